Background: an optimization exercise with open tools, aiming at small area. Do not read the settings as production practice.
In this exercise RTL edits were held to simulation tests only and were not proved equivalent to the original.
Order is by start time. A run may have started before the one above it ended, and the first run may already hold edits.
Some runs may be left out. An edit can pass the tests and still lose a function that they never use.
The clock port is modelled as an ideal driver; clocking choices that lean on that would not hold on a real chip.
No activity file was given, so power comes from the tool's default toggle rates.

$ cat design.v
`timescale 1ns/10ps
package rvPkg;
    localparam logic [6:0] opLoad  = 7'b0000011;
    localparam logic [6:0] opImm   = 7'b0010011;
    localparam logic [6:0] opStore = 7'b0100011;
    localparam logic [6:0] opReg   = 7'b0110011;
    typedef logic [3:0] aluOpE;
    localparam logic [3:0] aluAdd = 4'b0000;
    localparam logic [3:0] aluSll = 4'b0001;
    localparam logic [3:0] aluXor = 4'b0100;
    localparam logic [3:0] aluSrl = 4'b0101;
    localparam logic [3:0] aluOr  = 4'b0110;
    localparam logic [3:0] aluAnd = 4'b0111;
    localparam logic [3:0] aluSub = 4'b1000;
    localparam logic [3:0] aluSra = 4'b1101;
    typedef logic wbSrcE;
    localparam logic       wbAlu = 1'b0;
    localparam logic       wbMem = 1'b1;
    typedef struct packed {
        logic             valid;
        logic [32-1:0] word;
    } instrInT;
    typedef struct packed {
        logic                   valid;
        logic                   regWrite;
        logic                   memRead;
        logic                   memWrite;
        wbSrcE                  wbSrc;
        aluOpE                  aluOp;
        logic                   useImm;    
        logic [5-1:0] rd;
        logic [32-1:0]       rs1Val;
        logic [32-1:0]       rs2Val;
        logic [32-1:0]       imm;
    } idExT;
    typedef struct packed {
        logic                   valid;
        logic                   regWrite;
        logic                   memRead;
        logic                   memWrite;
        wbSrcE                  wbSrc;
        logic [5-1:0] rd;
        logic [32-1:0]       aluResult;   
        logic [32-1:0]       storeData;
    } exMemT;
    typedef struct packed {
        logic                   valid;
        logic [5-1:0] rd;
        logic [32-1:0]       data;
    } wbT;
endpackage
`timescale 1ns/10ps
module registerFile (
    input  logic                   clock,
    input  logic                   arstN,
    input  logic [5-1:0] rs1Addr,
    input  logic [5-1:0] rs2Addr,
    output logic [32-1:0]       rs1Data,
    output logic [32-1:0]       rs2Data,
    input  rvPkg::wbT              wr
);
    logic [32-1:0] regs [32];
    always_ff @(posedge clock or negedge arstN) begin
        if (!arstN) begin
            for (int i = 0; i < 32; i++) begin
                regs[i] <= '0;
            end
        end else if (wr.valid && (wr.rd != '0)) begin
            regs[wr.rd] <= wr.data;
        end
    end
    assign rs1Data = regs[rs1Addr];
    assign rs2Data = regs[rs2Addr];
endmodule
`timescale 1ns/10ps
module decodeStage (
    input  logic                   clock,
    input  logic                   arstN,
    input  rvPkg::instrInT         instr,
    output logic [5-1:0] rs1Addr,
    output logic [5-1:0] rs2Addr,
    input  logic [32-1:0]       rs1Data,
    input  logic [32-1:0]       rs2Data,
    output rvPkg::idExT            idEx
);
    logic                   instrValidQ;
    logic [32-1:0]       instrWordQ;
    logic [6:0]             opcode;
    logic [2:0]             funct3;
    logic                   bit30;
    logic [5-1:0] rd;
    logic                   regWrite;
    logic                   memRead;
    logic                   memWrite;
    logic                   wbSrc;
    logic [3:0]             aluOp;
    logic                   useImm;
    logic [32-1:0]       imm;
    logic [3:0]             ctrlQ;    
    rvPkg::idExT            dataQ;    
    function automatic logic [3:0] aluSel(input logic [2:0] f3, input logic alt);
        case (f3)
            3'b000:  aluSel = alt ? rvPkg::aluSub : rvPkg::aluAdd;
            3'b001:  aluSel = rvPkg::aluSll;
            3'b100:  aluSel = rvPkg::aluXor;
            3'b101:  aluSel = alt ? rvPkg::aluSra : rvPkg::aluSrl;
            3'b110:  aluSel = rvPkg::aluOr;
            3'b111:  aluSel = rvPkg::aluAnd;
            default: aluSel = rvPkg::aluAdd;    
        endcase
    endfunction
    always_ff @(posedge clock or negedge arstN) begin
        if (!arstN) begin
            instrValidQ <= 1'b0;
        end else begin
            instrValidQ <= instr.valid;
        end
    end
    always_ff @(posedge clock) begin
        instrWordQ <= instr.word;
    end
    assign opcode  = instrWordQ[6:0];
    assign funct3  = instrWordQ[14:12];
    assign bit30   = instrWordQ[30];
    assign rd      = instrWordQ[11:7];
    assign rs1Addr = instrWordQ[19:15];
    assign rs2Addr = instrWordQ[24:20];
    always_comb begin
        regWrite = 1'b0;
        memRead  = 1'b0;
        memWrite = 1'b0;
        wbSrc    = rvPkg::wbAlu;
        aluOp    = rvPkg::aluAdd;    
        useImm   = 1'b0;
        imm      = {{20{instrWordQ[31]}}, instrWordQ[31:20]};
        case (opcode)
            rvPkg::opLoad: begin
                regWrite = 1'b1;
                memRead  = 1'b1;
                wbSrc    = rvPkg::wbMem;
                useImm   = 1'b1;
            end
            rvPkg::opImm: begin
                regWrite = 1'b1;
                useImm   = 1'b1;
                aluOp    = aluSel(funct3, (funct3 == 3'b101) && bit30);
            end
            rvPkg::opStore: begin
                memWrite = 1'b1;
                useImm   = 1'b1;
                imm      = {{20{instrWordQ[31]}}, instrWordQ[31:25], instrWordQ[11:7]};
            end
            rvPkg::opReg: begin
                regWrite = 1'b1;
                aluOp    = aluSel(funct3, bit30);
            end
            default: ;    
        endcase
    end
    always_ff @(posedge clock or negedge arstN) begin
        if (!arstN) begin
            ctrlQ <= '0;
        end else begin
            ctrlQ <= {instrValidQ,
                      instrValidQ && regWrite && (rd != '0),
                      instrValidQ && memRead,
                      instrValidQ && memWrite};
        end
    end
    always_ff @(posedge clock) begin
        dataQ.wbSrc  <= wbSrc;
        dataQ.aluOp  <= aluOp;
        dataQ.useImm <= useImm;
        dataQ.rd     <= rd;
        dataQ.rs1Val <= rs1Data;
        dataQ.rs2Val <= rs2Data;
        dataQ.imm    <= imm;
    end
    always_comb begin
        idEx          = dataQ;
        idEx.valid    = ctrlQ[3];
        idEx.regWrite = ctrlQ[2];
        idEx.memRead  = ctrlQ[1];
        idEx.memWrite = ctrlQ[0];
    end
endmodule
`timescale 1ns/10ps
module executeStage (
    input  logic         clock,
    input  logic         arstN,
    input  rvPkg::idExT  idEx,
    output rvPkg::exMemT exMem
);
    logic [32-1:0] opB;
    logic [4:0]       shamt;
    logic [32-1:0] aluResult;
    logic [3:0]       ctrlQ;    
    rvPkg::exMemT     dataQ;    
    assign opB   = idEx.useImm ? idEx.imm : idEx.rs2Val;
    assign shamt = opB[4:0];    
    always_comb begin
        case (idEx.aluOp)
            rvPkg::aluAdd: aluResult = idEx.rs1Val + opB;
            rvPkg::aluSub: aluResult = idEx.rs1Val - opB;
            rvPkg::aluAnd: aluResult = idEx.rs1Val & opB;
            rvPkg::aluOr:  aluResult = idEx.rs1Val | opB;
            rvPkg::aluXor: aluResult = idEx.rs1Val ^ opB;
            rvPkg::aluSll: aluResult = idEx.rs1Val << shamt;
            rvPkg::aluSrl: aluResult = idEx.rs1Val >> shamt;
            rvPkg::aluSra: aluResult = $signed(idEx.rs1Val) >>> shamt;
            default:       aluResult = '0;
        endcase
    end
    always_ff @(posedge clock or negedge arstN) begin
        if (!arstN) begin
            ctrlQ <= '0;
        end else begin
            ctrlQ <= {idEx.valid, idEx.regWrite, idEx.memRead, idEx.memWrite};
        end
    end
    always_ff @(posedge clock) begin
        dataQ.wbSrc     <= idEx.wbSrc;
        dataQ.rd        <= idEx.rd;
        dataQ.aluResult <= aluResult;
        dataQ.storeData <= idEx.rs2Val;    
    end
    always_comb begin
        exMem          = dataQ;
        exMem.valid    = ctrlQ[3];
        exMem.regWrite = ctrlQ[2];
        exMem.memRead  = ctrlQ[1];
        exMem.memWrite = ctrlQ[0];
    end
endmodule
`timescale 1ns/10ps
module memoryStage (
    input  logic         clock,
    input  logic         arstN,
    input  rvPkg::exMemT exMem,
    output rvPkg::wbT    wb
);
    localparam int IdxW = $clog2(16);
    logic [32-1:0]       dmem [16];
    logic [IdxW-1:0]        wordIdx;
    logic [32-1:0]       rdData;
    logic                   validQ;
    logic [5-1:0] rdQ;
    logic [32-1:0]       dataQ;
    assign wordIdx = exMem.aluResult[IdxW+1:2];    
    always_ff @(posedge clock) begin
        if (exMem.valid && exMem.memWrite) begin
            dmem[wordIdx] <= exMem.storeData;
        end
    end
    assign rdData = dmem[wordIdx];
    always_ff @(posedge clock or negedge arstN) begin
        if (!arstN) begin
            validQ <= 1'b0;
        end else begin
            validQ <= exMem.valid && exMem.regWrite;
        end
    end
    always_ff @(posedge clock) begin
        rdQ   <= exMem.rd;
        dataQ <= (exMem.wbSrc == rvPkg::wbMem) ? rdData : exMem.aluResult;
    end
    assign wb = {validQ, rdQ, dataQ};
endmodule
`timescale 1ns/10ps
module rvPipeline (
    input  logic           clock,
    input  logic           arstN,
    input  rvPkg::instrInT instr,
    output rvPkg::wbT      wb
);
    logic [5-1:0] rs1Addr;
    logic [5-1:0] rs2Addr;
    logic [32-1:0]       rs1Data;
    logic [32-1:0]       rs2Data;
    rvPkg::idExT            idEx;
    rvPkg::exMemT           exMem;
    registerFile regFile (
        .clock   (clock),
        .arstN   (arstN),
        .rs1Addr (rs1Addr),
        .rs2Addr (rs2Addr),
        .rs1Data (rs1Data),
        .rs2Data (rs2Data),
        .wr      (wb)    
    );
    decodeStage decode (
        .clock   (clock),
        .arstN   (arstN),
        .instr   (instr),
        .rs1Addr (rs1Addr),
        .rs2Addr (rs2Addr),
        .rs1Data (rs1Data),
        .rs2Data (rs2Data),
        .idEx    (idEx)
    );
    executeStage execute (
        .clock (clock),
        .arstN (arstN),
        .idEx  (idEx),
        .exMem (exMem)
    );
    memoryStage memory (
        .clock (clock),
        .arstN (arstN),
        .exMem (exMem),
        .wb    (wb)
    );
endmodule
`timescale 1ns/10ps
module rvCore (
    input  logic                   clock,
    input  logic                   arstN,
    input  logic                   instrValid,
    input  logic [32-1:0]       instrWord,
    output logic                   wbValid,
    output logic [5-1:0] wbRd,
    output logic [32-1:0]       wbData
);
    rvPkg::instrInT instr;
    rvPkg::wbT      wb;
    assign instr = {instrValid, instrWord};
    rvPipeline pipeline (
        .clock (clock),
        .arstN (arstN),
        .instr (instr),
        .wb    (wb)
    );
    assign wbValid = wb.valid;
    assign wbRd    = wb.rd;
    assign wbData  = wb.data;
endmodule
$ cat run.sh
#!/bin/bash
# synth_recipe.tcl (not shown) runs the flow's synth.tcl, then flattens the netlist and writes it again
# the make line also repeats each setting of config.mk as NAME=value (left out here)
make -C /OpenROAD-flow-scripts/flow DESIGN_CONFIG=/design/flow/config.mk WORK_HOME=/design/flow/orfs CLKGATE_MAP_FILE= SYNTH_SCRIPT=/design/flow/synth_recipe.tcl finish
$ cat config.mk
export PLATFORM = sky130hd
export DESIGN_NAME = rvCore
export DESIGN_NICKNAME = rvCore
export VERILOG_FILES = /design/flow/design.v
export SDC_FILE = /design/flow/constraint.sdc
export NUM_CORES = 4
export LEC_CHECK = 0
export CAP_MARGIN = 20
export CORE_MARGIN = 2
export CORE_UTILIZATION = 40
export SLEW_MARGIN = 20
$ cat constraint.sdc
create_clock -name core_clock -period 8.0 [get_ports {clock}]
set_input_delay 1.6000 -clock core_clock [delete_from_list [all_inputs] [get_ports {clock}]]
set_output_delay 1.6000 -clock core_clock [all_outputs]
set_load 0.01 [all_outputs]
==> summary.txt, run 1 <==
SETUP PATH
----------------------------------------------------------------------------------------
Crit Reg-Reg Startpoint ................................................... pipeline.decode.dataQ[101]
Slowest cell delay on critical path .......................................      0.60 ns
Worst Setup End Kind ......................................................         flop
Data required time of the worst path ......................................      8.77 ns
Origin of the worst setup path ............................................ pipeline.decode.dataQ[101]
Worst-path cell chain ..................................................... buf_4, mux2i_4, buf_4, ha_1, nand4_4, nor4_4, o211ai_2, o31ai_4, nand2_2, xnor2_1, ha_1, nand2_1, o21ai_0, nor3_1, a211oi_1, o211ai_1, a211o_1, nand3_1
Count of cells along the worst register-to-register path ..................           18
Largest fanout on the critical path .......................................           45
CP Data Arrival Time ......................................................      6.53 ns
Crit Path Class ...........................................................      reg2reg
Max stage delay cell, worst path .......................................... sky130_fd_sc_hd__a211oi_1
Critical R2R Capture ...................................................... pipeline.execute.dataQ[63]
Setup slack on the worst flop-to-flop path ................................      2.25 ns
Critical Path Source Type .................................................         flop

DETAILED ROUTING
----------------------------------------------------------------------------------------
DRC violations left .......................................................            0
Routed len/inst ...........................................................      39.6 µm
Number of search-and-repair iterations in the first detailed-routing pass .            7
Wl on met1 ................................................................   132,000 µm
Post-DRT Antenna Nets .....................................................            0
Final WL ..................................................................   351,000 µm
DR WL met3 ................................................................    49,100 µm
Via density ...............................................................         7.10
Top metal layer carrying routed signals ...................................         met5
Violation count after the first detailed-routing iteration ................       10,900
Number of vias after detailed routing .....................................       62,900
Wire length on met2 .......................................................   144,000 µm

LOGIC SYNTHESIS
----------------------------------------------------------------------------------------
Count of state elements after synthesis ...................................        1,770
Sequential share of the synthesized area ..................................        0.557
Mean cell area of the mapped netlist ......................................     13.4 µm²
Fraction of synthesized cell area in xor and xnor cells ...................      0.00596
Instance count of the mapped netlist ......................................        6,139
Multiplexer share of the synthesized area .................................        0.203
Simple-gate share of the synthesized area .................................       0.0434
Compound-Gate Fraction of Synth Area ......................................        0.144
Synth Flop Type ........................................................... sky130_fd_sc_hd__dfrtp_1
Unique cell type count in the Yosys netlist ...............................           90
Warning count from the yosys run ..........................................            5
Syn Nets ..................................................................        6,273
Post-synthesis adder-cell area fraction ...................................       0.0152
Dominant combinational cell family by area after synthesis ................ multiplexers
Combined area of all synthesized cells ....................................   82,000 µm²
Fraction of synthesis flops using an asynchronous set or reset pin ........        0.583
Number of flops mapped to enable cells by yosys ...........................          512

PWR
----------------------------------------------------------------------------------------
Leakage power total .......................................................      39.3 nW
Power per cell area .......................................................   223 nW/µm²
Max IR drop VDD ...........................................................   0.000254 V

TIMING
----------------------------------------------------------------------------------------
Final critical-path required period .......................................      5.75 ns
RSZ-0062 raised after global routing ......................................           no
Slew Viols, Final .........................................................            0
Worst Clk Skew ............................................................    0.0394 ns
Relative max-transition margin ............................................        0.106
Total setup violations reported at the end of the flow ....................            0
Final sum of negative setup slack .........................................         0 ns
Ratio of final minimum period to clock period .............................        0.719
Achievable frequency ......................................................    0.174 GHz
Total count of hold-check failures in the final report ....................            0
Transition time of the tightest slew-check pin ............................      1.34 ns
Worst setup margin ........................................................      2.25 ns

GLOBAL ROUTING
----------------------------------------------------------------------------------------
Total global routing track utilization ....................................        0.326
Initial antenna violation count ...........................................           34
First-pass GRT wire length ................................................   482,000 µm
Via count of the first global-routing pass ................................       60,300
Maximum number of pins on one net before global-route repair ..............          176
Total gr overflow .........................................................            0

WORST HOLD PATH
----------------------------------------------------------------------------------------
Min-Delay Endpoint ........................................................ pipeline.execute.dataQ[67]
Hold WC Path Type .........................................................      reg2reg
Origin of the worst min-delay path ........................................ pipeline.decode.dataQ[99]
Hold Crit Depth ...........................................................            0

LAYOUT
----------------------------------------------------------------------------------------
Final cell count without fillers ..........................................        8,868
Finished layout cell area .................................................   92,300 µm²
Multi-input gate area in the final layout .................................   34,600 µm²
Register Area .............................................................   45,800 µm²
Share of cells above drive strength 1 .....................................        0.293
NumNets Final .............................................................        6,140
Most used cells in the layout excluding fill and tap cells ................ sky130_fd_sc_hd__dfrtp_1, sky130_fd_sc_hd__mux2_2, sky130_fd_sc_hd__edfxtp_1
Layout overhead on the synthesized area ...................................        12.6%
Most common cell after layout, fill and taps aside ........................ sky130_fd_sc_hd__dfrtp_1
Layout fillers ............................................................       18,100

CLOCK NETWORK
----------------------------------------------------------------------------------------
Clk Latency, worst-skew pair ..............................................      0.86 ns
Bufs on Longest Clock Path ................................................            3
Number of levels in the clock H-tree ......................................            4
Count of hold buffers inserted by post-cts repair .........................            0
Root Buffer ............................................................... sky130_fd_sc_hd__clkbuf_16
Number of gates resized after CTS .........................................            0
Post-CTS setup-driven buffer insertion count ..............................            0
Number of buffers created by CTS ..........................................          182
Clk sink count ............................................................        1,770
Clock tree from TritonCTS .................................................         done
Clock-pin slew of the registers on the worst-case setup and hold paths ....      0.06 ns

JOB
----------------------------------------------------------------------------------------
Max-cap viol count ........................................................            0

STATUS
----------------------------------------------------------------------------------------
Result of the run ......................................................... complete, no violations

DIE
----------------------------------------------------------------------------------------
Core Region ...............................................................  204,000 µm²
Placement row count .......................................................          166
Die Outline Area ..........................................................  209,000 µm²
Initial core utilization ..................................................        0.402
Width of the chip .........................................................       457 µm
Top-Level Pins ............................................................           73
Die span in y .............................................................       457 µm

PLACED DESIGN
----------------------------------------------------------------------------------------
Post-placement cell area ..................................................   86,100 µm²
DPL Wire Length ...........................................................   192,000 µm
# placed instances ........................................................        8,510
Port-buffer cells .........................................................           72
Pre-CTS worst setup slack .................................................      2.22 ns
Weighted congestion at the end of routability-driven global placement .....        0.974

cell type report:
| class | instances | share of cell area |
|---|---|---|
| diodes | 20 | 0.000542 |
| clock buffers | 258 | 0.0562 |
| clock inverters | 80 | 0.0102 |
| inverters | 81 | 0.00329 |
| multi-input cells | 3720 | 0.374 |
| flip-flops and latches | 1770 | 0.496 |
| well taps | 2688 | 0.0364 |
| repair buffers | 251 | 0.0233 |
sequential cells by signal, summed over array words and instances, names as in the netlist:
register and cells:
pipeline.memory.dataQ 32, pipeline.decode.instrValidQ 1, pipeline.decode.instrWordQ 32, pipeline.execute.ctrlQ 3
pipeline.memory.validQ 1, pipeline.regFile.regs 1024, pipeline.decode.dataQ 87, pipeline.memory.rdQ 5
pipeline.decode.ctrlQ 3, pipeline.memory.dmem 512, pipeline.execute.dataQ 70
metrics by stage:
step,utilization,hold WS [ns],power (W)
after floorplan,-,0.310,0.0109
after global placement,0.422,0.310,0.0119
final,0.452,0.325,0.0206
after global routing,0.452,0.332,0.0211
after detailed placement,0.422,0.314,0.0119
after CTS,0.452,0.327,0.0206
worst max-delay path by stage:
stage	slack, ns	to	cells after the start
floorplan	3.13	pipeline.execute.dataQ[59]	22
global placement	2.26	pipeline.execute.dataQ[59]	18
detailed placement	2.22	pipeline.execute.dataQ[59]	18
CTS	2.25	pipeline.execute.dataQ[63]	18
global route	1.87	pipeline.execute.dataQ[59]	18
finish	2.25	pipeline.execute.dataQ[63]	18
worst max-delay path: cells and delay by family (launching register included):
family          cells  cell delay, ns
compound gates      6            2.02
buf+inv             2            1.03
fa+ha+maj           2            0.85
simple gates        6            0.84
flops               1            0.47
mux                 1            0.29
xor+xnor            1            0.16
where the power goes:
group          total, W  internal [W]  switching, W
logic           0.00195      0.000655       0.00130
clock network   0.00879       0.00500       0.00379
registers       0.00987       0.00944      0.000438
total            0.0206        0.0151       0.00552
kinds of logic after synthesis:
group | count (synthesis)
AOI/OAI and AO/OA | 1513
xor gates and xnor gates | 55
adders and majority gates | 99
buffers and inverters | 649
DFF | 1770
muxes | 1335
and+or+nand+nor | 718
cell usage after synthesis (all sizes together) (12+ instances only):
master	n	area, µm²
nand4	138	885
o32a	64	641
nand3	93	465
mux2	1040	11700
mux4	159	3580
a221oi	346	3030
nor3	25	125
a31oi	16	100
o211ai	29	223
o221ai	15	131
xnor2	42	375
a21oi	171	856
nor2	202	761
mux2i	136	1400
dfrtp	1032	25800
edfxtp	512	15400
clkbuf	449	1690
dfxtp	226	4520
inv	81	304
a21o	13	97.6
a22oi	328	2460
ha	98	1230
a22o	321	2810
o22ai	20	125
buf	119	528
nand2	166	631
xor2	13	114
nand2b	12	75.1
o21ai	97	497
a211oi	20	150
layer usage:
metal / vias to the layer above / track usage
met5: - / 0.0161
met4: 40 / 0.192
met3: 1695 / 0.131
met2: 5223 / 0.461
met1: 32100 / 0.419
li1: 23900 / -
==> run 2, diff against run 1 <==
==> design.v (replaced) <==
`timescale 1ns/10ps
package rvPkg;
    localparam logic [6:0] opLoad  = 7'b0000011;
    localparam logic [6:0] opImm   = 7'b0010011;
    localparam logic [6:0] opStore = 7'b0100011;
    localparam logic [6:0] opReg   = 7'b0110011;
    typedef logic [3:0] aluOpE;
    localparam logic [3:0] aluAdd = 4'b0000;
    localparam logic [3:0] aluSll = 4'b0001;
    localparam logic [3:0] aluXor = 4'b0100;
    localparam logic [3:0] aluSrl = 4'b0101;
    localparam logic [3:0] aluOr  = 4'b0110;
    localparam logic [3:0] aluAnd = 4'b0111;
    localparam logic [3:0] aluSub = 4'b1000;
    localparam logic [3:0] aluSra = 4'b1101;
    typedef logic wbSrcE;
    localparam logic       wbAlu = 1'b0;
    localparam logic       wbMem = 1'b1;
    typedef struct packed {
        logic             valid;
        logic [32-1:0] word;
    } instrInT;
    typedef struct packed {
        logic                   valid;
        logic                   regWrite;
        logic                   memRead;
        logic                   memWrite;
        wbSrcE                  wbSrc;
        aluOpE                  aluOp;
        logic                   useImm;    
        logic [5-1:0] rd;
        logic [32-1:0]       rs1Val;
        logic [32-1:0]       rs2Val;
        logic [32-1:0]       imm;
    } idExT;
    typedef struct packed {
        logic                   valid;
        logic                   regWrite;
        logic                   memRead;
        logic                   memWrite;
        wbSrcE                  wbSrc;
        logic [5-1:0] rd;
        logic [32-1:0]       aluResult;   
        logic [32-1:0]       storeData;
    } exMemT;
    typedef struct packed {
        logic                   valid;
        logic [5-1:0] rd;
        logic [32-1:0]       data;
    } wbT;
endpackage
`timescale 1ns/10ps
module aoi3 (
    input  logic s0, d0, s1, d1, s2, d2,
    output logic y
);
    assign y = ~((s0 & d0) | (s1 & d1) | (s2 & d2));
endmodule
module rdSlice31 (
    input  logic [30:0] s,
    input  logic [30:0] d,
    output logic        y
);
    logic [10:0] t;
    for (genvar j = 0; j < 10; j++) begin : g
        aoi3 u (.s0(s[3*j]), .d0(d[3*j]), .s1(s[3*j+1]), .d1(d[3*j+1]),
                .s2(s[3*j+2]), .d2(d[3*j+2]), .y(t[j]));
    end
    assign t[10] = ~(s[30] & d[30]);
    assign y = ~(&t);
endmodule
module rdSlice16 (
    input  logic [15:0] s,
    input  logic [15:0] d,
    output logic        y
);
    logic [5:0] t;
    for (genvar j = 0; j < 5; j++) begin : g
        aoi3 u (.s0(s[3*j]), .d0(d[3*j]), .s1(s[3*j+1]), .d1(d[3*j+1]),
                .s2(s[3*j+2]), .d2(d[3*j+2]), .y(t[j]));
    end
    assign t[5] = ~(s[15] & d[15]);
    assign y = ~(&t);
endmodule
`timescale 1ns/10ps
module rvCore (
    input  logic        clock,
    input  logic        arstN,
    input  logic        instrValid,
    input  logic [31:0] instrWord,
    output logic        wbValid,
    output logic [4:0]  wbRd,
    output logic [31:0] wbData
);
    logic [6:0] opc;
    logic       inLoad, inImm, inStore, inReg;
    assign opc     = instrWord[6:0];
    assign inLoad  = (opc == 7'b0000011);
    assign inImm   = (opc == 7'b0010011);
    assign inStore = (opc == 7'b0100011);
    assign inReg   = (opc == 7'b0110011);
    logic        dW, dS;        
    logic        dLd, dR;       
    logic [24:0] dI;            
    always_ff @(posedge clock or negedge arstN) begin
        if (!arstN) begin
            dW <= 1'b0;
            dS <= 1'b0;
        end else begin
            dW <= instrValid && (inLoad || inImm || inReg) && (instrWord[11:7] != 5'd0);
            dS <= instrValid && inStore;
        end
    end
    always_ff @(posedge clock) begin
        dLd <= inLoad;
        dR  <= inReg;
        dI  <= instrWord[31:7];
    end
    logic [4:0]  rdD, rs1A, rs2A;
    logic [2:0]  f3;
    logic        b30;
    assign rdD  = dI[4:0];
    assign f3   = dI[7:5];
    assign rs1A = dI[12:8];
    assign rs2A = dI[17:13];
    assign b30  = dI[23];
    logic [31:0] regs [1:31];
    logic [31:1] rValid;
    logic        wV;
    logic [4:0]  wRd;
    logic [31:0] wData;
    always_ff @(posedge clock) begin
        if (wV) regs[wRd] <= wData;
    end
    always_ff @(posedge clock or negedge arstN) begin
        if (!arstN) begin
            rValid <= '0;
        end else if (wV) begin
            rValid[wRd] <= 1'b1;
        end
    end
    logic [31:0] rs1, rs2;
    logic [31:1] sel1, sel2;
    for (genvar i = 1; i < 32; i++) begin : gSel
        assign sel1[i] = (rs1A == 5'(i)) && rValid[i];
        assign sel2[i] = (rs2A == 5'(i)) && rValid[i];
    end
    for (genvar b = 0; b < 32; b++) begin : gRd
        logic [31:1] col;
        for (genvar i = 1; i < 32; i++) begin : gCol
            assign col[i] = regs[i][b];
        end
        rdSlice31 u1 (.s(sel1), .d(col), .y(rs1[b]));
        rdSlice31 u2 (.s(sel2), .d(col), .y(rs2[b]));
    end
    logic [31:0] imm, opB, sum, shl, shr, res;
    logic        sub, arith;
    logic [4:0]  shamt;
    assign imm   = dS ? {{20{dI[24]}}, dI[24:18], dI[4:0]} : {{20{dI[24]}}, dI[24:13]};
    assign opB   = dR ? rs2 : imm;
    assign sub   = dR && b30 && (f3 == 3'b000);
    assign arith = b30;
    assign sum   = rs1 + (sub ? ~opB : opB) + {31'd0, sub};
    assign shamt = opB[4:0];
    assign shl   = rs1 << shamt;
    assign shr   = 32'($signed({arith & rs1[31], rs1}) >>> shamt);
    always_comb begin
        case (f3)
            3'b001:  res = shl;
            3'b100:  res = rs1 ^ opB;
            3'b101:  res = shr;
            3'b110:  res = rs1 | opB;
            3'b111:  res = rs1 & opB;
            default: res = sum;
        endcase
    end
    logic        w1, s1, w2, s2;
    logic        ld1, ld2;
    logic [4:0]  rd1, rd2;
    logic [31:0] d1, d2;
    logic [3:0]  a1, a2;
    always_ff @(posedge clock or negedge arstN) begin
        if (!arstN) begin
            w1 <= 1'b0;
            s1 <= 1'b0;
            w2 <= 1'b0;
            s2 <= 1'b0;
        end else begin
            w1 <= dW;
            s1 <= dS;
            w2 <= w1;
            s2 <= s1;
        end
    end
    always_ff @(posedge clock) begin
        ld1 <= dLd;
        rd1 <= rdD;
        d1  <= dS ? rs2 : res;
        a1  <= sum[5:2];
        ld2 <= ld1;
        rd2 <= rd1;
        d2  <= d1;
        a2  <= a1;
    end
    logic [31:0] dmem [16];
    always_ff @(posedge clock) begin
        if (s2) dmem[a2] <= d2;
    end
    always_ff @(posedge clock or negedge arstN) begin
        if (!arstN) begin
            wV <= 1'b0;
        end else begin
            wV <= w2;
        end
    end
    logic [15:0] mSel;
    logic [31:0] mData;
    for (genvar i = 0; i < 16; i++) begin : gMSel
        assign mSel[i] = (a2 == 4'(i));
    end
    for (genvar b = 0; b < 32; b++) begin : gMRd
        logic [15:0] col;
        for (genvar i = 0; i < 16; i++) begin : gCol
            assign col[i] = dmem[i][b];
        end
        rdSlice16 u (.s(mSel), .d(col), .y(mData[b]));
    end
    always_ff @(posedge clock) begin
        wRd   <= rd2;
        wData <= ld2 ? mData : d2;
    end
    assign wbValid = wV;
    assign wbRd    = wRd;
    assign wbData  = wData;
endmodule
--- a/config.mk
+++ b/config.mk
@@ -9,3 +9,4 @@
 export CORE_MARGIN = 2
 export CORE_UTILIZATION = 40
 export SLEW_MARGIN = 20
+export SYNTH_HIERARCHICAL = 1
==> run 2 against run 1 <==
  * Combinational power shrank 56%
  * Sequential share of layout area is 12 points higher
  * Routed wire length fell by 27%
  * Sequential power up 0.7%
  * Cell area decreased by 13%
  * Non-clock buffer count increased by 10
  * Clock-buffer cell count is 38 lower
  * Highest routed layer unchanged
==> summary.txt, run 2 <==
LOGIC SYNTHESIS
----------------------------------------------------------------------------------------
Unique cell type count in the Yosys netlist ...............................           86   -4.4%
Dominant cell by count in the synthesized netlist ......................... sky130_fd_sc_hd__edfxtp_1
Count of state elements after synthesis ...................................        1,690   -4.5%
Syn Nets ..................................................................        4,532   -28%
Combined area of all synthesized cells ....................................   69,700 µm²   -15%
Warning count from the yosys run ..........................................            7   +2
Mean cell area of the mapped netlist ......................................     15.9 µm²   +19%
Largest cells by area after synthesis ..................................... sky130_fd_sc_hd__edfxtp_1, sky130_fd_sc_hd__a222oi_1, sky130_fd_sc_hd__dfxtp_1, sky130_fd_sc_hd__ha_1, sky130_fd_sc_hd__nand4_1
Number of flops mapped to enable cells by yosys ...........................        1,504   +190%
Leading post-synthesis cells by instance count ............................ sky130_fd_sc_hd__edfxtp_1, sky130_fd_sc_hd__a222oi_1, sky130_fd_sc_hd__nand2_1, sky130_fd_sc_hd__nor2_1, sky130_fd_sc_hd__nand4_1
Instance count of the mapped netlist ......................................        4,389   -29%
Cell type with the highest aggregate area in the netlist .................. sky130_fd_sc_hd__edfxtp_1
Share of the synthesized area in the top cell type ........................        0.648   +0.333
Synth Flop Type ........................................................... sky130_fd_sc_hd__edfxtp_1
Sequential share of the synthesized area ..................................        0.704   +0.146
Fraction of synthesis flops using an asynchronous set or reset pin ........       0.0225   -0.561

LAYOUT
----------------------------------------------------------------------------------------
Most common cell after layout, fill and taps aside ........................ sky130_fd_sc_hd__edfxtp_1
Layout fillers ............................................................       15,000   -17%
Most used cells in the layout excluding fill and tap cells ................ sky130_fd_sc_hd__edfxtp_1, sky130_fd_sc_hd__a222oi_1, sky130_fd_sc_hd__nand2_1
NumNets Final .............................................................        4,856   -21%
Layout overhead on the synthesized area ...................................        15.3%
Largest registers ......................................................... regs x992, dmem x512
Share of cells above drive strength 1 .....................................        0.121   -0.171
Reg with most FFs .........................................................         regs
Flip-flop count of the largest register, all copies and words added .......          992   -3.1%

DIE
----------------------------------------------------------------------------------------
Placement row count .......................................................          153   -7.8%
Die Outline Area ..........................................................  178,000 µm²   -15%
Width of the chip .........................................................       421 µm   -7.7%
Top-Level Pins ............................................................           73   unchanged
Die span in y .............................................................       421 µm   -7.7%
Core Region ...............................................................  173,000 µm²   -15%
Initial core utilization ..................................................        0.402   about the same

CLOCK NETWORK
----------------------------------------------------------------------------------------
Clock tree from TritonCTS .................................................         done
Bufs on Longest Clock Path ................................................            3   unchanged
Number of levels in the clock H-tree ......................................            4   unchanged
Post-CTS setup-driven buffer insertion count ..............................            0   unchanged
Clock-pin slew of the registers on the worst-case setup and hold paths ....      0.07 ns   about the same
Count of hold buffers inserted by post-cts repair .........................            0   unchanged
Root Buffer ............................................................... sky130_fd_sc_hd__clkbuf_16
Number of gates resized after CTS .........................................            0   unchanged
Number of buffers created by CTS ..........................................          169   -7.1%
Clk sink count ............................................................        1,690   -4.5%
Clk Latency, worst-skew pair ..............................................      0.82 ns   -0.04 ns

SETUP PATH
----------------------------------------------------------------------------------------
CP Data Arrival Time ......................................................      7.43 ns   +0.90 ns
Critical Path Source Type .................................................         flop
Crit Path Class ...........................................................      reg2reg
Worst-path cell chain ..................................................... nor2b_1, and3_1, a222oi_1, nand4_1, a2111o_1, nand2b_1, o211ai_1, a21boi_0, fa_1, nor2b_1, o311ai_1, buf_4, a2111oi_2, o21ai_0, a311oi_1, a31oi_1, or4_1, o211ai_1
Data required time of the worst path ......................................      8.74 ns   -0.03 ns
Max stage delay cell, worst path .......................................... sky130_fd_sc_hd__and3_1
Worst Setup End Kind ......................................................         flop
Slowest cell delay on critical path .......................................      0.75 ns   +0.15 ns
Count of cells along the worst register-to-register path ..................           18   unchanged
Largest fanout on the critical path .......................................           13   -71%

DETAILED ROUTING
----------------------------------------------------------------------------------------
Violation count after the first detailed-routing iteration ................       10,700   -1.6%
Post-DRT Antenna Nets .....................................................            0   unchanged
Number of search-and-repair iterations in the first detailed-routing pass .           12   +5
Routed len/inst ...........................................................      35.5 µm   -10%
Via density ...............................................................         6.92   -2.4%
DRC violations left .......................................................            0   unchanged
Final WL ..................................................................   255,000 µm   -27%
Number of vias after detailed routing .....................................       49,700   -21%

GLOBAL ROUTING
----------------------------------------------------------------------------------------
First-pass GRT wire length ................................................   356,000 µm   -26%
Via count of the first global-routing pass ................................       47,000   -22%
Total global routing track utilization ....................................        0.277   -0.0493
Total gr overflow .........................................................            0   unchanged
Maximum number of pins on one net before global-route repair ..............           57   -68%
Initial antenna violation count ...........................................           10   -71%

TIMING
----------------------------------------------------------------------------------------
Relative max-transition margin ............................................        0.277   +0.172
Ratio of final minimum period to clock period .............................        0.836   +0.117
Transition time of the tightest slew-check pin ............................      1.06 ns   -0.282 ns
Worst Clk Skew ............................................................    0.0299 ns   -0.00952 ns
Achievable frequency ......................................................    0.149 GHz   -14%
Total count of hold-check failures in the final report ....................            0   unchanged
Slew Viols, Final .........................................................            0   unchanged
Total setup violations reported at the end of the flow ....................            0   unchanged
RSZ-0062 raised after global routing ......................................           no
Final critical-path required period .......................................      6.69 ns   +0.938 ns
Worst setup margin ........................................................      1.31 ns   -0.938 ns
Final sum of negative setup slack .........................................         0 ns   unchanged

PWR
----------------------------------------------------------------------------------------
Fraction of power consumed by sequential logic ............................        0.529   +0.050
Clock network fraction of design power ....................................        0.425   about the same
Max IR drop VDD ...........................................................   0.000248 V   -2.1%
Switching Fraction ........................................................        0.222   -0.0461
Switching power summed over all nets ......................................    0.00416 W   -25%
Power per cell area .......................................................   234 nW/µm²   +4.6%
Power Internal ............................................................     0.0146 W   -3.2%
Leakage power total .......................................................      27.2 nW   -31%
Combinational power share .................................................        0.046   -0.049

PLACED DESIGN
----------------------------------------------------------------------------------------
Port-buffer cells .........................................................           72   unchanged
Pre-CTS worst setup slack .................................................      1.67 ns   -0.556 ns
Weighted congestion at the end of routability-driven global placement .....         1.03   +5.4%
DPL Wire Length ...........................................................   163,000 µm   -15%

STATUS
----------------------------------------------------------------------------------------
Result of the run ......................................................... complete, no violations

WORST HOLD PATH
----------------------------------------------------------------------------------------
Hold Crit Depth ...........................................................            0   unchanged
Hold WC Path Type .........................................................      reg2reg

JOB
----------------------------------------------------------------------------------------
Max-cap viol count ........................................................            0   unchanged

## run 2: changes by cell type after synthesis, sizes merged, moves of 308 or more
cell / before / now
clkbuf: 449 / 67
dfrtp: 1032 / 38
a221oi: 346 / 8
edfxtp: 512 / 1504
a222oi: 3 / 801
a22oi: 328 / 20
mux2: 1040 / 41
a22o: 321 / 4
## run 2: cells by family (layout without fill, tap and decap cells)
logic type | count (synthesis) | in the layout | synth area share
flops | 1690 | 1690 | 0.704
compound gates | 1353 | 1353 | 0.173
simple gates | 840 | 840 | 0.0606
buf+inv | 193 | 663 | 0.0115
mux | 147 | 147 | 0.0237
fa+ha+maj | 108 | 108 | 0.0195
xor+xnor | 58 | 58 | 0.00729
other cells | 0 | 1 | 0
## run 2: modules after synthesis, one instance, submodules excluded
module     times used  area, µm²
aoi3              800       10.0
rvCore              1      59400
rdSlice16          32       16.3
rdSlice31          64       27.5
## run 2: routing by layer
metal  up-vias  GRT usage  wire [µm]
met4         6     0.0812       8290
li1      20400          -          -
met1     25300      0.375      98100
met5         -          0         41
met2      3523      0.438     117000
met3       508     0.0745      31700
## run 2: worst paths after layout
| path | startpoint | end | slack, ns |
|---|---|---|---|
| max reg2reg | dI[13] | d1[30] | 1.31 |
| min reg2reg | d1[6] | d2[6] | 0.32 |
| max in group asynchronous | arstN | dS | 6.38 |
| min in group asynchronous | arstN | s1 | 0.95 |
| max | dI[13] | d1[30] | 1.31 |
| min | d1[6] | d2[6] | 0.32 |
## run 2: layout make-up
| type | instances | area, µm² | share of cell area |
|---|---|---|---|
| multi-input cells | 2506 | 20300 | 0.253 |
| well taps | 2325 | 2910 | 0.0362 |
| inverters | 85 | 322 | 0.00400 |
| clock inverters | 97 | 986 | 0.0123 |
| diodes | 1 | 2.50 | 0.0000311 |
| repair buffers | 261 | 2150 | 0.0267 |
| flip-flops and latches | 1690 | 49100 | 0.611 |
| clock buffers | 220 | 4600 | 0.0572 |
## run 2: critical path: cells and delay by family (launching register included)
family / cells / cell delay [ns]
DFF: 1 / 0.43
adders and majority gates: 1 / 0.43
and+or+nand+nor: 6 / 2.65
AOI/OAI and AO/OA: 10 / 2.91
buffers and inverters: 1 / 0.19
## run 2: metrics by stage
stage	hold WS [ns]	area, µm²	util	power [W]	cells
2_1_floorplan	0.310	69700	-	0.0105	4389
3_3_place_gp	0.310	74800	0.431	0.0110	6866
3_5_place_dp	0.312	74800	0.431	0.0110	6866
4_1_cts	0.321	80400	0.463	0.0189	7183
5_1_grt	0.329	80400	0.463	0.0193	7184
6_report	0.316	80400	0.463	0.0188	7185
## run 2: power by group through the flow
stage	combinational [W]	sequential [W]	clock (W)
6_report	0.000866	0.00994	0.00798
5_1_grt	0.000910	0.00995	0.00841
4_1_cts	0.000851	0.00994	0.00807
3_5_place_dp	0.000847	0.0101	0
3_3_place_gp	0.000842	0.0101	0
2_1_floorplan	0.000340	0.0102	0
==> run 3, diff against run 2 <==
--- a/design.v
+++ b/design.v
@@ -56,6 +56,19 @@
 );
     assign y = ~((s0 & d0) | (s1 & d1) | (s2 & d2));
 endmodule
+module rdSlice32 (
+    input  logic [31:0] s,
+    input  logic [31:0] d,
+    output logic        y
+);
+    logic [10:0] t;
+    for (genvar j = 0; j < 10; j++) begin : g
+        aoi3 u (.s0(s[3*j]), .d0(d[3*j]), .s1(s[3*j+1]), .d1(d[3*j+1]),
+                .s2(s[3*j+2]), .d2(d[3*j+2]), .y(t[j]));
+    end
+    assign t[10] = ~((s[30] & d[30]) | (s[31] & d[31]));
+    assign y = ~(&t);
+endmodule
 module rdSlice31 (
     input  logic [30:0] s,
     input  logic [30:0] d,
@@ -69,9 +82,9 @@
     assign t[10] = ~(s[30] & d[30]);
     assign y = ~(&t);
 endmodule
-module rdSlice16 (
-    input  logic [15:0] s,
-    input  logic [15:0] d,
+module rdSlice17 (
+    input  logic [16:0] s,
+    input  logic [16:0] d,
     output logic        y
 );
     logic [5:0] t;
@@ -79,7 +92,17 @@
         aoi3 u (.s0(s[3*j]), .d0(d[3*j]), .s1(s[3*j+1]), .d1(d[3*j+1]),
                 .s2(s[3*j+2]), .d2(d[3*j+2]), .y(t[j]));
     end
-    assign t[5] = ~(s[15] & d[15]);
+    assign t[5] = ~((s[15] & d[15]) | (s[16] & d[16]));
+    assign y = ~(&t);
+endmodule
+module resSlice (
+    input  logic [5:0] s,
+    input  logic [5:0] d,
+    output logic       y
+);
+    logic [1:0] t;
+    aoi3 u0 (.s0(s[0]), .d0(d[0]), .s1(s[1]), .d1(d[1]), .s2(s[2]), .d2(d[2]), .y(t[0]));
+    aoi3 u1 (.s0(s[3]), .d0(d[3]), .s1(s[4]), .d1(d[4]), .s2(s[5]), .d2(d[5]), .y(t[1]));
     assign y = ~(&t);
 endmodule
 `timescale 1ns/10ps
@@ -118,12 +141,13 @@
     end
     logic [4:0]  rdD, rs1A, rs2A;
     logic [2:0]  f3;
-    logic        b30;
-    assign rdD  = dI[4:0];
-    assign f3   = dI[7:5];
-    assign rs1A = dI[12:8];
-    assign rs2A = dI[17:13];
-    assign b30  = dI[23];
+    logic        b30, useImm;
+    assign rdD    = dI[4:0];
+    assign f3     = dI[7:5];
+    assign rs1A   = dI[12:8];
+    assign rs2A   = dI[17:13];
+    assign b30    = dI[23];
+    assign useImm = !dR && !dS;    
     logic [31:0] regs [1:31];
     logic [31:1] rValid;
     logic        wV;
@@ -139,11 +163,12 @@
             rValid[wRd] <= 1'b1;
         end
     end
-    logic [31:0] rs1, rs2;
+    logic [31:0] rs1, opB, immI;
     logic [31:1] sel1, sel2;
+    assign immI = {{20{dI[24]}}, dI[24:13]};
     for (genvar i = 1; i < 32; i++) begin : gSel
         assign sel1[i] = (rs1A == 5'(i)) && rValid[i];
-        assign sel2[i] = (rs2A == 5'(i)) && rValid[i];
+        assign sel2[i] = (rs2A == 5'(i)) && rValid[i] && !useImm;
     end
     for (genvar b = 0; b < 32; b++) begin : gRd
         logic [31:1] col;
@@ -151,29 +176,39 @@
             assign col[i] = regs[i][b];
         end
         rdSlice31 u1 (.s(sel1), .d(col), .y(rs1[b]));
-        rdSlice31 u2 (.s(sel2), .d(col), .y(rs2[b]));
-    end
-    logic [31:0] imm, opB, sum, shl, shr, res;
-    logic        sub, arith;
+        rdSlice32 u2 (.s({useImm, sel2}), .d({immI[b], col}), .y(opB[b]));
+    end
+    logic        sub, left;
+    logic [31:0] bx, sum, shIn, shr, res;
+    logic [32:0] sumX;
     logic [4:0]  shamt;
-    assign imm   = dS ? {{20{dI[24]}}, dI[24:18], dI[4:0]} : {{20{dI[24]}}, dI[24:13]};
-    assign opB   = dR ? rs2 : imm;
+    logic        fill;
+    logic [5:0]  rSel;
     assign sub   = dR && b30 && (f3 == 3'b000);
-    assign arith = b30;
-    assign sum   = rs1 + (sub ? ~opB : opB) + {31'd0, sub};
+    assign bx    = opB ^ {32{sub}};
+    assign sumX  = {rs1, 1'b1} + {bx, sub};
+    assign sum   = sumX[32:1];
+    assign left  = (f3 == 3'b001);
     assign shamt = opB[4:0];
-    assign shl   = rs1 << shamt;
-    assign shr   = 32'($signed({arith & rs1[31], rs1}) >>> shamt);
-    always_comb begin
-        case (f3)
-            3'b001:  res = shl;
-            3'b100:  res = rs1 ^ opB;
-            3'b101:  res = shr;
-            3'b110:  res = rs1 | opB;
-            3'b111:  res = rs1 & opB;
-            default: res = sum;
-        endcase
-    end
+    for (genvar b = 0; b < 32; b++) begin : gRev
+        assign shIn[b] = left ? rs1[31-b] : rs1[b];
+    end
+    assign fill  = b30 && !left && rs1[31];
+    assign shr   = 32'({fill, shIn} >> shamt) | ~(32'hffffffff >> shamt) & {32{fill}};
+    assign rSel[0] = !dS && (f3 == 3'b000 || f3 == 3'b010 || f3 == 3'b011);
+    assign rSel[1] = !dS && (f3 == 3'b100 || f3 == 3'b110);
+    assign rSel[2] = !dS && (f3 == 3'b110 || f3 == 3'b111);
+    assign rSel[3] = !dS && (f3 == 3'b101);
+    assign rSel[4] = !dS && left;
+    assign rSel[5] = dS;
+    for (genvar b = 0; b < 32; b++) begin : gRes
+        resSlice u (.s(rSel),
+                    .d({opB[b], shr[31-b], shr[b], rs1[b] & bx[b], rs1[b] ^ bx[b], sum[b]}),
+                    .y(res[b]));
+    end
+    logic [5:0] immLo, addr;
+    assign immLo = {dI[18], dS ? dI[4:0] : dI[17:13]};
+    assign addr  = rs1[5:0] + immLo;
     logic        w1, s1, w2, s2;
     logic        ld1, ld2;
     logic [4:0]  rd1, rd2;
@@ -195,8 +230,8 @@
     always_ff @(posedge clock) begin
         ld1 <= dLd;
         rd1 <= rdD;
-        d1  <= dS ? rs2 : res;
-        a1  <= sum[5:2];
+        d1  <= res;
+        a1  <= addr[5:2];
         ld2 <= ld1;
         rd2 <= rd1;
         d2  <= d1;
@@ -206,28 +241,28 @@
     always_ff @(posedge clock) begin
         if (s2) dmem[a2] <= d2;
     end
-    always_ff @(posedge clock or negedge arstN) begin
-        if (!arstN) begin
-            wV <= 1'b0;
-        end else begin
-            wV <= w2;
-        end
-    end
     logic [15:0] mSel;
-    logic [31:0] mData;
+    logic [31:0] wNext;
     for (genvar i = 0; i < 16; i++) begin : gMSel
-        assign mSel[i] = (a2 == 4'(i));
+        assign mSel[i] = (a2 == 4'(i)) && ld2;
     end
     for (genvar b = 0; b < 32; b++) begin : gMRd
         logic [15:0] col;
         for (genvar i = 0; i < 16; i++) begin : gCol
             assign col[i] = dmem[i][b];
         end
-        rdSlice16 u (.s(mSel), .d(col), .y(mData[b]));
+        rdSlice17 u (.s({!ld2, mSel}), .d({d2[b], col}), .y(wNext[b]));
+    end
+    always_ff @(posedge clock or negedge arstN) begin
+        if (!arstN) begin
+            wV <= 1'b0;
+        end else begin
+            wV <= w2;
+        end
     end
     always_ff @(posedge clock) begin
         wRd   <= rd2;
-        wData <= ld2 ? mData : d2;
+        wData <= wNext;
     end
     assign wbValid = wV;
     assign wbRd    = wRd;
==> flow/run.sh (new file) <==
#!/bin/bash
# The standard layout with a leaner clock tree: small leaf clock buffers in
# small clusters, no dummy loads, then only the leaves whose sinks see a slow
# clock edge are upsized (flow/clkfix.tcl). Ports get minimum-size buffers.
# The make run's full output goes to standard_flow.log in the work folder;
# ORFS keeps each step's log under orfs/logs.
set -euo pipefail
HERE=$(pwd)
CTS="-sink_clustering_enable -repair_clock_nets -dont_use_dummy_load -buf_list sky130_fd_sc_hd__clkbuf_4 -sink_clustering_size 10 -sink_clustering_max_diameter 50"
bash standard.sh "CTS_ARGS=$CTS" "POST_CTS_TCL=$HERE/flow/clkfix.tcl" \
  "BUFFER_PORTS_ARGS=-buffer_cell sky130_fd_sc_hd__buf_1" finish > standard_flow.log 2>&1
==> flow/clkfix.tcl (new file) <==
# Upsize clock buffers whose sinks see a slow clock edge, smallest first
proc clk_sink_slew { inst } {
  set mx 0.0
  set net [get_nets -of_objects [get_pins [get_full_name $inst]/X]]
  foreach p [get_pins -of_objects $net -filter "direction==input"] {
    set s [get_property $p slew_max]
    if { $s > $mx } { set mx $s }
  }
  return $mx
}
proc clk_upsize { target } {
  set sizes {sky130_fd_sc_hd__clkbuf_1 sky130_fd_sc_hd__clkbuf_2 sky130_fd_sc_hd__clkbuf_4 sky130_fd_sc_hd__clkbuf_8 sky130_fd_sc_hd__clkbuf_16}
  for { set it 0 } { $it < 12 } { incr it } {
    estimate_parasitics -placement
    set changed 0
    foreach inst [get_cells *] {
      set m [get_property $inst ref_name]
      set i [lsearch $sizes $m]
      if { $i < 0 || $i >= [llength $sizes] - 1 } { continue }
      if { [clk_sink_slew $inst] > $target } {
        replace_cell [get_full_name $inst] [lindex $sizes [expr $i + 1]]
        incr changed
      }
    }
    puts "clk_upsize iteration $it: upsized $changed"
    if { $changed == 0 } { break }
  }
}

# Run after CTS: upsize leaf clock buffers until every clock sink's estimated
# slew is under the target, then legalize the placement again.
clk_upsize 0.105
detailed_placement
check_placement -verbose
==> standard.sh (new file) <==
#!/bin/bash
# synth_recipe.tcl (not shown) runs the flow's synth.tcl, then flattens the netlist and writes it again
# the make line also repeats each setting of config.mk as NAME=value (left out here)
make -C /OpenROAD-flow-scripts/flow DESIGN_CONFIG=/design/flow/config.mk WORK_HOME=/design/flow/orfs CLKGATE_MAP_FILE= SYNTH_SCRIPT=/design/flow/synth_recipe.tcl "${@:-finish}"
removed: run.sh
==> run 3 against run 2 <==
  * Global-route usage is 0.59 points lower
  * Sequential share of layout area is 5.6 points higher
  * Utilization is 2.2 points lower
  * Critical path type unchanged
  * Cell area is 8.4% lower
  * Die area is 4.0% lower
==> summary.txt, run 3 <==
STATUS
----------------------------------------------------------------------------------------
Result of the run ......................................................... complete, no violations

DETAILED ROUTING
----------------------------------------------------------------------------------------
Final WL ..................................................................   237,000 µm   -6.9%
DRC violations left .......................................................            0   unchanged
Violation count after the first detailed-routing iteration ................       11,000   +2.5%
Post-DRT Antenna Nets .....................................................            0   unchanged
Via density ...............................................................         7.21   +4.1%
Routed len/inst ...........................................................      36.5 µm   +2.7%
Number of vias after detailed routing .....................................       46,900   -5.7%
Number of search-and-repair iterations in the first detailed-routing pass .           14   +2

WORST HOLD PATH
----------------------------------------------------------------------------------------
Hold Crit Depth ...........................................................            0   unchanged
Hold WC Path Type .........................................................      reg2reg

SETUP PATH
----------------------------------------------------------------------------------------
Family with the most delay on the worst path .............................. compound AO/OA/AOI/OAI gates
Crit Path Class ...........................................................      reg2reg
Worst Setup End Kind ......................................................         flop
Setup slack on the worst flop-to-flop path ................................      0.80 ns   -0.51 ns
Critical Path Source Type .................................................         flop
CP Data Arrival Time ......................................................      7.87 ns   +0.44 ns
Slowest cell delay on critical path .......................................      0.92 ns   +0.17 ns
Largest fanout on the critical path .......................................           35   +22
Bufs and invs on worst path ...............................................            2   +1
Data required time of the worst path ......................................      8.67 ns   -0.07 ns
Crit path depth ...........................................................           21   +3
Count of cells along the worst register-to-register path ..................           21   +3
Worst-path cell chain ..................................................... o21ai_0, nor2_1, and3_2, buf_4, a222oi_1, nand4_1, or4_4, clkinv_1, xnor2_1, ha_1, nand2_1, or2_2, a31oi_1, o21a_1, a22oi_1, a211oi_1, or2_2, a21boi_1, xnor2_1, a222oi_1, nand2_1
Max stage delay cell, worst path .......................................... sky130_fd_sc_hd__o21ai_0

PLACED DESIGN
----------------------------------------------------------------------------------------
# placed instances ........................................................        6,308   -8.1%
Weighted congestion at the end of routability-driven global placement .....        0.951   -7.3%
DPL Wire Length ...........................................................   147,000 µm   -9.4%
Port-buffer cells .........................................................           72   unchanged

JOB
----------------------------------------------------------------------------------------
Max-cap viol count ........................................................            0   unchanged

LOGIC SYNTHESIS
----------------------------------------------------------------------------------------
Count of state elements after synthesis ...................................        1,690   unchanged
Syn Nets ..................................................................        4,010   -12%
Cell type with the highest aggregate area in the netlist .................. sky130_fd_sc_hd__edfxtp_1
Sequential share of the synthesized area ..................................        0.733   +0.0294
Instance count of the mapped netlist ......................................        3,927   -11%
Share of the synthesized area in the top cell type ........................        0.675   +0.0271
Warning count from the yosys run ..........................................            7   unchanged
Unique cell type count in the Yosys netlist ...............................           80   -7.0%
Leading post-synthesis cells by instance count ............................ sky130_fd_sc_hd__edfxtp_1, sky130_fd_sc_hd__a222oi_1, sky130_fd_sc_hd__nand2_1, sky130_fd_sc_hd__dfxtp_1, sky130_fd_sc_hd__nand4_1
Synth Flop Type ........................................................... sky130_fd_sc_hd__edfxtp_1
Fraction of synthesis flops using an asynchronous set or reset pin ........       0.0225   unchanged
Dominant cell by count in the synthesized netlist ......................... sky130_fd_sc_hd__edfxtp_1
Mean cell area of the mapped netlist ......................................     17.0 µm²   +7.3%
Combined area of all synthesized cells ....................................   66,900 µm²   -4.0%
Number of flops mapped to enable cells by yosys ...........................        1,504   unchanged
Largest cells by area after synthesis ..................................... sky130_fd_sc_hd__edfxtp_1, sky130_fd_sc_hd__a222oi_1, sky130_fd_sc_hd__dfxtp_1, sky130_fd_sc_hd__mux2i_1, sky130_fd_sc_hd__dfrtp_1

GLOBAL ROUTING
----------------------------------------------------------------------------------------
Maximum number of pins on one net before global-route repair ..............           50   -12%
Total global routing track utilization ....................................        0.271   -0.00592
Total gr overflow .........................................................            0   unchanged
Via count of the first global-routing pass ................................       43,700   -6.9%
First-pass GRT wire length ................................................   331,000 µm   -7.0%
Initial antenna violation count ...........................................           14   +4

TIMING
----------------------------------------------------------------------------------------
Final sum of negative setup slack .........................................         0 ns   unchanged
Achievable frequency ......................................................    0.139 GHz   -7.1%
Total setup violations reported at the end of the flow ....................            0   unchanged
RSZ-0062 raised after global routing ......................................           no
Final critical-path required period .......................................      7.20 ns   +0.510 ns
Slew Viols, Final .........................................................            0   unchanged
Relative max-transition margin ............................................        0.138   -0.140
Ratio of final minimum period to clock period .............................        0.900   +0.0638
Transition time of the tightest slew-check pin ............................      1.29 ns   +0.237 ns
Worst Clk Skew ............................................................    0.0950 ns   +0.0650 ns
Total count of hold-check failures in the final report ....................            0   unchanged

PWR
----------------------------------------------------------------------------------------
Max IR drop VDD ...........................................................   0.000249 V   +0.27%
Power per cell area .......................................................   202 nW/µm²   -14%
Fraction of power consumed by sequential logic ............................        0.665   +0.136
Power Internal ............................................................     0.0116 W   -21%
Leakage power total .......................................................      24.9 nW   -8.7%
Switching power summed over all nets ......................................    0.00328 W   -21%
Combinational power share .................................................        0.039   -0.007
Switching Fraction ........................................................        0.221   -0.000607
Clock network fraction of design power ....................................        0.296   -0.129

LAYOUT
----------------------------------------------------------------------------------------
Largest registers ......................................................... regs x992, dmem x512
Most used cells in the layout excluding fill and tap cells ................ sky130_fd_sc_hd__edfxtp_1, sky130_fd_sc_hd__a222oi_1, sky130_fd_sc_hd__nand2_1
Reg with most FFs .........................................................         regs
Final cell count without fillers ..........................................        6,508   -9.4%
Layout overhead on the synthesized area ...................................        10.0%
Most common cell after layout, fill and taps aside ........................ sky130_fd_sc_hd__edfxtp_1
NumNets Final .............................................................        4,386   -9.7%
Share of cells above drive strength 1 .....................................        0.133   +0.0122
Flip-flop count of the largest register, all copies and words added .......          992   unchanged
Layout fillers ............................................................       14,600   -2.8%
Multi-input gate area in the final layout .................................   18,100 µm²   -11%
Register Area .............................................................   49,100 µm²   about the same

CLOCK NETWORK
----------------------------------------------------------------------------------------
Clk sink count ............................................................        1,690   unchanged
Clk Latency, worst-skew pair ..............................................      0.83 ns   about the same
Clock tree from TritonCTS .................................................         done
Clock-pin slew of the registers on the worst-case setup and hold paths ....      0.10 ns   +0.03 ns

DIE
----------------------------------------------------------------------------------------
Top-Level Pins ............................................................           73   unchanged
Core Region ...............................................................  167,000 µm²   -3.9%
Die span in y .............................................................       413 µm   -2.0%
Placement row count .......................................................          150   -2.0%
Initial core utilization ..................................................        0.402   -0.000437
Width of the chip .........................................................       413 µm   -2.0%
Die Outline Area ..........................................................  171,000 µm²   -4.0%

[run 3: through the flow]
stage | setup WS [ns] | hold WS (ns) | utilization | power (W) | instance area (µm²)
floorplan | 0.583 | 0.310 | - | 0.0103 | 66900
global placement | 1.19 | 0.310 | 0.429 | 0.0106 | 71500
detailed placement | 1.19 | 0.312 | 0.429 | 0.0106 | 71500
global route | 0.557 | 0.272 | 0.442 | 0.0153 | 73600
finish | 0.798 | 0.279 | 0.442 | 0.0149 | 73600
[run 3: power by group through the flow]
| stage | registers (W) | clock network (W) | logic (W) |
|---|---|---|---|
| floorplan | 0.0101 | 0 | 0.000223 |
| global placement | 0.0101 | 0 | 0.000556 |
| detailed placement | 0.0101 | 0 | 0.000559 |
| global route | 0.00989 | 0.00481 | 0.000608 |
| finish | 0.00987 | 0.00440 | 0.000578 |
[run 3: area by class of cell]
class | count | area share
Timing Repair Buffer | 238 | 0.0212
Multi-Input combinational cell | 2158 | 0.246
Sequential cell | 1690 | 0.667
Inverter | 19 | 0.000968
Antenna cell | 3 | 0.000102
Tap cell | 2204 | 0.0374
Clock buffer | 196 | 0.0279
[run 3: per-layer routing]
layer / global-route usage / wire length, µm
met1: 0.373 / 89900
met2: 0.404 / 104000
met3: 0.0927 / 36000
met4: 0.0840 / 8070
met5: 0 / 39
[run 3: modules after synthesis (local to each module, per instance)]
module | flip-flops and latches | times used | cells | area (µm²)
resSlice | 0 | 32 | 1 | 3.75
aoi3 | 0 | 864 | 1 | 10.0
rdSlice32 | 0 | 32 | 5 | 36.3
rdSlice31 | 0 | 32 | 4 | 27.5
rdSlice17 | 0 | 32 | 4 | 23.8
rvCore | 1690 | 1 | 2615 | 55300
[run 3: cells by family (layout without fill, tap and decap cells)]
family,Yosys count,count (layout),share of synthesized area
multiplexers,112,112,0.0178
flip-flops,1690,1690,0.733
buffers and inverters,79,453,0.00482
XOR/XNOR,67,67,0.00877
AO/OA/AOI/OAI,1201,1201,0.168
adder cells (fa/ha/maj),48,48,0.00897
other,0,3,0
AND/OR/NAND/NOR,730,730,0.0587
[run 3: final timing paths]
kind	startpoint	end
worst min-delay path	d1[11]	d2[11]
worst max-delay path	dS	d1[27]
min in group asynchronous	arstN	rValid[27]
max in group asynchronous	arstN	dS
worst min register to register	d1[11]	d2[11]
worst max register to register	dS	d1[27]
==> run 4, diff against run 3 <==
--- a/config.mk
+++ b/config.mk
@@ -7,6 +7,7 @@
 export LEC_CHECK = 0
 export CAP_MARGIN = 20
 export CORE_MARGIN = 2
-export CORE_UTILIZATION = 40
+export CORE_UTILIZATION = 55
+export PLACE_DENSITY = 0.75
 export SLEW_MARGIN = 20
 export SYNTH_HIERARCHICAL = 1
==> run 4 against run 3 <==
  * Critical path depth increased by 1
  * Global-route usage up 6.9 points
  * Non-clock buffer count rose by 6
  * Register-to-register slack got worse by 0.096 ns
  * Synthesized cell count unchanged
  * Sequential cell count stayed put
  * First-iteration DRC count up 12%
==> summary.txt, run 4 <==
STATUS
----------------------------------------------------------------------------------------
Result of the run ......................................................... complete, no violations

DETAILED ROUTING
----------------------------------------------------------------------------------------
Final WL ..................................................................   218,000 µm   -8.1%
Via density ...............................................................         7.97   +11%
Post-DRT Antenna Nets .....................................................            0   unchanged
Number of vias after detailed routing .....................................       47,200   +0.59%
Routed len/inst ...........................................................      36.9 µm   +1.1%
Number of search-and-repair iterations in the first detailed-routing pass .           17   +3
Violation count after the first detailed-routing iteration ................       12,300   +12%
DRC violations left .......................................................            0   unchanged

PLACED DESIGN
----------------------------------------------------------------------------------------
Port-buffer cells .........................................................           72   unchanged
DPL Wire Length ...........................................................   133,000 µm   -9.8%
Weighted congestion at the end of routability-driven global placement .....        0.986   +3.7%
Pre-CTS worst setup slack .................................................      1.23 ns   +0.0387 ns

WORST HOLD PATH
----------------------------------------------------------------------------------------
Hold WC Path Type .........................................................      reg2reg
Hold Crit Depth ...........................................................            0   unchanged

PWR
----------------------------------------------------------------------------------------
Leakage power total .......................................................      24.9 nW   -0.13%
Power Internal ............................................................     0.0114 W   -1.5%
Tot Pwr ...................................................................     0.0146 W   -2.0%
Max IR drop VDD ...........................................................   0.000222 V   -11%
Fraction of power consumed by sequential logic ............................        0.677   +0.012
Clock network fraction of design power ....................................        0.284   -0.012
Switching Fraction ........................................................        0.217   -0.00363
Switching power summed over all nets ......................................    0.00317 W   -3.6%
Power per cell area .......................................................   200 nW/µm²   -0.62%
Combinational power share .................................................        0.039   about the same

LOGIC SYNTHESIS
----------------------------------------------------------------------------------------
Unique cell type count in the Yosys netlist ...............................           80   unchanged
Combined area of all synthesized cells ....................................   66,900 µm²   unchanged
Cell type with the highest aggregate area in the netlist .................. sky130_fd_sc_hd__edfxtp_1
Largest cells by area after synthesis ..................................... sky130_fd_sc_hd__edfxtp_1, sky130_fd_sc_hd__a222oi_1, sky130_fd_sc_hd__dfxtp_1, sky130_fd_sc_hd__mux2i_1, sky130_fd_sc_hd__dfrtp_1
Mean cell area of the mapped netlist ......................................     17.0 µm²   unchanged
Fraction of synthesis flops using an asynchronous set or reset pin ........       0.0225   unchanged
Instance count of the mapped netlist ......................................        3,927   unchanged
Warning count from the yosys run ..........................................            7   unchanged
Sequential share of the synthesized area ..................................        0.733   unchanged
Synth Flop Type ........................................................... sky130_fd_sc_hd__edfxtp_1
Dominant cell by count in the synthesized netlist ......................... sky130_fd_sc_hd__edfxtp_1
Count of state elements after synthesis ...................................        1,690   unchanged
Syn Nets ..................................................................        4,010   unchanged
Leading post-synthesis cells by instance count ............................ sky130_fd_sc_hd__edfxtp_1, sky130_fd_sc_hd__a222oi_1, sky130_fd_sc_hd__nand2_1, sky130_fd_sc_hd__dfxtp_1, sky130_fd_sc_hd__nand4_1
Number of flops mapped to enable cells by yosys ...........................        1,504   unchanged
Share of the synthesized area in the top cell type ........................        0.675   unchanged

SETUP PATH
----------------------------------------------------------------------------------------
Data required time of the worst path ......................................      8.62 ns   -0.05 ns
Count of cells along the worst register-to-register path ..................           22   +4.8%
Critical Path Source Type .................................................         flop
CP Data Arrival Time ......................................................      7.92 ns   +0.05 ns
Largest fanout on the critical path .......................................           40   +14%
Worst Setup End Kind ......................................................         flop
Crit Path Class ...........................................................      reg2reg

GLOBAL ROUTING
----------------------------------------------------------------------------------------
Most used routing layer in global routing .................................         met2
Via count of the first global-routing pass ................................       44,600   +1.9%
Total gr overflow .........................................................            0   unchanged
Total global routing track utilization ....................................        0.340   +0.0691
Met2 demand-to-capacity share in global routing ...........................        0.528   +0.123
Initial antenna violation count ...........................................           10   -4
Global routing usage on met1 ..............................................        0.440   +0.0669
Met3 Track Usage GR .......................................................        0.118   +0.0250
First-pass GRT wire length ................................................   309,000 µm   -6.7%
Maximum number of pins on one net before global-route repair ..............           43   -14%

DIE
----------------------------------------------------------------------------------------
Width of the chip .........................................................       353 µm   -15%
Die span in y .............................................................       353 µm   -15%
Top-Level Pins ............................................................           73   unchanged
Die Outline Area ..........................................................  124,000 µm²   -27%
Core Region ...............................................................  120,000 µm²   -28%
Initial core utilization ..................................................        0.556   +0.155
Placement row count .......................................................          127   -15%

TIMING
----------------------------------------------------------------------------------------
Final critical-path required period .......................................      7.30 ns   +0.0962 ns
Ratio of final minimum period to clock period .............................        0.912   +0.0120
RSZ-0062 raised after global routing ......................................           no
Total setup violations reported at the end of the flow ....................            0   unchanged
Worst setup margin ........................................................     0.702 ns   -0.0962 ns
Worst Clk Skew ............................................................    0.0793 ns   -0.0156 ns
Slew Viols, Final .........................................................            0   unchanged
Relative max-transition margin ............................................        0.244   +0.106
Total count of hold-check failures in the final report ....................            0   unchanged
Achievable frequency ......................................................    0.137 GHz   -1.3%
Hold Slack ................................................................     0.285 ns   +0.00585 ns
Transition time of the tightest slew-check pin ............................      1.13 ns   -0.159 ns
Final sum of negative setup slack .........................................         0 ns   unchanged

LAYOUT
----------------------------------------------------------------------------------------
Share of cells above drive strength 1 .....................................        0.122   -0.0117
Flip-flop count of the largest register, all copies and words added .......          992   unchanged
Layout overhead on the synthesized area ...................................        8.57%
NumNets Final .............................................................        4,389   +0.068%
Largest registers ......................................................... regs x992, dmem x512
Reg with most FFs .........................................................         regs
Most common cell after layout, fill and taps aside ........................ sky130_fd_sc_hd__edfxtp_1
Most used cells in the layout excluding fill and tap cells ................ sky130_fd_sc_hd__edfxtp_1, sky130_fd_sc_hd__a222oi_1, sky130_fd_sc_hd__nand2_1

CLOCK NETWORK
----------------------------------------------------------------------------------------
Clk Latency, worst-skew pair ..............................................      0.78 ns   -0.05 ns
Clk sink count ............................................................        1,690   unchanged
Clock-pin slew of the registers on the worst-case setup and hold paths ....      0.10 ns   about the same
Clock tree from TritonCTS .................................................         done

JOB
----------------------------------------------------------------------------------------
Max-cap viol count ........................................................            0   unchanged

-- run 4: cell counts after synthesis --
Identical to the previous run, type by type.
-- run 4: metal layers --
layer	up-vias	wire length, µm
li1	18900	-
met1	23000	72700
met2	4461	98900
met4	6	10600
met3	801	36000
met5	-	37
-- run 4: per-module statistics from Yosys, one instance, submodules excluded --
module	copies in the design	cell area, µm²	cells
aoi3	864	10.0	1
rdSlice17	32	23.8	4
rdSlice31	32	27.5	4
rdSlice32	32	36.3	5
resSlice	32	3.75	1
rvCore	1	55300	2615
-- run 4: path summary, 6_finish.rpt --
path | start | end | slack [ns]
worst max-delay path | dS | d1[31] | 0.70
worst min-delay path | rd1[4] | rd2[4] | 0.29
worst max register to register | dS | d1[31] | 0.70
worst min register to register | rd1[4] | rd2[4] | 0.29
max in group asynchronous | arstN | s1 | 7.07
min in group asynchronous | arstN | dW | 0.70
-- run 4: final cells by class --
type / instances / area, µm²
antenna: 2 / 5.00
clock buffer: 193 / 1850
fill: 8825 / 47600
inverter: 19 / 71.3
multi-input combinational: 2158 / 18000
sequential: 1690 / 49100
tap: 1612 / 2020
timing repair buffer: 244 / 1580
-- run 4: cell families (layout without fill, tap and decap cells) --
family	after synthesis	after routing	synth area share
and+or+nand+nor	730	730	0.0587
buffers and inverters	79	456	0.00482
DFF	1690	1690	0.733
xor gates and xnor gates	67	67	0.00877
other	0	2	0
AOI/OAI and AO/OA	1201	1201	0.168
adders and majority gates	48	48	0.00897
muxes	112	112	0.0178
-- run 4: power groups by stage --
stage	Combinational (W)	Clock [W]	Sequential (W)
2_1_floorplan	0.000223	0	0.0101
3_3_place_gp	0.000533	0	0.0100
3_5_place_dp	0.000542	0	0.0101
5_1_grt	0.000590	0.00448	0.00987
6_report	0.000568	0.00414	0.00986
-- run 4: per-stage QoR --
| stage | cells | cell area, µm² | utilization |
|---|---|---|---|
| after floorplan | 3927 | 66900 | - |
| after global placement | 5723 | 70800 | 0.588 |
| after detailed placement | 5723 | 70800 | 0.588 |
| after global routing | 5916 | 72600 | 0.604 |
| final | 5918 | 72700 | 0.604 |
-- run 4: worst max-delay path, stage by stage (launching register included) --
cell and delay, ns:
sky130_fd_sc_hd__dfrtp_2 0.41, sky130_fd_sc_hd__o21ai_0 0.84, sky130_fd_sc_hd__nor3b_1 0.25, sky130_fd_sc_hd__and3_1 0.28, sky130_fd_sc_hd__buf_4 0.28, sky130_fd_sc_hd__a222oi_1 0.42, sky130_fd_sc_hd__nand4_1 0.42, sky130_fd_sc_hd__or4_4 0.85
sky130_fd_sc_hd__inv_1 0.12, sky130_fd_sc_hd__buf_4 0.27, sky130_fd_sc_hd__xnor2_1 0.12, sky130_fd_sc_hd__ha_1 0.42, sky130_fd_sc_hd__nand2_1 0.11, sky130_fd_sc_hd__or2_2 0.29, sky130_fd_sc_hd__a31oi_1 0.21, sky130_fd_sc_hd__o21a_1 0.32
sky130_fd_sc_hd__a22oi_1 0.19, sky130_fd_sc_hd__a211oi_1 0.48, sky130_fd_sc_hd__or2_2 0.23, sky130_fd_sc_hd__a221oi_1 0.09, sky130_fd_sc_hd__xnor2_1 0.14, sky130_fd_sc_hd__a222oi_1 0.33, sky130_fd_sc_hd__nand2_1 0.11
==> run 5, diff against run 4 <==
--- a/flow/run.sh
+++ b/flow/run.sh
@@ -1,7 +1,8 @@
 #!/bin/bash
 # The standard layout with a leaner clock tree: small leaf clock buffers in
 # small clusters, no dummy loads, then only the leaves whose sinks see a slow
-# clock edge are upsized (flow/clkfix.tcl). Ports get minimum-size buffers.
+# clock edge are upsized, and gates with drive to spare are downsized
+# (flow/clkfix.tcl). Ports get minimum-size buffers.
 # The make run's full output goes to standard_flow.log in the work folder;
 # ORFS keeps each step's log under orfs/logs.
 set -euo pipefail
--- a/flow/clkfix.tcl
+++ b/flow/clkfix.tcl
@@ -27,8 +27,79 @@
   }
 }
 
+# Gates whose only load is one buffer need no more than the smallest drive
+proc downsize_buffer_drivers {} {
+  set n 0
+  set saved 0.0
+  foreach inst [get_cells *] {
+    set m [get_property $inst ref_name]
+    if {![regexp {^sky130_fd_sc_hd__(buf|clkbuf)_\d+$} $m]} continue
+    if {[string match "*clkbuf*" $m]} continue
+    set name [get_full_name $inst]
+    set in [get_nets -of_objects [get_pins $name/A]]
+    set pins [get_pins -of_objects $in]
+    if {[llength $pins] != 2} continue
+    set drv ""
+    foreach p $pins { if {[get_property $p direction] eq "output"} { set drv $p } }
+    if {$drv eq ""} continue
+    set dinst [get_cells -of_objects $drv]
+    set dm [get_property $dinst ref_name]
+    if {[string match "*df*" $dm] || [string match "*buf*" $dm] || [string match "*dly*" $dm]} continue
+    if {![regexp {^(sky130_fd_sc_hd__\w+)_(\d+)$} $dm -> base d]} continue
+    if {$d <= 1} continue
+    set small ""
+    foreach s {1 0} { if {[llength [get_lib_cells -quiet */${base}_$s]] > 0} { set small ${base}_$s; break } }
+    if {$small eq ""} continue
+    set saved [expr $saved + [get_property [get_lib_cells */$dm] area] - [get_property [get_lib_cells */$small] area]]
+    replace_cell [get_full_name $dinst] $small
+    incr n
+  }
+  puts "downsize_buffer_drivers: $n gates, [format %.1f $saved] um2"
+}
+
+# Try the smallest drive of every other upsized gate; keep it only if its
+# output still meets slew and capacitance limits with margin and the design
+# keeps its setup slack.
+proc downsize_gates { min_slack } {
+  set n 0
+  set saved 0.0
+  foreach inst [get_cells *] {
+    set dm [get_property $inst ref_name]
+    if {[string match "*df*" $dm] || [string match "*clkbuf*" $dm] || [string match "*dly*" $dm] || [string match "*tap*" $dm] || [string match "*conb*" $dm]} continue
+    if {![regexp {^(sky130_fd_sc_hd__\w+)_(\d+)$} $dm -> base d]} continue
+    if {$d <= 1} continue
+    set small ""
+    foreach s {1 0} { if {[llength [get_lib_cells -quiet */${base}_$s]] > 0} { set small ${base}_$s; break } }
+    if {$small eq ""} continue
+    set name [get_full_name $inst]
+    replace_cell $name $small
+    estimate_parasitics -placement
+    set ok 1
+    foreach p [get_pins -of_objects $inst -filter "direction==output"] {
+      if {[get_property $p slew_max] > 0.9} { set ok 0 }
+      set net [get_nets -of_objects $p]
+      foreach q [get_pins -of_objects $net -filter "direction==input"] {
+        if {[get_property $q slew_max] > 0.9} { set ok 0 }
+      }
+    }
+    if {$ok && [sta::worst_slack -max] < $min_slack} { set ok 0 }
+    if {$ok} {
+      set saved [expr $saved + [get_property [get_lib_cells */$dm] area] - [get_property [get_lib_cells */$small] area]]
+      incr n
+    } else {
+      replace_cell $name $dm
+      estimate_parasitics -placement
+    }
+  }
+  puts "downsize_gates: $n gates, [format %.1f $saved] um2"
+}
+
 # Run after CTS: upsize leaf clock buffers until every clock sink's estimated
-# slew is under the target, then legalize the placement again.
+# slew is under the target; give gates that only drive one buffer, and other
+# gates with slack and slew to spare, their smallest drive; then legalize the
+# placement again.
 clk_upsize 0.105
+downsize_buffer_drivers
+downsize_gates 1.0
 detailed_placement
 check_placement -verbose
==> run 5 against run 4 <==
  * Maximum frequency shrank 1.3%
  * Critical endpoint is now d1[28]
  * Synthesized cell count is the same
  * Still clean
  * Cell area shrank 0.88%
  * Clock-buffer cell count is the same
  * Routed wire length grew 0.21%
==> summary.txt, run 5 <==
STATUS
----------------------------------------------------------------------------------------
Result of the run ......................................................... complete, no violations

SETUP PATH
----------------------------------------------------------------------------------------
Critical Path Source Type .................................................         flop
Worst-path cell chain ..................................................... o21ai_0, nor3b_1, and3_1, buf_4, a222oi_1, nand4_1, or4_4, xor2_1, ha_1, nand4_1, o21ai_1, o2111a_1, o311ai_1, a21oi_1, a41o_1, a41oi_1, a21oi_1, xor2_1, a222oi_1, nand2_1
Setup slack on the worst flop-to-flop path ................................      0.60 ns   -0.10 ns
Max stage delay cell, worst path .......................................... sky130_fd_sc_hd__or4_4
Slowest cell delay on critical path .......................................      0.83 ns   -0.02 ns
Crit Reg-Reg Startpoint ...................................................           dS
Data required time of the worst path ......................................      8.60 ns   -0.02 ns
Critical R2R Capture ......................................................       d1[28]
Crit Path Class ...........................................................      reg2reg
CP Data Arrival Time ......................................................      7.99 ns   +0.07 ns
Largest fanout on the critical path .......................................           32   -20%
Worst Setup End Kind ......................................................         flop
Count of cells along the worst register-to-register path ..................           20   -9.1%

LOGIC SYNTHESIS
----------------------------------------------------------------------------------------
Largest cells by area after synthesis ..................................... sky130_fd_sc_hd__edfxtp_1, sky130_fd_sc_hd__a222oi_1, sky130_fd_sc_hd__dfxtp_1, sky130_fd_sc_hd__mux2i_1, sky130_fd_sc_hd__dfrtp_1
Unique cell type count in the Yosys netlist ...............................           80   unchanged
Mean cell area of the mapped netlist ......................................     17.0 µm²   unchanged
Dominant cell by count in the synthesized netlist ......................... sky130_fd_sc_hd__edfxtp_1
Count of state elements after synthesis ...................................        1,690   unchanged
Instance count of the mapped netlist ......................................        3,927   unchanged
Share of the synthesized area in the top cell type ........................        0.675   unchanged
Leading post-synthesis cells by instance count ............................ sky130_fd_sc_hd__edfxtp_1, sky130_fd_sc_hd__a222oi_1, sky130_fd_sc_hd__nand2_1, sky130_fd_sc_hd__dfxtp_1, sky130_fd_sc_hd__nand4_1
Sequential share of the synthesized area ..................................        0.733   unchanged
Warning count from the yosys run ..........................................            7   unchanged
Cell type with the highest aggregate area in the netlist .................. sky130_fd_sc_hd__edfxtp_1
Synth Flop Type ........................................................... sky130_fd_sc_hd__edfxtp_1
Number of flops mapped to enable cells by yosys ...........................        1,504   unchanged
Syn Nets ..................................................................        4,010   unchanged
Combined area of all synthesized cells ....................................   66,900 µm²   unchanged
Fraction of synthesis flops using an asynchronous set or reset pin ........       0.0225   unchanged

TIMING
----------------------------------------------------------------------------------------
RSZ-0062 raised after global routing ......................................           no
Final sum of negative setup slack .........................................         0 ns   unchanged
Ratio of final minimum period to clock period .............................        0.924   +0.0122
Slew Viols, Final .........................................................            0   unchanged
Total setup violations reported at the end of the flow ....................            0   unchanged
Relative max-transition margin ............................................        0.263   +0.0193
Transition time of the tightest slew-check pin ............................      1.11 ns   -0.0289 ns
Worst setup margin ........................................................     0.605 ns   -0.0972 ns
Total count of hold-check failures in the final report ....................            0   unchanged
Final critical-path required period .......................................      7.40 ns   +0.0972 ns
Worst Clk Skew ............................................................    0.0867 ns   +0.00741 ns
Achievable frequency ......................................................    0.135 GHz   -1.3%

CLOCK NETWORK
----------------------------------------------------------------------------------------
Clk sink count ............................................................        1,690   unchanged
Clk Latency, worst-skew pair ..............................................      0.79 ns   about the same
Clock-pin slew of the registers on the worst-case setup and hold paths ....      0.09 ns   about the same
Clock tree from TritonCTS .................................................         done

DETAILED ROUTING
----------------------------------------------------------------------------------------
Post-DRT Antenna Nets .....................................................            0   unchanged
Violation count after the first detailed-routing iteration ................       12,300   +0.54%
Number of search-and-repair iterations in the first detailed-routing pass .           17   unchanged
Via density ...............................................................         8.02   +0.56%
Number of vias after detailed routing .....................................       47,400   +0.56%
Final WL ..................................................................   219,000 µm   +0.21%
Routed len/inst ...........................................................      37.0 µm   +0.21%
DRC violations left .......................................................            0   unchanged

PLACED DESIGN
----------------------------------------------------------------------------------------
Pre-CTS worst setup slack .................................................      1.23 ns   unchanged
Port-buffer cells .........................................................           72   unchanged
Post-placement cell area ..................................................   70,800 µm²   unchanged
# placed instances ........................................................        5,723   unchanged
Weighted congestion at the end of routability-driven global placement .....        0.986   unchanged
DPL Wire Length ...........................................................   133,000 µm   unchanged

DIE
----------------------------------------------------------------------------------------
Initial core utilization ..................................................        0.556   unchanged
Top-Level Pins ............................................................           73   unchanged
Die Outline Area ..........................................................  124,000 µm²   unchanged
Die span in y .............................................................       353 µm   unchanged
Core Region ...............................................................  120,000 µm²   unchanged
Placement row count .......................................................          127   unchanged
Width of the chip .........................................................       353 µm   unchanged

WORST HOLD PATH
----------------------------------------------------------------------------------------
Origin of the worst min-delay path ........................................       rd1[4]
Min-Delay Endpoint ........................................................       rd2[4]
Hold Crit Depth ...........................................................            0   unchanged
Hold WC Path Type .........................................................      reg2reg

JOB
----------------------------------------------------------------------------------------
Max-cap viol count ........................................................            0   unchanged

LAYOUT
----------------------------------------------------------------------------------------
Final cell count without fillers ..........................................        5,918   unchanged
Flip-flop count of the largest register, all copies and words added .......          992   unchanged
Finished layout cell area .................................................   72,000 µm²   -0.88%
Share of cells above drive strength 1 .....................................       0.0878   -0.0339
Layout overhead on the synthesized area ...................................        7.61%
Reg with most FFs .........................................................         regs
Post-layout util ..........................................................        0.599   -0.00533
Most used cells in the layout excluding fill and tap cells ................ sky130_fd_sc_hd__edfxtp_1, sky130_fd_sc_hd__a222oi_1, sky130_fd_sc_hd__nand2_1
Largest registers ......................................................... regs x992, dmem x512
NumNets Final .............................................................        4,389   unchanged
Most common cell after layout, fill and taps aside ........................ sky130_fd_sc_hd__edfxtp_1
Layout fillers ............................................................        8,937   +1.3%

GLOBAL ROUTING
----------------------------------------------------------------------------------------
Maximum number of pins on one net before global-route repair ..............           43   unchanged
Total global routing track utilization ....................................        0.340   about the same
Initial antenna violation count ...........................................           11   +1
First-pass GRT wire length ................................................   309,000 µm   about the same
Total gr overflow .........................................................            0   unchanged
Via count of the first global-routing pass ................................       44,700   +0.23%

PWR
----------------------------------------------------------------------------------------
Power per cell area .......................................................   202 nW/µm²   +0.71%
Max IR drop VDD ...........................................................   0.000218 V   -1.9%
Leakage power total .......................................................      24.8 nW   about the same

-- run 5: cell counts after synthesis --
No cell type changed its count.
-- run 5: final cells by class --
| cell class | count | area, µm² | share of cell area |
|---|---|---|---|
| diodes | 2 | 5.00 | 0.0000695 |
| flip-flops and latches | 1690 | 49100 | 0.682 |
| inverters | 19 | 71.3 | 0.000990 |
| clock buffers | 193 | 1850 | 0.0257 |
| repair buffers | 244 | 1570 | 0.0218 |
| multi-input cells | 2158 | 17400 | 0.242 |
| well taps | 1612 | 2020 | 0.0280 |
-- run 5: how the worst max path moves through the flow --
stage / from / endpoint / cells past startpoint
floorplan: dS / d1[31] / 25
global placement: dS / d1[31] / 22
detailed placement: dS / d1[31] / 22
global route: dS / d1[28] / 22
finish: dS / d1[28] / 20
-- run 5: logic make-up (layout without fill, tap and decap cells) --
logic type | after synthesis | in the layout | synth area share
flip-flops | 1690 | 1690 | 0.733
AO/OA/AOI/OAI | 1201 | 1201 | 0.168
AND/OR/NAND/NOR | 730 | 730 | 0.0587
multiplexers | 112 | 112 | 0.0178
buffers and inverters | 79 | 456 | 0.00482
XOR/XNOR | 67 | 67 | 0.00877
adder cells (fa/ha/maj) | 48 | 48 | 0.00897
other | 0 | 2 | 0
-- run 5: layer usage --
metal  global-route usage  routed length [µm]
met4                0.142               11200
met1                0.444               73000
met3                0.113               36100
met2                0.526               98400
met5              0.00113                  42
-- run 5: per-module statistics from Yosys, one instance, submodules excluded --
module,area (µm²),cells inside,flops+latches
rvCore,55300,2615,1690
aoi3,10.0,1,0
rdSlice32,36.3,5,0
rdSlice31,27.5,4,0
resSlice,3.75,1,0
rdSlice17,23.8,4,0
-- run 5: per-stage QoR --
stage | power (W) | hold slack [ns]
2_1_floorplan | 0.0103 | 0.310
3_3_place_gp | 0.0106 | 0.311
3_5_place_dp | 0.0106 | 0.312
5_1_grt | 0.0149 | 0.287
6_report | 0.0145 | 0.292
-- run 5: report_power, final --
part	switching [W]	total, W	internal (W)
sequential	0.000104	0.00986	0.00975
clock	0.00264	0.00413	0.00149
combinational	0.000411	0.000551	0.000141
total	0.00315	0.0145	0.0114
-- run 5: worst max-delay path: cells and delay by family, from the launching register on --
| family | cells | cell delay [ns] |
|---|---|---|
| compound gates | 10 | 3.81 |
| flops | 1 | 0.41 |
| fa+ha+maj | 1 | 0.33 |
| xor+xnor | 2 | 0.42 |
| buf+inv | 1 | 0.28 |
| simple gates | 6 | 1.98 |
==> run 6, diff against run 5 <==
--- a/config.mk
+++ b/config.mk
@@ -7,7 +7,6 @@
 export LEC_CHECK = 0
 export CAP_MARGIN = 20
 export CORE_MARGIN = 2
-export CORE_UTILIZATION = 55
-export PLACE_DENSITY = 0.75
+export CORE_UTILIZATION = 40
 export SLEW_MARGIN = 20
 export SYNTH_HIERARCHICAL = 1
==> run 6 against run 5 <==
  * Still clean
  * Total power grew 2.0%
  * Cell area grew 1.3%
  * Sequential power is essentially flat
==> summary.txt, run 6 <==
PLACED DESIGN
----------------------------------------------------------------------------------------
Pre-CTS worst setup slack .................................................      1.19 ns   -0.0387 ns
Port-buffer cells .........................................................           72   unchanged
Post-placement cell area ..................................................   71,500 µm²   +1.1%
Weighted congestion at the end of routability-driven global placement .....        0.951   -3.6%
DPL Wire Length ...........................................................   147,000 µm   +11%

PWR
----------------------------------------------------------------------------------------
Leakage power total .......................................................      24.8 nW   about the same
Power per cell area .......................................................   203 nW/µm²   +0.72%
Max IR drop VDD ...........................................................   0.000246 V   +13%

DIE
----------------------------------------------------------------------------------------
Core Region ...............................................................  167,000 µm²   +39%
Placement row count .......................................................          150   +18%
Die Outline Area ..........................................................  171,000 µm²   +37%
Initial core utilization ..................................................        0.402   -0.155
Width of the chip .........................................................       413 µm   +17%
Die span in y .............................................................       413 µm   +17%
Top-Level Pins ............................................................           73   unchanged

CLOCK NETWORK
----------------------------------------------------------------------------------------
Clk Latency, worst-skew pair ..............................................      0.82 ns   +0.03 ns
Clk sink count ............................................................        1,690   unchanged
Clock-pin slew of the registers on the worst-case setup and hold paths ....      0.10 ns   about the same
Clock tree from TritonCTS .................................................         done

LOGIC SYNTHESIS
----------------------------------------------------------------------------------------
Count of state elements after synthesis ...................................        1,690   unchanged
Syn Nets ..................................................................        4,010   unchanged
Sequential share of the synthesized area ..................................        0.733   unchanged
Fraction of synthesis flops using an asynchronous set or reset pin ........       0.0225   unchanged
Combined area of all synthesized cells ....................................   66,900 µm²   unchanged
Leading post-synthesis cells by instance count ............................ sky130_fd_sc_hd__edfxtp_1, sky130_fd_sc_hd__a222oi_1, sky130_fd_sc_hd__nand2_1, sky130_fd_sc_hd__dfxtp_1, sky130_fd_sc_hd__nand4_1
Share of the synthesized area in the top cell type ........................        0.675   unchanged
Largest cells by area after synthesis ..................................... sky130_fd_sc_hd__edfxtp_1, sky130_fd_sc_hd__a222oi_1, sky130_fd_sc_hd__dfxtp_1, sky130_fd_sc_hd__mux2i_1, sky130_fd_sc_hd__dfrtp_1
Mean cell area of the mapped netlist ......................................     17.0 µm²   unchanged
Cell type with the highest aggregate area in the netlist .................. sky130_fd_sc_hd__edfxtp_1
Number of flops mapped to enable cells by yosys ...........................        1,504   unchanged
Synth Flop Type ........................................................... sky130_fd_sc_hd__edfxtp_1
Warning count from the yosys run ..........................................            7   unchanged
Unique cell type count in the Yosys netlist ...............................           80   unchanged
Dominant cell by count in the synthesized netlist ......................... sky130_fd_sc_hd__edfxtp_1
Instance count of the mapped netlist ......................................        3,927   unchanged

WORST HOLD PATH
----------------------------------------------------------------------------------------
Hold WC Path Type .........................................................      reg2reg
Origin of the worst min-delay path ........................................       d1[11]

DETAILED ROUTING
----------------------------------------------------------------------------------------
Number of vias after detailed routing .....................................       47,000   -1.0%
Post-DRT Antenna Nets .....................................................            0   unchanged
Routed len/inst ...........................................................      36.6 µm   -1.0%
Final WL ..................................................................   238,000 µm   +8.9%
Violation count after the first detailed-routing iteration ................       11,500   -7.1%
Number of search-and-repair iterations in the first detailed-routing pass .           12   -5
Via density ...............................................................         7.21   -10%
DRC violations left .......................................................            0   unchanged

LAYOUT
----------------------------------------------------------------------------------------
Post-layout util ..........................................................        0.438   -0.161
Largest registers ......................................................... regs x992, dmem x512
Layout overhead on the synthesized area ...................................        8.99%
NumNets Final .............................................................        4,386   -0.068%
Most common cell after layout, fill and taps aside ........................ sky130_fd_sc_hd__edfxtp_1
Layout fillers ............................................................       14,800   +65%
Most used cells in the layout excluding fill and tap cells ................ sky130_fd_sc_hd__edfxtp_1, sky130_fd_sc_hd__a222oi_1, sky130_fd_sc_hd__nand2_1
Register Area .............................................................   49,100 µm²   about the same
Reg with most FFs .........................................................         regs
Share of cells above drive strength 1 .....................................       0.0942   +0.00634
Multi-input gate area in the final layout .................................   17,400 µm²   +0.19%
Finished layout cell area .................................................   72,900 µm²   +1.3%
Flip-flop count of the largest register, all copies and words added .......          992   unchanged

SETUP PATH
----------------------------------------------------------------------------------------
Bufs and invs on worst path ...............................................            1   unchanged
Crit Reg-Reg Startpoint ...................................................           dS
Slowest cell delay on critical path .......................................      0.92 ns   +0.09 ns
Worst Setup End Kind ......................................................         flop
Origin of the worst setup path ............................................           dS
Family with the most delay on the worst path .............................. compound AO/OA/AOI/OAI gates
CP Data Arrival Time ......................................................      8.02 ns   +0.03 ns
Critical Path Source Type .................................................         flop
Largest fanout on the critical path .......................................           21   -34%
Worst-path cell chain ..................................................... o21ai_0, nor2_1, and3_2, buf_4, a222oi_1, nand4_1, or4_4, xor2_1, ha_1, nand4_1, o21ai_1, o2111a_1, o311ai_1, a21oi_1, a41o_1, a41oi_2, a21oi_1, o211ai_1, a222oi_1, nand2_1
Max stage delay cell, worst path .......................................... sky130_fd_sc_hd__o21ai_0
Crit Path Class ...........................................................      reg2reg
Data required time of the worst path ......................................      8.66 ns   +0.06 ns

TIMING
----------------------------------------------------------------------------------------
Transition time of the tightest slew-check pin ............................      1.25 ns   +0.147 ns
Total setup violations reported at the end of the flow ....................            0   unchanged
Slew Viols, Final .........................................................            0   unchanged
Hold Slack ................................................................     0.276 ns   -0.0164 ns
Total count of hold-check failures in the final report ....................            0   unchanged
Achievable frequency ......................................................    0.136 GHz   +0.37%
Worst setup margin ........................................................     0.632 ns   +0.0276 ns
Final sum of negative setup slack .........................................         0 ns   unchanged
Relative max-transition margin ............................................        0.165   -0.0979
Final critical-path required period .......................................      7.37 ns   -0.0276 ns
Ratio of final minimum period to clock period .............................        0.921   -0.00345
Worst Clk Skew ............................................................    0.0965 ns   +0.00972 ns
RSZ-0062 raised after global routing ......................................           no

STATUS
----------------------------------------------------------------------------------------
Result of the run ......................................................... complete, no violations

GLOBAL ROUTING
----------------------------------------------------------------------------------------
Initial antenna violation count ...........................................           19   +8
Maximum number of pins on one net before global-route repair ..............           50   +16%
Total global routing track utilization ....................................        0.272   -0.0688
First-pass GRT wire length ................................................   332,000 µm   +7.3%
Total gr overflow .........................................................            0   unchanged
Via count of the first global-routing pass ................................       43,900   -1.8%

JOB
----------------------------------------------------------------------------------------
Max-cap viol count ........................................................            0   unchanged

-- run 6: metrics by stage --
stage	cells	total power [W]
floorplan	3927	0.0103
global placement	6307	0.0106
detailed placement	6308	0.0106
global route	6507	0.0153
finish	6512	0.0148
-- run 6: metal layers --
metal | wire length [µm] | global-route usage | up-vias
met5 | 48 | 0 | -
met4 | 7850 | 0.0840 | 8
met3 | 36600 | 0.0956 | 525
met2 | 104000 | 0.405 | 3868
met1 | 89700 | 0.372 | 23700
li1 | - | - | 18900
-- run 6: kinds of logic after synthesis --
kind of cell,after synthesis,share of synthesized area
multiplexers,112,0.0178
AND/OR/NAND/NOR,730,0.0587
adder cells (fa/ha/maj),48,0.00897
flip-flops,1690,0.733
buffers and inverters,79,0.00482
AO/OA/AOI/OAI,1201,0.168
XOR/XNOR,67,0.00877
-- run 6: final timing paths --
check                        endpoint  slack [ns]  cells past startpoint
setup / recovery               d1[30]        0.63                     20
hold / removal                 d2[11]        0.28                      0
setup reg to reg               d1[30]        0.63                     20
hold reg to reg                d2[11]        0.28                      0
max in group asynchronous          dS        7.10                      1
min in group asynchronous  rValid[27]        0.67                      1
-- run 6: final cells by class --
| type | instances | share of cell area |
|---|---|---|
| inverter | 19 | 0.000978 |
| antenna | 7 | 0.000240 |
| tap | 2204 | 0.0378 |
| clock buffer | 196 | 0.0282 |
| multi-input combinational | 2158 | 0.239 |
| sequential | 1690 | 0.673 |
| timing repair buffer | 238 | 0.0205 |
-- run 6: Yosys stat by module, one instance, submodules excluded --
module     flip-flops and latches  area, µm²  cells  times used
aoi3                            0       10.0      1         864
rdSlice32                       0       36.3      5          32
resSlice                        0       3.75      1          32
rvCore                       1690      55300   2615           1
rdSlice17                       0       23.8      4          32
rdSlice31                       0       27.5      4          32
-- run 6: power by group --
group	leakage (nW)	internal (W)	switching [W]
registers	16.3	0.00975	0.000120
logic	7.37	0.000141	0.000418
clock network	1.15	0.00166	0.00273
==> run 7, diff against run 6 <==
--- a/flow/clkfix.tcl
+++ b/flow/clkfix.tcl
@@ -98,8 +98,8 @@
 # slew is under the target; give gates that only drive one buffer, and other
 # gates with slack and slew to spare, their smallest drive; then legalize the
 # placement again.
-clk_upsize 0.105
+clk_upsize 0.11
 downsize_buffer_drivers
-downsize_gates 1.0
+downsize_gates 0.95
 detailed_placement
 check_placement -verbose
==> run 7 against run 6 <==
  * Global-route usage hardly changed
  * Register-to-register slack worse by 0.03 ns
  * Utilization is 0.13 points lower
  * Clock power is 4% lower
  * Die area stayed put
  * Clock-buffer cell count stayed put
  * Maximum frequency is 0.44% lower
  * Non-clock buffer count stayed put
  * Via count is 0.43% higher
  * Still clean on timing, DRC and antenna
  * Combinational power hardly changed
  * Largest cell class unchanged
==> summary.txt, run 7 <==
LOGIC SYNTHESIS
----------------------------------------------------------------------------------------
Largest cells by area after synthesis ..................................... sky130_fd_sc_hd__edfxtp_1, sky130_fd_sc_hd__a222oi_1, sky130_fd_sc_hd__dfxtp_1, sky130_fd_sc_hd__mux2i_1, sky130_fd_sc_hd__dfrtp_1
Share of the synthesized area in the top cell type ........................        0.675   unchanged
Sequential share of the synthesized area ..................................        0.733   unchanged
Synth Flop Type ........................................................... sky130_fd_sc_hd__edfxtp_1
Number of flops mapped to enable cells by yosys ...........................        1,504   unchanged
Leading post-synthesis cells by instance count ............................ sky130_fd_sc_hd__edfxtp_1, sky130_fd_sc_hd__a222oi_1, sky130_fd_sc_hd__nand2_1, sky130_fd_sc_hd__dfxtp_1, sky130_fd_sc_hd__nand4_1
Dominant cell by count in the synthesized netlist ......................... sky130_fd_sc_hd__edfxtp_1
Instance count of the mapped netlist ......................................        3,927   unchanged
Count of state elements after synthesis ...................................        1,690   unchanged
Combined area of all synthesized cells ....................................   66,900 µm²   unchanged
Cell type with the highest aggregate area in the netlist .................. sky130_fd_sc_hd__edfxtp_1
Unique cell type count in the Yosys netlist ...............................           80   unchanged
Warning count from the yosys run ..........................................            7   unchanged
Syn Nets ..................................................................        4,010   unchanged
Mean cell area of the mapped netlist ......................................     17.0 µm²   unchanged
Fraction of synthesis flops using an asynchronous set or reset pin ........       0.0225   unchanged

SETUP PATH
----------------------------------------------------------------------------------------
Family with the most delay on the worst path .............................. compound AO/OA/AOI/OAI gates
Origin of the worst setup path ............................................           dS
Critical Path Sink ........................................................       d1[28]
Data required time of the worst path ......................................      8.66 ns   about the same
Crit Path Class ...........................................................      reg2reg
Critical Path Source Type .................................................         flop
Bufs and invs on worst path ...............................................            2   +1
Critical R2R Capture ......................................................       d1[28]
Largest fanout on the critical path .......................................           35   +67%
Slowest cell delay on critical path .......................................      0.92 ns   about the same
Crit Reg-Reg Startpoint ...................................................           dS
Crit path depth ...........................................................           20   unchanged
Setup slack on the worst flop-to-flop path ................................      0.60 ns   -0.03 ns
Count of cells along the worst register-to-register path ..................           20   unchanged
Worst-path cell chain ..................................................... o21ai_0, nor2_1, and3_2, buf_4, a222oi_1, nand4_1, or4_4, clkinv_1, xnor2_1, ha_1, a21o_1, o2111a_1, o311ai_1, a21oi_1, a41o_1, a41oi_1, a21oi_1, xor2_1, a222oi_1, nand2_1
Max stage delay cell, worst path .......................................... sky130_fd_sc_hd__o21ai_0
Worst Setup End Kind ......................................................         flop
CP Data Arrival Time ......................................................      8.06 ns   +0.04 ns

LAYOUT
----------------------------------------------------------------------------------------
Largest registers ......................................................... regs x992, dmem x512
Most common cell after layout, fill and taps aside ........................ sky130_fd_sc_hd__edfxtp_1
Reg with most FFs .........................................................         regs
Multi-input gate area in the final layout .................................   17,400 µm²   about the same
Layout fillers ............................................................       14,800   +0.31%
Most used cells in the layout excluding fill and tap cells ................ sky130_fd_sc_hd__edfxtp_1, sky130_fd_sc_hd__a222oi_1, sky130_fd_sc_hd__nand2_1
Register Area .............................................................   49,100 µm²   unchanged
Flip-flop count of the largest register, all copies and words added .......          992   unchanged
Layout overhead on the synthesized area ...................................        8.66%
Share of cells above drive strength 1 .....................................       0.0939   -0.000233
NumNets Final .............................................................        4,386   unchanged

PLACED DESIGN
----------------------------------------------------------------------------------------
Weighted congestion at the end of routability-driven global placement .....        0.951   unchanged
Pre-CTS worst setup slack .................................................      1.19 ns   unchanged
DPL Wire Length ...........................................................   147,000 µm   unchanged
Port-buffer cells .........................................................           72   unchanged

WORST HOLD PATH
----------------------------------------------------------------------------------------
Hold Crit Depth ...........................................................            0   unchanged
Hold WC Path Type .........................................................      reg2reg

GLOBAL ROUTING
----------------------------------------------------------------------------------------
Maximum number of pins on one net before global-route repair ..............           50   unchanged
Met2 demand-to-capacity share in global routing ...........................        0.406   +0.00144
Total gr overflow .........................................................            0   unchanged
Initial antenna violation count ...........................................           19   unchanged
Most used routing layer in global routing .................................         met2
Met3 Track Usage GR .......................................................       0.0943   -0.00129
Via count of the first global-routing pass ................................       43,900   -0.014%
First-pass GRT wire length ................................................   332,000 µm   about the same
Total global routing track utilization ....................................        0.272   about the same
Global routing usage on met1 ..............................................        0.372   about the same

CLOCK NETWORK
----------------------------------------------------------------------------------------
Clock-pin slew of the registers on the worst-case setup and hold paths ....      0.10 ns   about the same
Clk Latency, worst-skew pair ..............................................      0.83 ns   about the same
Clock tree from TritonCTS .................................................         done
Clk sink count ............................................................        1,690   unchanged

TIMING
----------------------------------------------------------------------------------------
Relative max-transition margin ............................................        0.160   -0.00557
Ratio of final minimum period to clock period .............................        0.925   +0.00408
Achievable frequency ......................................................    0.135 GHz   -0.44%
Slew Viols, Final .........................................................            0   unchanged
RSZ-0062 raised after global routing ......................................           no
Hold Slack ................................................................     0.279 ns   +0.00280 ns
Worst Clk Skew ............................................................     0.100 ns   +0.00367 ns
Total setup violations reported at the end of the flow ....................            0   unchanged
Worst setup margin ........................................................     0.600 ns   -0.0326 ns
Total count of hold-check failures in the final report ....................            0   unchanged
Final sum of negative setup slack .........................................         0 ns   unchanged
Transition time of the tightest slew-check pin ............................      1.26 ns   +0.00836 ns
Final critical-path required period .......................................      7.40 ns   +0.0326 ns

DETAILED ROUTING
----------------------------------------------------------------------------------------
Number of search-and-repair iterations in the first detailed-routing pass .           15   +3
Via density ...............................................................         7.25   +0.48%
Final WL ..................................................................   238,000 µm   about the same
Routed len/inst ...........................................................      36.6 µm   about the same
Violation count after the first detailed-routing iteration ................       11,200   -2.1%
DRC violations left .......................................................            0   unchanged
Number of vias after detailed routing .....................................       47,200   +0.43%
Post-DRT Antenna Nets .....................................................            0   unchanged

PWR
----------------------------------------------------------------------------------------
Max IR drop VDD ...........................................................   0.000242 V   -2.0%
Power per cell area .......................................................   201 nW/µm²   -1.0%
Leakage power total .......................................................      24.7 nW   -0.35%

DIE
----------------------------------------------------------------------------------------
Initial core utilization ..................................................        0.402   unchanged
Placement row count .......................................................          150   unchanged
Core Region ...............................................................  167,000 µm²   unchanged
Width of the chip .........................................................       413 µm   unchanged
Die span in y .............................................................       413 µm   unchanged
Die Outline Area ..........................................................  171,000 µm²   unchanged
Top-Level Pins ............................................................           73   unchanged

JOB
----------------------------------------------------------------------------------------
Max-cap viol count ........................................................            0   unchanged

STATUS
----------------------------------------------------------------------------------------
Result of the run ......................................................... complete, no violations

==> run 7: cell counts after synthesis <==
Identical to the previous run, type by type.
==> run 7: layout make-up <==
type / instances / share of cell area
antenna: 4 / 0.000138
clock buffer: 196 / 0.0255
inverter: 19 / 0.000981
multi-input combinational: 2158 / 0.240
sequential: 1690 / 0.675
tap: 2204 / 0.0379
timing repair buffer: 238 / 0.0205
==> run 7: Yosys stat by module, one instance, submodules excluded <==
module | flip-flops and latches | cells | area (µm²)
aoi3 | 0 | 1 | 10.0
rdSlice17 | 0 | 4 | 23.8
rdSlice32 | 0 | 5 | 36.3
rvCore | 1690 | 2615 | 55300
rdSlice31 | 0 | 4 | 27.5
resSlice | 0 | 1 | 3.75
==> run 7: logic make-up (layout without fill, tap and decap cells) <==
logic type               after synthesis  count (layout)  share of synthesized area
flip-flops                          1690            1690                      0.733
AO/OA/AOI/OAI                       1201            1201                      0.168
AND/OR/NAND/NOR                      730             730                     0.0587
multiplexers                         112             112                     0.0178
buffers and inverters                 79             453                    0.00482
XOR/XNOR                              67              67                    0.00877
adder cells (fa/ha/maj)               48              48                    0.00897
other                                  0               4                          0
==> run 7: worst min path at each step <==
| stage | startpoint | end | slack (ns) |
|---|---|---|---|
| floorplan | a1[0] | a2[0] | 0.31 |
| global placement | d1[24] | d2[24] | 0.31 |
| detailed placement | d1[0] | d2[0] | 0.31 |
| global route | d1[11] | d2[11] | 0.27 |
| finish | d1[11] | d2[11] | 0.28 |
==> run 7: metal layers <==
layer  vias to the layer above  share of wire
met5                         -        0.00020
met1                     23800           0.38
li1                      18900              -
met2                      3956           0.44
met4                         8          0.035
met3                       606           0.15
==> run 7: per-stage QoR <==
stage	cells	power, W	area (µm²)	utilization
after floorplan	3927	0.0103	66900	-
after global placement	6307	0.0106	71500	0.429
after detailed placement	6308	0.0106	71500	0.429
after global routing	6506	0.0151	72700	0.436
final	6509	0.0146	72700	0.436
==> run 7: power by group <==
group / switching, W / leakage (nW) / total, W / internal (W)
Clock: 0.00271 / 1.07 / 0.00420 / 0.00149
Combinational: 0.000419 / 7.37 / 0.000560 / 0.000141
Sequential: 0.000119 / 16.3 / 0.00987 / 0.00975
Total: 0.00325 / 24.7 / 0.0146 / 0.0114

port drivers added, routing unchanged:
In the flow no input, the clock included, has a driving cell. The finished layouts below were timed again as built, in two steps. Step 1 sets driving cells, clkbuf_16 on the clock port and buf_2 on the other inputs (assumed; they add their load-dependent delay and slew). Step 2 also shifts input and output timing later by t, the mid clock arrival at the registers, as if the neighbouring blocks saw the same clock. Three values: ideal ports, drivers, drivers and shift; two values: the first two.
run	t, ns	setup WS [ns]	worst hold slack (ns)
run 1	0.942	2.246 / 2.246 / 2.246	0.325 / 0.325 / 0.325
run 2	0.881	1.309 / 1.309 / 1.309	0.316 / 0.316 / 0.316
run 3	0.865	0.798 / 0.798 / 0.798	0.279 / 0.279 / 0.279
run 4	0.818	0.702 / 0.702 / 0.702	0.285 / 0.285 / 0.285
run 5	0.823	0.605 / 0.605 / 0.605	0.292 / 0.292 / 0.292
run 6	0.863	0.632 / 0.632 / 0.632	0.276 / 0.276 / 0.276
run 7	0.861	0.600 / 0.600 / 0.600	0.279 / 0.279 / 0.279
After both steps setup and hold are still met in every run listed.
